This design comes from an exercise in tuning for small area on the open sky130 flow, not from production work.
At most, simulation tests tie the RTL to the original design; equivalence was not proved.
Runs are listed by start time; runs that overlapped did not see each other's results, and the first one shown may already differ from the original design.
The series may have gaps, and a smaller design here may also do less where the tests do not look.
Only the layout flow was run in run 1; the RTL was not checked for function there.
Power is estimated from default activity; no workload was simulated.

==> config.mk <==
export PLATFORM = sky130hd
export DESIGN_NAME = reg_file
export DESIGN_NICKNAME = reg_file
export VERILOG_FILES = /design/flow/design.v
export SDC_FILE = /design/flow/constraint.sdc
export NUM_CORES = 4
export LEC_CHECK = 0
export CAP_MARGIN = 0
export CORE_MARGIN = 2
export CORE_UTILIZATION = 40
export GPL_TIMING_DRIVEN = 0
export PLACE_DENSITY = 0.45
export SETUP_SLACK_MARGIN = 0
export SLEW_MARGIN = 0
export SYNTH_HIERARCHICAL = 1
==> constraint.sdc <==
create_clock -name core_clock -period 5.0 [get_ports {clk}]
set_input_delay 1.0000 -clock core_clock [delete_from_list [all_inputs] [get_ports {clk}]]
set_output_delay 1.0000 -clock core_clock [all_outputs]
set_load 0.01 [all_outputs]
==> design.v <==
module rf_hold #(
    parameter int unsigned W = 32
) (
    input  logic [W-1:0] q,
    input  logic [W-1:0] wdx,
    input  logic         we,
    input  logic         nwe,
    output logic [W-1:0] d
);
    assign d = ~((q | {W{we}}) & (wdx | {W{nwe}}));
endmodule
module rf_oai22 (
    input  logic a1, a2, b1, b2,
    output logic y
);
    assign y = ~((a1 | a2) & (b1 | b2));
endmodule
module rf_red16 (
    input  logic [15:0] p,
    input  logic        h,
    output logic        y
);
    assign y = (~|p) ^ h;
endmodule
module rf_rdbit (
    input  logic [30:0] s,
    input  logic [30:0] nsel,
    input  logic        h,
    output logic        y
);
    logic [15:0] p;
    for (genvar k = 0; k < 15; k++) begin : g_p
        rf_oai22 u_p (.a1(s[2*k]), .a2(nsel[2*k]), .b1(s[2*k+1]), .b2(nsel[2*k+1]), .y(p[k]));
    end
    assign p[15] = ~(s[30] | nsel[30]);
    rf_red16 u_r (.p(p), .h(h), .y(y));
endmodule
module reg_file #(
    parameter int unsigned DATA_WIDTH = 32,
    parameter int unsigned ADDR_WIDTH = 5,
    parameter int unsigned NUM_REGS   = 32
) (
    input  logic                  clk,
    input  logic                  rst_n,
    input  logic                  reg_write,
    input  logic [ADDR_WIDTH-1:0] write_addr,
    input  logic [DATA_WIDTH-1:0] write_data,
    input  logic [ADDR_WIDTH-1:0] read_addr1,
    input  logic [ADDR_WIDTH-1:0] read_addr2,
    output logic [DATA_WIDTH-1:0] read_data1,
    output logic [DATA_WIDTH-1:0] read_data2
);
    logic [DATA_WIDTH-1:0] regs [1:NUM_REGS-1];
    logic [DATA_WIDTH-1:0] regs_d [1:NUM_REGS-1];
    logic [NUM_REGS-1:1]   valid;
    logic                  phase;
    logic [NUM_REGS-1:1]   we;
    logic [DATA_WIDTH-1:0] wdx;
    always_comb begin
        for (int unsigned i = 1; i < NUM_REGS; i++) begin
            we[i] = reg_write && (write_addr == ADDR_WIDTH'(i));
        end
    end
    assign wdx = write_data ^ {DATA_WIDTH{phase}};
    always_ff @(posedge clk or negedge rst_n) begin
        if (!rst_n) begin
            phase <= 1'b0;
            valid <= '0;
        end else begin
            phase <= ~phase;
            valid <= valid | we;
        end
    end
    for (genvar i = 1; i < NUM_REGS; i++) begin : g_hold
        rf_hold #(.W(DATA_WIDTH)) u_hold (
            .q(regs[i]), .wdx(wdx), .we(we[i]), .nwe(~we[i]), .d(regs_d[i])
        );
    end
    always_ff @(posedge clk) begin
        for (int unsigned i = 1; i < NUM_REGS; i++) begin
            regs[i] <= regs_d[i];
        end
    end
    logic [NUM_REGS-1:1] nsel1, nsel2;
    logic                h1, h2;
    always_comb begin
        for (int unsigned i = 1; i < NUM_REGS; i++) begin
            nsel1[i] = !(valid[i] && (read_addr1 == ADDR_WIDTH'(i)));
            nsel2[i] = !(valid[i] && (read_addr2 == ADDR_WIDTH'(i)));
        end
        h1 = phase | (&nsel1);
        h2 = phase | (&nsel2);
    end
    for (genvar b = 0; b < DATA_WIDTH; b++) begin : g_rd
        logic [NUM_REGS-1:1] col;
        for (genvar i = 1; i < NUM_REGS; i++) begin : g_col
            assign col[i] = regs[i][b];
        end
        rf_rdbit u_rd1 (.s(col), .nsel(nsel1), .h(h1), .y(read_data1[b]));
        rf_rdbit u_rd2 (.s(col), .nsel(nsel2), .h(h2), .y(read_data2[b]));
    end
endmodule
==> flow/run.sh <==
#!/bin/bash
# Layout flow: the standard ORFS flow (standard.sh) with extra ORFS
# variables that trim area overhead:
#  - remove the buffers ABC inserted before placement (the resizer re-buffers
#    only where needed),
#  - plain buf_1 cells as the port buffers,
#  - no dummy loads in clock tree synthesis,
#  - power recovery (downsizing gates off the critical paths) after global route.
# ORFS writes each tool's full log under orfs/logs/; make's own output goes to
# flow_make.log in the work folder.
set -euo pipefail
bash standard.sh \
  REMOVE_ABC_BUFFERS=1 \
  "BUFFER_PORTS_ARGS=-buffer_cell sky130_fd_sc_hd__buf_1" \
  "CTS_ARGS=-sink_clustering_enable -repair_clock_nets -dont_use_dummy_load -sink_clustering_size 24 -buf_list {sky130_fd_sc_hd__clkbuf_8 sky130_fd_sc_hd__clkbuf_4}" \
  RECOVER_POWER=100 \
  finish > flow_make.log 2>&1
==> standard.sh <==
#!/bin/bash
# synth_recipe.tcl (not shown) runs the flow's synth.tcl, then flattens the netlist and writes it again
# the make line also repeats each setting of config.mk as NAME=value (left out here)
make -C /OpenROAD-flow-scripts/flow DESIGN_CONFIG=/design/flow/config.mk WORK_HOME=/design/flow/orfs CLKGATE_MAP_FILE= SYNTH_SCRIPT=/design/flow/synth_recipe.tcl "${@:-finish}"
==> results of run 1 <==
[modules after synthesis (local to each module, per instance), excerpt]
module,cells,times used,cell area (um2),flops+latches
reg_file,1327,1,22400,1024
rf_rdbit,1,64,3.75,0
rf_oai22,1,960,6.26,0
rf_red16,6,64,46.3,0
[through the flow]
step	instance area, um2	utilization	hold WS (ns)
final	47300	0.483	0.468
after global routing	47300	0.483	0.478
after CTS	47600	0.486	0.206
after detailed placement	44300	0.452	0.461
after global placement	39800	0.406	0.453
after floorplan	37700	-	0.445
[flip-flops by register name (all words and copies together), names as in the netlist]
| register | cells |
|---|---|
| regs | 992 |
| phase | 1 |
| valid | 31 |
[critical path, cell delays in order]
cell	delay (ns)
buf_2	0.22
and2_2	0.40
nand3_2	0.58
o22ai_1	0.19
nor4_1	0.94
nand4_1	0.35
xnor2_1	0.23
buf_1	0.17
[cell type report]
class                      count  area (um2)
sequential                  1024       20700
clock buffer                 180        2480
fill                        8902       50700
inverter                      33         124
antenna                        9        22.5
tap                         1287        1610
multi-input combinational   2649       19100
timing repair buffer         289        3360
[power groups by stage]
stage | registers [mW] | logic (mW) | clock network, mW
floorplan | 11.4 | 2.03 | 0
global placement | 11.7 | 2.89 | 0
detailed placement | 11.8 | 3.18 | 0
CTS | 11.7 | 3.24 | 6.38
global route | 12.0 | 3.53 | 6.74
finish | 11.8 | 3.38 | 6.37
[cells by family after synthesis]
group,after synthesis,share of synthesized area
xor gates and xnor gates,96,0.0213
muxes,6,0.00165
DFF,1024,0.524
AOI/OAI and AO/OA,1973,0.314
and+or+nand+nor,574,0.0929
buffers and inverters,240,0.0457
[how the worst max path moves through the flow]
stage / start / endpoint / slack (ns)
2_1_floorplan: read_addr2[0] / read_data2[0] / -1.50
3_3_place_gp: read_addr2[1] / read_data2[13] / -7.34
3_5_place_dp: read_addr1[0] / read_data1[17] / -1.16
4_1_cts: read_addr2[3] / read_data2[2] / -0.09
5_1_grt: read_addr2[3] / read_data2[4] / -0.03
6_report: read_addr1[1] / read_data1[15] / -0.09
[routing by layer]
metal | wire, um | GRT usage | vias up
met5 | 259 | 0.00615 | -
met4 | 13900 | 0.222 | 32
li1 | - | - | 17000
met3 | 35000 | 0.185 | 915
met1 | 87100 | 0.562 | 21000
met2 | 87600 | 0.571 | 3854
[cell usage after synthesis (3+ instances only)]
cell type | count | share of area
o22ai_1 | 1952 | 0.31
nor2b_1 | 6 | 0.00095
and3b_1 | 4 | 0.00089
xor2_1 | 32 | 0.0071
nand3b_1 | 6 | 0.0011
nand2_1 | 39 | 0.0037
buf_2 | 64 | 0.0081
nand4_1 | 69 | 0.011
a22o_1 | 9 | 0.0020
mux2_2 | 4 | 0.0011
xnor2_1 | 64 | 0.014
dfrtp_1 | 32 | 0.020
inv_1 | 33 | 0.0031
buf_6 | 94 | 0.027
and2_1 | 3 | 0.00048
nor3b_1 | 6 | 0.0011
nor2_1 | 76 | 0.0072
or2_2 | 4 | 0.00063
nand3_1 | 65 | 0.0083
nor4_1 | 193 | 0.031
nor3_1 | 5 | 0.00063
nand2b_1 | 30 | 0.0048
nor4_2 | 64 | 0.020
dfxtp_1 | 992 | 0.50
buf_4 | 31 | 0.0059
clkbuf_1 | 18 | 0.0017
[what timing repair did]
item                       4_1_cts  5_1_grt
gates cloned                     0        0
setup endpoints to repair       64       47
pin swaps                        1       14
resized for setup              124       41
setup buffers                    8       10
==> impl_metrics.env, run 1 <==
export IMPL_gp_congestion=0.904
export IMPL_hold_path_endpoint="regs[16][12]"
export IMPL_power_frac_comb=0.157
export IMPL_async_reset_ff_frac=0.0313
export IMPL_finalSetupTns_ns=-0.720
export IMPL_drive_gt1_frac=0.145
export IMPL_dp_cells=5264
export IMPL_first_pass_iters=7
export IMPL_final_common_cell="o22ai_1"
export IMPL_skew_ns=0.0641
export IMPL_hold_viol=0
export IMPL_design_core_area_um2=98000
export IMPL_crit_fanout=15
export IMPL_cts_made_buffers=180
export IMPL_dp_hpwl_um=139000
export IMPL_rrSetupSlack_ns=2.47
export IMPL_internal_power_mw=14.9
export IMPL_ios=114
export IMPL_drtAntennaViolNets=0
export IMPL_synth_edf_count=0
export IMPL_grt_max_degree=34
export IMPL_synth_cell_type_count=39
export IMPL_ys_ff_latch=1024
export IMPL_clockBufferDepth=3
export IMPL_row_count=115
export IMPL_drtIter0Drc=7392
export IMPL_place_ws_ns=-1.16
export IMPL_die_x_um=318
export IMPL_final_cells=5471
export IMPL_leakage_nw=17.2
export IMPL_grt_pass1_vias=40600
export IMPL_swShare=0.308
export IMPL_clockRootBuffer="clkbuf_8"
export IMPL_path_clk_slew_ns=0.05
export IMPL_drc_errors=0
export IMPL_yosysWarnings=10
export IMPL_finalWirelength_um=224000
export IMPL_p_clk_frac=0.296
export IMPL_ff2ff_path_depth=4
export IMPL_setup_worst_path_class="in -> out"
export IMPL_clock_latency_ns=0.89
export IMPL_wl_per_cell_um=40.9
export IMPL_synthesis_instances=3913
export IMPL_hold_start="regs[16][12]"
export IMPL_violations="max-capacitance violations, max-slew violations, negative setup slack"
export IMPL_status="finished with violations"
export IMPL_dieArea_um2=101000
export IMPL_fmax_mhz=196
export IMPL_start_util=0.402
export IMPL_critPathRequiredTime_ns=4.00
export IMPL_ir_worst_vdd_mv=0.266
export IMPL_vias=42800
export IMPL_power_mw=21.5
export IMPL_synth_flop_cell="dfxtp_1"
export IMPL_grt_pass1_wl_um=307000
export IMPL_fin_nets=4227
export IMPL_antenna_found_initial=29
export IMPL_syn_area_um2=39400
export IMPL_reg2reg_to="regs[22][22]"
export IMPL_cts_tree="built"
export IMPL_syn_avg_cell_area_um2=10.1
export IMPL_overflow=0
export IMPL_netSwitchingPower_mw=6.64
export IMPL_critPathLaunchType="input pin"
export IMPL_viasPerCell=7.82
export IMPL_cts_sinks=1024
export IMPL_critPathArrivalTime_ns=4.09
export IMPL_die_h_um=318
export IMPL_reg2reg_from="phase"
export IMPL_fin_ws_ns=-0.0920
export IMPL_relSlewSlack=-0.703
export IMPL_cap_violations=34
export IMPL_ctsHoldBuffers=0
export IMPL_end_kind="output pin"
export IMPL_synth_seq_area_share=0.524
export IMPL_track_usage=0.422
export IMPL_htree_levels=4
export IMPL_min_path_type="reg -> reg"
export IMPL_finalCritPeriodShare=1.02
export IMPL_period_needed_ns=5.09
export IMPL_seqPwrFrac=0.547
export IMPL_hold_depth=1
export IMPL_portBuffers=113
export IMPL_tightest_slew_ns=2.55
export IMPL_setup_violations_final=15
export IMPL_maxSlewViolCount=902
export IMPL_p_per_area_nw_per_um2=455
export IMPL_layout_common_cells="o22ai_1, dfxtp_1, clkbuf_8"
export IMPL_area_growth_syn_to_layout_pct=20.1
==> run 2, diff against run 1 <==
--- a/design.v
+++ b/design.v
@@ -83,13 +83,15 @@
     end
     logic [NUM_REGS-1:1] nsel1, nsel2;
     logic                h1, h2;
+    logic [NUM_REGS-1:0] valid_ext;
+    assign valid_ext = {valid, 1'b0};
     always_comb begin
         for (int unsigned i = 1; i < NUM_REGS; i++) begin
             nsel1[i] = !(valid[i] && (read_addr1 == ADDR_WIDTH'(i)));
             nsel2[i] = !(valid[i] && (read_addr2 == ADDR_WIDTH'(i)));
         end
-        h1 = phase | (&nsel1);
-        h2 = phase | (&nsel2);
+        h1 = phase | !valid_ext[read_addr1];
+        h2 = phase | !valid_ext[read_addr2];
     end
     for (genvar b = 0; b < DATA_WIDTH; b++) begin : g_rd
         logic [NUM_REGS-1:1] col;
--- a/flow/run.sh
+++ b/flow/run.sh
@@ -12,6 +12,6 @@
 bash standard.sh \
   REMOVE_ABC_BUFFERS=1 \
   "BUFFER_PORTS_ARGS=-buffer_cell sky130_fd_sc_hd__buf_1" \
-  "CTS_ARGS=-sink_clustering_enable -repair_clock_nets -dont_use_dummy_load -sink_clustering_size 24 -buf_list {sky130_fd_sc_hd__clkbuf_8 sky130_fd_sc_hd__clkbuf_4}" \
+  "CTS_ARGS=-sink_clustering_enable -repair_clock_nets -dont_use_dummy_load -sink_clustering_size 20 -sink_clustering_max_diameter 120 -buf_list {sky130_fd_sc_hd__clkbuf_16}" \
   RECOVER_POWER=100 \
   finish > flow_make.log 2>&1
==> run 2 against run 1 <==
Compared with the run above: critical path depth unchanged; the layout still fails its checks (max-capacitance violations, max-slew violations, negative setup slack); area after synthesis up 0.42%; via count down 5.0%; sequential cell count did not move.
==> impl_metrics.env, run 2 <==
export IMPL_maxSlewViolCount=1802
export IMPL_antenna_found_initial=2
export IMPL_grtUsageMet2=0.589
export IMPL_fin_nets=4084
export IMPL_synth_area_top_cells="dfxtp_1, o22ai_1, nor4_1"
export IMPL_viasPerCell=7.64
export IMPL_critPathTopFamily="simple AND/OR/NAND/NOR gates"
export IMPL_critical_path_max_stage_delay_ns=1.22
export IMPL_die_h_um=319
export IMPL_wl_per_cell_um=38.8
export IMPL_dp_hpwl_um=132000
export IMPL_drtIter0Drc=5371
export IMPL_top_register="regs"
export IMPL_period_needed_ns=5.18
export IMPL_design_core_area_um2=98300
export IMPL_clockRootBuffer="clkbuf_16"
export IMPL_drive_gt1_frac=0.107
export IMPL_min_path_type="reg -> reg"
export IMPL_clockBufferDepth=3
export IMPL_overflow=0
export IMPL_clock_latency_ns=0.69
export IMPL_layout_common_cells="o22ai_1, dfxtp_1, nor4_1"
export IMPL_top_regs="regs (992), valid (31), phase (1)"
export IMPL_syn_area_um2=39600
export IMPL_synth_common_cells="o22ai_1, dfxtp_1, nor4_1"
export IMPL_synth_seq_area_share=0.522
export IMPL_first_pass_iters=7
export IMPL_synth_most_common_cell="o22ai_1"
export IMPL_leakage_nw=16.2
export IMPL_ios=114
export IMPL_synth_cell_type_count=42
export IMPL_slowest_stage="nor4_1"
export IMPL_cts_made_buffers=57
export IMPL_cts_tree="built"
export IMPL_ys_ff_latch=1024
export IMPL_finalCritPeriodShare=1.04
export IMPL_cap_violations=59
export IMPL_drc_errors=0
export IMPL_final_area_um2=45100
export IMPL_row_count=115
export IMPL_largest_register_ffs=992
export IMPL_seqPwrFrac=0.590
export IMPL_tightest_slew_ns=2.92
export IMPL_grt_pass1_vias=39300
export IMPL_violations="max-capacitance violations, max-slew violations, negative setup slack"
export IMPL_htree_levels=2
export IMPL_setup_violations_final=11
export IMPL_hold_ws_ns=0.473
export IMPL_synth_edf_count=0
export IMPL_grt_setup_unrepaired="yes"
export IMPL_setup_worst_path_class="in -> out"
export IMPL_grt_max_degree=34
export IMPL_swShare=0.311
export IMPL_final_common_cell="o22ai_1"
export IMPL_drtAntennaViolNets=0
export IMPL_crit_chain="clkdlybuf4s18_2 -> nor2b_4 -> nand3_2 -> o22ai_1 -> nor4_1 -> nand4_1 -> xnor2_1 -> buf_1"
export IMPL_relSlewSlack=-0.954
export IMPL_crit_fanout=15
export IMPL_critPathArrivalTime_ns=4.18
export IMPL_skew_ns=0.0325
export IMPL_die_x_um=319
export IMPL_p_per_area_nw_per_um2=441
export IMPL_synth_top_area_frac=0.502
export IMPL_synthesis_instances=3918
export IMPL_fmax_mhz=193
export IMPL_dpl_cell_area_um2=43700
export IMPL_hold_viol=0
export IMPL_portBuffers=113
export IMPL_async_reset_ff_frac=0.0313
export IMPL_power_frac_comb=0.167
export IMPL_yosysWarnings=10
export IMPL_internal_power_mw=13.7
export IMPL_met3_usage=0.0729
export IMPL_power_mw=19.9
export IMPL_start_util=0.403
export IMPL_ir_worst_vdd_mv=0.284
export IMPL_path_buf_inv=2
export IMPL_critPathRequiredTime_ns=4.00
export IMPL_grt_pass1_wl_um=289000
export IMPL_netSwitchingPower_mw=6.18
export IMPL_vias=40600
export IMPL_p_clk_frac=0.243
export IMPL_fin_ws_ns=-0.181
export IMPL_yosysTopAreaCell="dfxtp_1"
export IMPL_syn_avg_cell_area_um2=10.1
export IMPL_status="finished with violations"
export IMPL_synth_flop_cell="dfxtp_1"
export IMPL_finalSetupTns_ns=-0.425
export IMPL_grt_busiest_layer="met2"
export IMPL_gp_congestion=0.981
export IMPL_finalWirelength_um=206000
export IMPL_path_clk_slew_ns=0.08
export IMPL_track_usage=0.389
export IMPL_end_kind="output pin"
export IMPL_grt_use_met1=0.504
export IMPL_dieArea_um2=102000
export IMPL_cts_sinks=1024
export IMPL_area_growth_syn_to_layout_pct=13.9
export IMPL_critPathLaunchType="input pin"
## run 2: cell types whose count changed after synthesis, moves of 3 or more
cell and delta:
nand3_1 -10, a22o_1 -8, mux2i_1 +8, mux4_2 +6, nand3b_1 -5, nor2_1 +5
nor2b_1 +5, buf_1 +4, mux4_1 +4, and3b_1 -3, clkbuf_1 -3, nand4_1 +3
## run 2: kinds of logic after synthesis
kind of cell | synth area share
and+or+nand+nor | 0.0911
DFF | 0.522
buffers and inverters | 0.0459
AOI/OAI and AO/OA | 0.311
xor gates and xnor gates | 0.0212
muxes | 0.00945
## run 2: metrics by stage
| stage | util | setup slack [ns] | instances |
|---|---|---|---|
| detailed placement | 0.445 | -1.71 | 5245 |
| floorplan | - | 0.358 | 3709 |
| global route | 0.459 | -0.0530 | 5319 |
| finish | 0.459 | -0.181 | 5320 |
| CTS | 0.469 | -0.0113 | 5319 |
| global placement | 0.406 | -3.01 | 5109 |
## run 2: path summary, 6_finish.rpt
path / startpoint / to / slack, ns / cells past startpoint
min in group asynchronous: rst_n / valid[3] / 0.89 / 1
min reg2reg: regs[14][23] / regs[14][23] / 0.47 / 1
max in group asynchronous: rst_n / valid[30] / 2.90 / 1
min: regs[14][23] / regs[14][23] / 0.47 / 1
max reg2reg: phase / regs[30][22] / 0.26 / 5
max: read_addr2[0] / read_data2[15] / -0.18 / 8
## run 2: what timing repair did
| item | 4_1_cts | 5_1_grt |
|---|---|---|
| pin swaps | 11 | 7 |
| endpoints found under the setup margin | 64 | 50 |
| setup buffers | 17 | 0 |
| hold buffers | 0 | 0 |
| gates resized for setup | 135 | 31 |
## run 2: routing by layer
metal / up-vias / part of all wire / routed length, um
met5: - / 0 / 0
met4: 0 / 0.083 / 17100
met3: 671 / 0.10 / 20900
met2: 3080 / 0.43 / 88300
met1: 20200 / 0.39 / 80200
li1: 16700 / - / -
## run 2: final cells by class
cell class                 instances  area [um2]
multi-input combinational       2651       18600
fill                            9220       53200
antenna                            1        2.50
clock buffer                      57        1430
tap                             1287        1610
inverter                          34         128
sequential                      1024       20700
timing repair buffer             266        2680
## run 2: power groups by stage
stage	Combinational (mW)	Clock (mW)	Sequential [mW]
CTS	3.28	4.88	11.7
global placement	2.95	0	11.7
global route	3.47	5.17	12.0
detailed placement	3.21	0	11.8
floorplan	2.06	0	11.4
finish	3.32	4.83	11.7
## run 2: per-module statistics from Yosys (local to each module, per instance), a selection
module / flops+latches / copies in the design
reg_file: 1024 / 1
rf_red16: 0 / 64
rf_oai22: 0 / 960
rf_rdbit: 0 / 64
==> run 3, diff against run 2 <==
==> flow/run.sh (replaced) <==
#!/bin/bash
# Layout flow: the standard ORFS flow (standard.sh) with extra ORFS
# variables that trim area overhead:
#  - remove the buffers ABC inserted before placement (the resizer re-buffers
#    only where needed),
#  - plain buf_1 cells as the port buffers,
#  - post-placement repair_design limited to buffers up to buf_4
#    (flow/pre_resize.tcl); later timing repair is unrestricted,
#  - clock tree: larger sink clusters driven by clkbuf_16, no dummy loads,
# ORFS writes each tool's full log under orfs/logs/; make's own output goes to
# flow_make.log in the work folder.
set -euo pipefail
here=$(pwd)
bash standard.sh \
  REMOVE_ABC_BUFFERS=1 \
  "BUFFER_PORTS_ARGS=-buffer_cell sky130_fd_sc_hd__buf_1" \
  "PRE_RESIZE_TCL=$here/flow/pre_resize.tcl" \
  "CTS_ARGS=-sink_clustering_enable -repair_clock_nets -dont_use_dummy_load -sink_clustering_size 20 -sink_clustering_max_diameter 120 -buf_list {sky130_fd_sc_hd__clkbuf_16}" \
  finish > flow_make.log 2>&1
==> flow/pre_resize.tcl (new file) <==
# Sourced by ORFS before the post-placement repair_design step. That step
# otherwise fixes every long, high-fanout net with the largest buffers in the
# library; capping the buffer size there leaves the timing-critical nets to
# the later repair_timing steps, which size only where slack demands it.
set_dont_use {
  sky130_fd_sc_hd__buf_6 sky130_fd_sc_hd__buf_8 sky130_fd_sc_hd__buf_12
  sky130_fd_sc_hd__buf_16 sky130_fd_sc_hd__bufbuf_8 sky130_fd_sc_hd__bufbuf_16
  sky130_fd_sc_hd__clkbuf_8 sky130_fd_sc_hd__clkbuf_16
}
==> config.mk (replaced) <==
export PLATFORM = sky130hd
export DESIGN_NAME = reg_file
export DESIGN_NICKNAME = reg_file
export VERILOG_FILES = /design/flow/design.v
export SDC_FILE = /design/flow/constraint.sdc
export NUM_CORES = 4
export LEC_CHECK = 0
export CAP_MARGIN = 10
export CORE_MARGIN = 2
export CORE_UTILIZATION = 50
export GPL_TIMING_DRIVEN = 0
export PLACE_DENSITY = 0.55
export SETUP_SLACK_MARGIN = 0.1
export SLEW_MARGIN = 10
export SYNTH_HIERARCHICAL = 1
==> run 3 against run 2 <==
Compared with the run above: the layout fails its checks (negative setup slack); via count increased by 5.0%; synthesized cell count unchanged; die area decreased by 20%; setup slack improved by 0.16 ns; sequential power about the same; highest routed layer is now met5; critical path type unchanged; final area increased by 0.44%.
==> impl_metrics.env, run 3 <==
export IMPL_status="finished with violations"
export IMPL_violations="negative setup slack"
export IMPL_synth_top_area_frac=0.502
export IMPL_skew_ns=0.0447
export IMPL_synth_flop_cell="dfxtp_1"
export IMPL_grt_pass1_wl_um=288000
export IMPL_start_util=0.503
export IMPL_power_frac_comb=0.171
export IMPL_ios=114
export IMPL_grt_pass1_vias=40400
export IMPL_htree_levels=2
export IMPL_swShare=0.311
export IMPL_largest_register_ffs=992
export IMPL_period_needed_ns=5.02
export IMPL_synth_seq_area_share=0.522
export IMPL_leakage_nw=16.3
export IMPL_dp_hpwl_um=137000
export IMPL_async_reset_ff_frac=0.0313
export IMPL_path_buf_inv=3
export IMPL_final_util=0.575
export IMPL_vias=42700
export IMPL_end_kind="output pin"
export IMPL_syn_avg_cell_area_um2=10.1
export IMPL_die_x_um=285
export IMPL_critPathRequiredTime_ns=4.00
export IMPL_internal_power_mw=13.7
export IMPL_fin_nets=4136
export IMPL_top_register="regs"
export IMPL_wl_per_cell_um=40.3
export IMPL_dp_cells=5054
export IMPL_seqPwrFrac=0.590
export IMPL_synth_cell_type_count=42
export IMPL_row_count=103
export IMPL_yosysWarnings=10
export IMPL_synth_area_top_cells="dfxtp_1, o22ai_1, nor4_1"
export IMPL_final_common_cell="o22ai_1"
export IMPL_clockBufferDepth=3
export IMPL_critPathLaunchType="input pin"
export IMPL_final_cells=5141
export IMPL_dieArea_um2=81400
export IMPL_synthesis_instances=3918
export IMPL_finalCritPeriodShare=1.00
export IMPL_top_regs="regs (992), valid (31), phase (1)"
export IMPL_clockRootBuffer="clkbuf_16"
export IMPL_layout_common_cells="o22ai_1, dfxtp_1, buf_4"
export IMPL_ys_ff_latch=1024
export IMPL_ir_worst_vdd_mv=0.334
export IMPL_grt_setup_unrepaired="yes"
export IMPL_yosysTopAreaCell="dfxtp_1"
export IMPL_setup_worst_path_class="in -> out"
export IMPL_p_per_area_nw_per_um2=440
export IMPL_critical_path_max_stage_delay_ns=0.60
export IMPL_cts_made_buffers=57
export IMPL_relSlewSlack=0.295
export IMPL_drc_errors=0
export IMPL_die_h_um=285
export IMPL_slowest_stage="nor4_4"
export IMPL_fmax_mhz=199
export IMPL_finalWirelength_um=207000
export IMPL_path_clk_slew_ns=0.09
export IMPL_synth_most_common_cell="o22ai_1"
export IMPL_tightest_slew_ns=1.06
export IMPL_clock_latency_ns=0.68
export IMPL_area_growth_syn_to_layout_pct=14.4
export IMPL_cts_sinks=1024
export IMPL_cts_tree="built"
export IMPL_critPathArrivalTime_ns=4.02
export IMPL_maxSlewViolCount=0
export IMPL_gp_congestion=1.04
export IMPL_portBuffers=113
export IMPL_antenna_found_initial=14
export IMPL_syn_area_um2=39600
export IMPL_ctsHoldBuffers=0
export IMPL_fin_ws_ns=-0.0216
export IMPL_setup_violations_final=3
export IMPL_synth_common_cells="o22ai_1, dfxtp_1, nor4_1"
export IMPL_hold_viol=0
export IMPL_power_mw=19.9
export IMPL_drtIter0Drc=7167
export IMPL_track_usage=0.485
export IMPL_hold_ws_ns=0.394
export IMPL_critPathTopFamily="simple AND/OR/NAND/NOR gates"
export IMPL_min_path_type="in -> async"
export IMPL_design_core_area_um2=78700
export IMPL_crit_chain="buf_2 -> nor2_1 -> nand3_4 -> buf_6 -> o22ai_1 -> nor4_4 -> nand4_1 -> xnor2_1 -> clkbuf_2"
export IMPL_netSwitchingPower_mw=6.20
export IMPL_crit_fanout=18
export IMPL_first_pass_iters=9
export IMPL_p_clk_frac=0.239
export IMPL_drtAntennaViolNets=0
export IMPL_synth_edf_count=0
export IMPL_grt_max_degree=34
export IMPL_overflow=0
export IMPL_cap_violations=0
export IMPL_viasPerCell=8.30
export IMPL_drive_gt1_frac=0.149
[run 3: what timing repair did]
item / in CTS / in global routing
setup buffers: 16 / 7
cloned: 0 / 0
gates resized for setup: 225 / 42
setup endpoints to repair: 64 / 59
pin swaps: 14 / 15
[run 3: per-module statistics from Yosys (local to each module, per instance), excerpt]
module	times used	cells	flip-flops and latches	area, um2
rf_red16	64	6	0	46.3
rf_rdbit	64	1	0	3.75
reg_file	1	1332	1024	22600
rf_oai22	960	1	0	6.26
[run 3: worst paths after layout]
path	from	endpoint	slack, ns	cells past startpoint
max	read_addr1[1]	read_data1[6]	-0.02	9
min	rst_n	valid[29]	0.39	1
max reg2reg	phase	regs[5][14]	2.22	4
min reg2reg	regs[19][8]	regs[19][8]	0.47	1
max in group asynchronous	rst_n	phase	4.01	1
min in group core_clock	regs[19][8]	regs[19][8]	0.47	1
[run 3: kinds of logic after synthesis]
logic type      Yosys count  synth area share
xor+xnor                 96            0.0212
buf+inv                 243            0.0459
flops                  1024             0.522
mux                      23           0.00945
simple gates            571            0.0911
compound gates         1961             0.311
[run 3: power groups by stage]
stage          Clock, mW  Combinational, mW  Sequential (mW)
6_report            4.77               3.40             11.8
5_1_grt             5.05               3.50             12.0
4_1_cts             4.73               3.22             11.7
3_5_place_dp           0               3.11             11.8
3_3_place_gp           0               2.89             11.7
2_1_floorplan          0               2.06             11.4
[run 3: final cells by class]
cell class / count / area, um2
inverters: 34 / 131
repair buffers: 318 / 2070
clock buffers: 57 / 1430
flip-flops and latches: 1024 / 20700
diodes: 7 / 17.5
multi-input cells: 2651 / 19700
fillers: 6698 / 33400
well taps: 1050 / 1310
[run 3: metal layers]
metal,GRT usage,share of wire,vias up
li1,-,-,16800
met1,0.593,0.34,20400
met2,0.699,0.41,4261
met3,0.173,0.15,1212
met4,0.371,0.096,12
met5,0.00174,0.00043,-
[run 3: worst register-to-register path: stages (launching register included)]
cell     delay, ns
dfrtp_4       0.65
buf_4         0.71
xor2_4        0.70
buf_4         0.42
o22ai_1       0.16
[run 3: metrics by stage]
stage	area [um2]	TNS, ns	setup WS (ns)
2_1_floorplan	37900	0	0.358
3_3_place_gp	39600	-242.79	-2.69
3_5_place_dp	42100	-67.93	-1.52
4_1_cts	45000	0	0.0381
5_1_grt	45300	0	0.0337
6_report	45300	-0.0342	-0.0216
==> run 4, diff against run 3 <==
--- a/config.mk
+++ b/config.mk
@@ -7,9 +7,9 @@
 export LEC_CHECK = 0
 export CAP_MARGIN = 10
 export CORE_MARGIN = 2
-export CORE_UTILIZATION = 50
+export CORE_UTILIZATION = 40
 export GPL_TIMING_DRIVEN = 0
-export PLACE_DENSITY = 0.55
-export SETUP_SLACK_MARGIN = 0.1
+export PLACE_DENSITY = 0.45
+export SETUP_SLACK_MARGIN = 0.3
 export SLEW_MARGIN = 10
 export SYNTH_HIERARCHICAL = 1
==> run 4 against run 3 <==
Compared with the run above: now clean on timing, DRC and antenna; power increased by 0.50%; combinational power about the same; critical endpoint is now read_data1[2]; critical path type unchanged; clock power increased by 1%; die area increased by 25%; sequential cell count unchanged; global-route usage decreased by 9.3 points; fmax increased by 5.2%.
==> impl_metrics.env, run 4 <==
export IMPL_setup_worst_path_class="in -> out"
export IMPL_portBuffers=113
export IMPL_htree_levels=2
export IMPL_reg2reg_to="regs[20][19]"
export IMPL_gp_congestion=0.981
export IMPL_path_buf_inv=5
export IMPL_skew_ns=0.0510
export IMPL_p_per_area_nw_per_um2=433
export IMPL_final_area_um2=46300
export IMPL_ios=114
export IMPL_largest_register_ffs=992
export IMPL_grt_pass1_vias=39400
export IMPL_grt_max_degree=34
export IMPL_finalSetupTns_ns=0
export IMPL_dp_cells=5280
export IMPL_yosysTopAreaCell="dfxtp_1"
export IMPL_synth_most_common_cell="o22ai_1"
export IMPL_synth_area_top_cells="dfxtp_1, o22ai_1, nor4_1"
export IMPL_synth_top_area_frac=0.502
export IMPL_row_count=115
export IMPL_period_needed_ns=4.77
export IMPL_setup_violations_final=0
export IMPL_wl_per_cell_um=38.5
export IMPL_antenna_found_initial=3
export IMPL_ir_worst_vdd_mv=0.264
export IMPL_yosysWarnings=10
export IMPL_critPathArrivalTime_ns=3.77
export IMPL_finalWirelength_um=208000
export IMPL_cts_made_buffers=57
export IMPL_path_clk_slew_ns=0.10
export IMPL_final_cells=5398
export IMPL_layout_common_cells="o22ai_1, dfxtp_1, buf_4"
export IMPL_dpl_cell_area_um2=42200
export IMPL_min_path_type="in -> async"
export IMPL_crit_fanout=17
export IMPL_async_reset_ff_frac=0.0313
export IMPL_final_util=0.471
export IMPL_ff2ff_path_depth=5
export IMPL_relSlewSlack=0.306
export IMPL_die_x_um=319
export IMPL_reg2reg_from="phase"
export IMPL_die_h_um=319
export IMPL_syn_area_um2=39600
export IMPL_dp_hpwl_um=136000
export IMPL_finalCritPeriodShare=0.955
export IMPL_synth_flop_cell="dfxtp_1"
export IMPL_slowest_stage="nor4_4"
export IMPL_hold_ws_ns=0.380
export IMPL_end_kind="output pin"
export IMPL_place_ws_ns=-1.94
export IMPL_leakage_nw=16.7
export IMPL_status="timing/DRC/antenna clean"
export IMPL_drtAntennaViolNets=0
export IMPL_rrSetupSlack_ns=1.67
export IMPL_ys_ff_latch=1024
export IMPL_final_common_cell="o22ai_1"
export IMPL_synth_common_cells="o22ai_1, dfxtp_1, nor4_1"
export IMPL_fin_ws_ns=0.226
export IMPL_cap_violations=0
export IMPL_area_growth_syn_to_layout_pct=16.9
export IMPL_cts_tree="built"
export IMPL_start_util=0.403
export IMPL_first_pass_iters=6
export IMPL_clock_latency_ns=0.70
export IMPL_crit_chain="buf_4 -> nor2b_4 -> nor2b_4 -> nand4_1 -> buf_6 -> buf_8 -> buf_6 -> o22ai_1 -> nor4_4 -> nand4_1 -> xnor2_1 -> buf_1"
export IMPL_syn_avg_cell_area_um2=10.1
export IMPL_top_regs="regs (992), valid (31), phase (1)"
export IMPL_clockRootBuffer="clkbuf_16"
export IMPL_critical_path_max_stage_delay_ns=0.48
export IMPL_viasPerCell=7.58
export IMPL_critPathRequiredTime_ns=4.00
export IMPL_grt_setup_unrepaired="yes"
export IMPL_synth_edf_count=0
export IMPL_grt_pass1_wl_um=292000
export IMPL_maxSlewViolCount=0
export IMPL_vias=40900
export IMPL_overflow=0
export IMPL_drive_gt1_frac=0.166
export IMPL_fmax_mhz=209
export IMPL_track_usage=0.392
export IMPL_critPathLaunchType="input pin"
export IMPL_cts_sinks=1024
export IMPL_dieArea_um2=102000
export IMPL_top_register="regs"
export IMPL_ctsHoldBuffers=0
export IMPL_hold_viol=0
export IMPL_design_core_area_um2=98300
export IMPL_power_mw=20.0
export IMPL_synthesis_instances=3918
export IMPL_drc_errors=0
export IMPL_synth_cell_type_count=42
export IMPL_critPathTopFamily="simple AND/OR/NAND/NOR gates"
export IMPL_synth_seq_area_share=0.522
export IMPL_drtIter0Drc=5479
export IMPL_clockBufferDepth=3
export IMPL_fin_nets=4162
export IMPL_tightest_slew_ns=1.04
run 4: cell types whose count changed in the layout (fill, tap and decap cells not counted), sizes merged:
cell,before,now
buf,313,340
diode,7,1
clkbuf,62,61
inv,33,34
clkinvlp,1,0
run 4: cell families after synthesis:
group | count (synthesis) | share of synthesized area
flip-flops | 1024 | 0.522
buffers and inverters | 243 | 0.0459
AND/OR/NAND/NOR | 571 | 0.0911
multiplexers | 23 | 0.00945
AO/OA/AOI/OAI | 1961 | 0.311
XOR/XNOR | 96 | 0.0212
run 4: layout make-up:
type	count	area [um2]
antenna	1	2.50
fill	9225	52000
tap	1287	1610
sequential	1024	20700
timing repair buffer	344	2460
inverter	34	128
clock buffer	57	1430
multi-input combinational	2651	20000
run 4: worst max path at each step:
stage	from	to	slack [ns]	cells past startpoint
final	read_addr1[2]	read_data1[2]	0.23	12
after global placement	read_addr1[0]	read_data1[20]	-3.01	9
after floorplan	read_addr2[0]	read_data2[0]	0.36	5
after detailed placement	read_addr1[0]	read_data1[29]	-1.94	10
after global routing	read_addr2[3]	read_data2[16]	0.25	10
after CTS	read_addr1[3]	read_data1[29]	0.13	10
run 4: Yosys stat by module (local to each module, per instance), excerpt:
| module | area (um2) | flip-flops and latches | copies in the design |
|---|---|---|---|
| reg_file | 22600 | 1024 | 1 |
| rf_red16 | 46.3 | 0 | 64 |
| rf_rdbit | 3.75 | 0 | 64 |
| rf_oai22 | 6.26 | 0 | 960 |
run 4: worst register-to-register path: stages (launching register included):
cell and delay (ns):
dfrtp_4 0.66, buf_4 0.65, buf_4 0.79, xor2_4 0.48
buf_4 0.40, o22ai_1 0.20
run 4: report_power, final:
| part | internal [mW] | switching, mW | total (mW) | leakage [nW] |
|---|---|---|---|---|
| combinational | 1.61 | 1.83 | 3.43 | 7.09 |
| clock | 2.02 | 2.82 | 4.84 | 0.702 |
| sequential | 10.1 | 1.61 | 11.8 | 8.88 |
run 4: per-layer routing:
| metal | vias to the layer above | global-route usage | routed length [um] | part of all wire |
|---|---|---|---|---|
| li1 | 16800 | - | - | - |
| met1 | 20400 | 0.510 | 80600 | 0.39 |
| met2 | 3123 | 0.593 | 89600 | 0.43 |
| met3 | 601 | 0.0777 | 21800 | 0.10 |
| met4 | 0 | 0.256 | 15600 | 0.075 |
| met5 | - | 0 | 0 | 0 |
run 4: repair_timing:
| item | CTS | global route |
|---|---|---|
| resized for setup | 300 | 66 |
| setup endpoints to repair | 64 | 62 |
| pin swaps | 37 | 18 |
| endpoints found under the hold margin | 0 | 0 |
| setup buffers | 32 | 28 |
==> run 5, diff against run 4 <==
--- a/design.v
+++ b/design.v
@@ -15,12 +15,39 @@
 );
     assign y = ~((a1 | a2) & (b1 | b2));
 endmodule
+module rf_nor2 (
+    input  logic a, b,
+    output logic y
+);
+    assign y = ~(a | b);
+endmodule
+module rf_nand4 (
+    input  logic a, b, c, d,
+    output logic y
+);
+    assign y = ~(a & b & c & d);
+endmodule
+module rf_fin (
+    input  logic r0, r1,
+    input  logic h,
+    output logic y
+);
+    assign y = (~(r0 | r1)) ^ h;
+endmodule
 module rf_red16 (
     input  logic [15:0] p,
     input  logic        h,
     output logic        y
 );
-    assign y = (~|p) ^ h;
+    logic [7:0] q;
+    logic [1:0] r;
+    for (genvar k = 0; k < 8; k++) begin : g_q
+        rf_nor2 u_q (.a(p[2*k]), .b(p[2*k+1]), .y(q[k]));
+    end
+    for (genvar j = 0; j < 2; j++) begin : g_r
+        rf_nand4 u_r (.a(q[4*j]), .b(q[4*j+1]), .c(q[4*j+2]), .d(q[4*j+3]), .y(r[j]));
+    end
+    rf_fin u_f (.r0(r[0]), .r1(r[1]), .h(h), .y(y));
 endmodule
 module rf_rdbit (
     input  logic [30:0] s,
==> run 5 against run 4 <==
Compared with the run above: core utilization down 1.4 points; final cell count up 7.4%; clock skew up 0.00056 ns; critical endpoint is now read_data2[27]; non-clock buffer count up 1; sequential cell count unchanged; die area up 1.4%; largest cell class unchanged; power down 1.2%; routed wire length down 4.1%; register-to-register slack better by 0.05 ns; highest routed layer is now met5; setup slack better by 0.011 ns; clock-buffer cell count unchanged.
==> impl_metrics.env, run 5 <==
export IMPL_syn_avg_cell_area_um2=9.33
export IMPL_ff2ff_path_depth=5
export IMPL_final_common_cell="o22ai_1"
export IMPL_start_util=0.402
export IMPL_crit_fanout=22
export IMPL_power_mw=19.8
export IMPL_met2_length_um=85500
export IMPL_async_reset_ff_frac=0.0313
export IMPL_reg2reg_from="phase"
export IMPL_status="timing/DRC/antenna clean"
export IMPL_yosysTopAreaCell="dfxtp_1"
export IMPL_synth_flop_cell="dfxtp_1"
export IMPL_drc_errors=0
export IMPL_setup_worst_path_class="in -> out"
export IMPL_dp_hpwl_um=129000
export IMPL_critPathArrivalTime_ns=3.76
export IMPL_top_regs="regs (992), valid (31), phase (1)"
export IMPL_critPathRequiredTime_ns=4.00
export IMPL_synth_most_common_cell="o22ai_1"
export IMPL_synth_cell_type_count=39
export IMPL_antenna_found_initial=6
export IMPL_synth_area_top_cells="dfxtp_1, o22ai_1, nor2_1"
export IMPL_cap_violations=0
export IMPL_seqPwrFrac=0.591
export IMPL_drtAntennaViolNets=0
export IMPL_cts_tree="built"
export IMPL_design_core_area_um2=99900
export IMPL_drive_gt1_frac=0.111
export IMPL_hold_viol=0
export IMPL_die_h_um=321
export IMPL_ys_ff_latch=1024
export IMPL_cts_sinks=1024
export IMPL_finalSetupTns_ns=0
export IMPL_reg2reg_to="regs[18][1]"
export IMPL_largest_register_ffs=992
export IMPL_synthesis_instances=4302
export IMPL_fmax_mhz=210
export IMPL_gp_congestion=0.892
export IMPL_synth_seq_area_share=0.515
export IMPL_finalWirelength_um=199000
export IMPL_area_growth_syn_to_layout_pct=13.5
export IMPL_p_clk_frac=0.247
export IMPL_grt_setup_unrepaired="yes"
export IMPL_wl_met1_um=83200
export IMPL_skew_ns=0.0516
export IMPL_ios=114
export IMPL_period_needed_ns=4.76
export IMPL_clock_latency_ns=0.70
export IMPL_rrSetupSlack_ns=1.72
export IMPL_grt_pass1_vias=38400
export IMPL_power_frac_comb=0.163
export IMPL_vias=40900
export IMPL_finalCritPeriodShare=0.953
export IMPL_layout_common_cells="o22ai_1, dfxtp_1, nor2_1"
export IMPL_dpl_cell_area_um2=42800
export IMPL_drtIter0Drc=4964
export IMPL_first_pass_iters=5
export IMPL_track_usage=0.371
export IMPL_ctsHoldBuffers=0
export IMPL_grt_max_degree=33
export IMPL_portBuffers=113
export IMPL_top_register="regs"
export IMPL_clockRootBuffer="clkbuf_16"
export IMPL_internal_power_mw=13.6
export IMPL_row_count=116
export IMPL_critPathLaunchType="input pin"
export IMPL_p_per_area_nw_per_um2=434
export IMPL_htree_levels=2
export IMPL_tightest_slew_ns=0.967
export IMPL_viasPerCell=7.06
export IMPL_relSlewSlack=0.354
export IMPL_path_clk_slew_ns=0.09
export IMPL_end_kind="output pin"
export IMPL_synth_top_area_frac=0.495
export IMPL_synth_common_cells="o22ai_1, dfxtp_1, nor2_1"
export IMPL_dieArea_um2=103000
export IMPL_clockBufferDepth=3
export IMPL_dr_wl_met3_um=19400
export IMPL_ir_worst_vdd_mv=0.285
export IMPL_swShare=0.311
export IMPL_grt_pass1_wl_um=278000
export IMPL_min_path_type="in -> async"
export IMPL_final_area_um2=45600
export IMPL_overflow=0
export IMPL_wl_per_cell_um=34.3
export IMPL_setup_violations_final=0
export IMPL_highest_signal_layer="met5"
export IMPL_die_x_um=321
export IMPL_yosysWarnings=10
export IMPL_leakage_nw=16.4
export IMPL_cts_made_buffers=57
export IMPL_synth_edf_count=0
export IMPL_maxSlewViolCount=0
export IMPL_netSwitchingPower_mw=6.16
export IMPL_fin_nets=4548
export IMPL_syn_area_um2=40100
-- run 5: per-layer routing --
| layer | GRT usage | up-vias |
|---|---|---|
| met4 | 0.182 | 4 |
| met5 | 0 | - |
| met1 | 0.496 | 20300 |
| li1 | - | 17600 |
| met2 | 0.561 | 2364 |
| met3 | 0.0890 | 588 |
-- run 5: stage by stage --
step	utilization	hold WS [ns]	std cells	setup WS (ns)
after global routing	0.456	0.412	5794	0.244
final	0.456	0.366	5797	0.237
after CTS	0.452	0.359	5769	0.298
after detailed placement	0.428	0.461	5675	-1.47
after global placement	0.406	0.455	5504	-2.31
after floorplan	-	0.445	4093	0.409
-- run 5: cell type report --
| class | instances | area, um2 |
|---|---|---|
| clock buffers | 57 | 1430 |
| inverters | 34 | 131 |
| diodes | 3 | 7.51 |
| multi-input cells | 3036 | 19200 |
| fillers | 9656 | 54300 |
| flip-flops and latches | 1024 | 20700 |
| repair buffers | 345 | 2510 |
| well taps | 1298 | 1620 |
-- run 5: worst max-delay path by stage --
stage,from,endpoint,slack (ns),cells after the start
final,read_addr2[1],read_data2[27],0.24,10
after global routing,read_addr2[1],read_data2[7],0.24,10
after CTS,read_addr1[1],read_data1[6],0.30,10
after detailed placement,read_addr1[0],read_data1[6],-1.47,12
after global placement,read_addr1[0],read_data1[6],-2.31,10
after floorplan,read_addr2[0],read_data2[0],0.41,5
-- run 5: kinds of logic (layout without fill, tap and decap cells) --
family,count (synthesis),in the layout,synth area share
xor gates and xnor gates,96,96,0.0209
DFF,1024,1024,0.515
and+or+nand+nor,955,955,0.104
AOI/OAI and AO/OA,1961,1962,0.306
buffers and inverters,243,436,0.0452
other,0,3,0
muxes,23,23,0.00932
-- run 5: worst max-delay path, stage by stage --
cell     delay, ns
buf_4         0.21
nor3_2        0.47
nand3_2       0.51
buf_6         0.39
o22ai_1       0.22
nor2_1        0.07
nand4_1       0.39
nor2_1        0.11
xor2_1        0.19
buf_1         0.18
-- run 5: modules after synthesis, one instance, submodules excluded, excerpt --
| module | flip-flops and latches | cells inside | cell area (um2) |
|---|---|---|---|
| rf_oai22 | 0 | 1 | 6.26 |
| rf_nor2 | 0 | 1 | 3.75 |
| rf_nand4 | 0 | 1 | 6.26 |
| reg_file | 1024 | 1332 | 22600 |
| rf_rdbit | 0 | 1 | 3.75 |
| rf_fin | 0 | 2 | 12.5 |
-- run 5: repair_timing --
action	CTS	global route
endpoints found under the setup margin	64	48
pin swaps	17	12
resized for setup	141	46
setup buffers	36	25
hold endpoints to repair	0	0
cloned	1	0
-- run 5: power by group through the flow --
stage / clock (mW) / combinational, mW / sequential, mW
after floorplan: 0 / 2.04 / 11.4
after global placement: 0 / 2.88 / 11.8
after detailed placement: 0 / 3.03 / 11.8
after CTS: 4.96 / 3.08 / 11.6
after global routing: 5.25 / 3.41 / 12.0
final: 4.88 / 3.22 / 11.7
==> run 6, diff against run 5 <==
--- a/flow/run.sh
+++ b/flow/run.sh
@@ -5,7 +5,7 @@
 #    only where needed),
 #  - plain buf_1 cells as the port buffers,
 #  - post-placement repair_design limited to buffers up to buf_4
-#    (flow/pre_resize.tcl); later timing repair is unrestricted,
+#    and gate upsizing of XOR/XNOR (flow/pre_resize.tcl); later timing repair is unrestricted,
 #  - clock tree: larger sink clusters driven by clkbuf_16, no dummy loads,
 # ORFS writes each tool's full log under orfs/logs/; make's own output goes to
 # flow_make.log in the work folder.
==> flow/pre_resize.tcl (replaced) <==
# Sourced by ORFS before the post-placement repair_design step. That step
# otherwise fixes every long, high-fanout net with the largest buffers in the
# library, or by upsizing the driving gate to its largest size; capping both
# here leaves the timing-critical nets to the later repair_timing steps, which
# size only where slack demands it.
set_dont_use {
  sky130_fd_sc_hd__buf_6 sky130_fd_sc_hd__buf_8 sky130_fd_sc_hd__buf_12
  sky130_fd_sc_hd__buf_16 sky130_fd_sc_hd__bufbuf_8 sky130_fd_sc_hd__bufbuf_16
  sky130_fd_sc_hd__clkbuf_8 sky130_fd_sc_hd__clkbuf_16
  sky130_fd_sc_hd__xor2_2 sky130_fd_sc_hd__xor2_4
  sky130_fd_sc_hd__xnor2_2 sky130_fd_sc_hd__xnor2_4
}
==> run 6 against run 5 <==
Compared with the run above: final cell count increased by 1.2%; first-iteration DRC count fell by 2.0%; worst hold slack improved by 0.0093 ns; critical path depth increased by 1; highest routed layer unchanged; fmax up 1.2%; still clean; routed wire length grew 0.15%; critical endpoint is now read_data2[6]; via count up 0.42%; area after synthesis unchanged; synthesized cell count unchanged.
==> impl_metrics.env, run 6 <==
export IMPL_portBuffers=113
export IMPL_drtIter0Drc=4867
export IMPL_setup_worst_path_class="in -> out"
export IMPL_multi_input_area_um2=18600
export IMPL_layout_common_cells="o22ai_1, dfxtp_1, nor2_1"
export IMPL_overflow=0
export IMPL_ys_ff_latch=1024
export IMPL_syn_area_um2=40100
export IMPL_yosysWarnings=10
export IMPL_synth_seq_area_share=0.515
export IMPL_finalWirelength_um=199000
export IMPL_final_common_cell="o22ai_1"
export IMPL_fmax_mhz=212
export IMPL_antenna_found_initial=5
export IMPL_dp_hpwl_um=130000
export IMPL_track_usage=0.371
export IMPL_critPathRequiredTime_ns=4.00
export IMPL_ctsHoldBuffers=0
export IMPL_tightest_slew_ns=0.975
export IMPL_wl_per_cell_um=34.0
export IMPL_die_h_um=321
export IMPL_critPathLaunchType="input pin"
export IMPL_synth_edf_count=0
export IMPL_place_ws_ns=-1.44
export IMPL_viasPerCell=7.00
export IMPL_min_path_type="in -> async"
export IMPL_maxSlewViolCount=0
export IMPL_async_reset_ff_frac=0.0313
export IMPL_top_regs="regs (992), valid (31), phase (1)"
export IMPL_synth_most_common_cell="o22ai_1"
export IMPL_ir_worst_vdd_mv=0.288
export IMPL_status="timing/DRC/antenna clean"
export IMPL_grt_pass1_wl_um=279000
export IMPL_cts_sinks=1024
export IMPL_dieArea_um2=103000
export IMPL_startpoint="read_addr2[3]"
export IMPL_first_pass_iters=6
export IMPL_grt_setup_unrepaired="yes"
export IMPL_synth_cell_type_count=39
export IMPL_htree_levels=2
export IMPL_fin_ws_ns=0.293
export IMPL_hold_viol=0
export IMPL_clockRootBuffer="clkbuf_16"
export IMPL_reg2reg_from="phase"
export IMPL_p_per_area_nw_per_um2=437
export IMPL_end_kind="output pin"
export IMPL_drive_gt1_frac=0.117
export IMPL_area_growth_syn_to_layout_pct=12.7
export IMPL_path_clk_slew_ns=0.09
export IMPL_power_mw=19.8
export IMPL_leakage_nw=16.5
export IMPL_row_count=116
export IMPL_vias=41100
export IMPL_regArea_um2=20700
export IMPL_syn_avg_cell_area_um2=9.33
export IMPL_synthesis_instances=4302
export IMPL_synth_top_area_frac=0.495
export IMPL_design_core_area_um2=99900
export IMPL_die_x_um=321
export IMPL_cts_made_buffers=57
export IMPL_critPathArrivalTime_ns=3.71
export IMPL_clockBufferDepth=3
export IMPL_final_cells=5866
export IMPL_largest_register_ffs=992
export IMPL_fin_nets=4617
export IMPL_crit_fanout=21
export IMPL_synth_flop_cell="dfxtp_1"
export IMPL_dpl_cell_area_um2=42400
export IMPL_dp_cells=5740
export IMPL_gp_congestion=0.892
export IMPL_rrSetupSlack_ns=1.94
export IMPL_final_area_um2=45300
export IMPL_clock_latency_ns=0.69
export IMPL_relSlewSlack=0.349
export IMPL_period_needed_ns=4.71
export IMPL_grt_pass1_vias=38500
export IMPL_grt_max_degree=33
export IMPL_synth_area_top_cells="dfxtp_1, o22ai_1, nor2_1"
export IMPL_setup_violations_final=0
export IMPL_finalCritPeriodShare=0.941
export IMPL_drc_errors=0
export IMPL_hold_ws_ns=0.375
export IMPL_fillers=9871
export IMPL_cts_tree="built"
export IMPL_cap_violations=0
export IMPL_ios=114
export IMPL_synth_common_cells="o22ai_1, dfxtp_1, nor2_1"
export IMPL_yosysTopAreaCell="dfxtp_1"
export IMPL_start_util=0.402
export IMPL_top_register="regs"
export IMPL_skew_ns=0.0401
export IMPL_drtAntennaViolNets=0
## run 6: cell counts after synthesis
No cell type changed its count.
## run 6: path summary, 6_finish.rpt
kind / to / cells after the start
worst max-delay path: read_data2[6] / 11
worst min-delay path: valid[3] / 1
worst max register to register: regs[21][10] / 6
worst min register to register: regs[26][29] / 1
max in group asynchronous: phase / 1
min in group core_clock: regs[26][29] / 1
## run 6: stage by stage
stage           util  setup TNS, ns
2_1_floorplan      -              0
4_1_cts        0.449              0
6_report       0.453              0
3_5_place_dp   0.425         -58.95
3_3_place_gp   0.406        -464.75
5_1_grt        0.453              0
## run 6: layer usage
metal,vias up,share of wire,track usage
met2,2416,0.43,0.561
met4,4,0.050,0.173
met5,-,0.00013,0.00236
li1,17800,-,-
met1,20300,0.41,0.492
met3,559,0.10,0.101
## run 6: critical path, cell delays in order
cell	delay, ns
clkbuf_4	0.22
nand2_1	0.21
nor2_4	0.10
nand3_4	0.24
buf_4	0.43
o22ai_1	0.16
nor2_1	0.22
nand4_1	0.36
nor2_1	0.34
xor2_1	0.17
buf_1	0.20
## run 6: timing repair
item,4_1_cts,5_1_grt
pin swaps,17,14
setup buffers,40,25
resized for setup,142,40
cloned,1,0
hold endpoints to repair,0,0
setup endpoints to repair,64,42
## run 6: Yosys stat by module, one instance, submodules excluded, excerpt
| module | cells | flip-flops and latches | times used |
|---|---|---|---|
| reg_file | 1332 | 1024 | 1 |
| rf_fin | 2 | 0 | 64 |
| rf_nand4 | 1 | 0 | 128 |
| rf_nor2 | 1 | 0 | 512 |
| rf_oai22 | 1 | 0 | 960 |
| rf_rdbit | 1 | 0 | 64 |
## run 6: cells by family (layout without fill, tap and decap cells)
logic type	count (synthesis)	after routing	share of synthesized area
AOI/OAI and AO/OA	1961	1962	0.306
xor gates and xnor gates	96	96	0.0209
buffers and inverters	243	505	0.0452
DFF	1024	1024	0.515
muxes	23	23	0.00932
other	0	3	0
and+or+nand+nor	955	955	0.104
## run 6: layout make-up
type / count / share of cell area
diodes: 3 / 0.000166
inverters: 34 / 0.00290
clock buffers: 57 / 0.0315
multi-input cells: 3036 / 0.411
flip-flops and latches: 1024 / 0.457
well taps: 1298 / 0.0359
repair buffers: 414 / 0.0618
## run 6: power by group
part,internal (mW),switching (mW)
sequential,10.1,1.55
combinational,1.47,1.75
clock,2.02,2.84
total,13.6,6.15
==> run 7, diff against run 6 <==
--- a/flow/run.sh
+++ b/flow/run.sh
@@ -15,5 +15,5 @@
   REMOVE_ABC_BUFFERS=1 \
   "BUFFER_PORTS_ARGS=-buffer_cell sky130_fd_sc_hd__buf_1" \
   "PRE_RESIZE_TCL=$here/flow/pre_resize.tcl" \
-  "CTS_ARGS=-sink_clustering_enable -repair_clock_nets -dont_use_dummy_load -sink_clustering_size 20 -sink_clustering_max_diameter 120 -buf_list {sky130_fd_sc_hd__clkbuf_16}" \
+  "CTS_ARGS=-sink_clustering_enable -repair_clock_nets -dont_use_dummy_load -sink_clustering_size 24 -sink_clustering_max_diameter 150 -buf_list {sky130_fd_sc_hd__clkbuf_16}" \
   finish > flow_make.log 2>&1
--- a/config.mk
+++ b/config.mk
@@ -10,6 +10,6 @@
 export CORE_UTILIZATION = 40
 export GPL_TIMING_DRIVEN = 0
 export PLACE_DENSITY = 0.45
-export SETUP_SLACK_MARGIN = 0.3
+export SETUP_SLACK_MARGIN = 0.2
 export SLEW_MARGIN = 10
 export SYNTH_HIERARCHICAL = 1
==> run 7 against run 6 <==
Compared with the run above: combinational power is essentially flat; highest routed layer unchanged; still clean; core utilization shrank 0.39 points; sequential share of layout area grew 0.40 points; sequential power is essentially flat; area after synthesis is the same; final area shrank 0.86%.
==> impl_metrics.env, run 7 <==
export IMPL_min_path_type="in -> async"
export IMPL_synth_top_area_frac=0.495
export IMPL_row_count=116
export IMPL_final_area_um2=44900
export IMPL_dieArea_um2=103000
export IMPL_crit_fanout=21
export IMPL_final_common_cell="o22ai_1"
export IMPL_clockRootBuffer="clkbuf_16"
export IMPL_tightest_slew_ns=0.993
export IMPL_die_h_um=321
export IMPL_ys_ff_latch=1024
export IMPL_cts_tree="built"
export IMPL_path_clk_slew_ns=0.10
export IMPL_synth_seq_area_share=0.515
export IMPL_cap_violations=0
export IMPL_portBuffers=113
export IMPL_dp_hpwl_um=130000
export IMPL_antenna_found_initial=6
export IMPL_design_core_area_um2=99900
export IMPL_final_cells=5848
export IMPL_ios=114
export IMPL_setup_violations_final=0
export IMPL_path_common_cell="nor2_1"
export IMPL_finalCritPeriodShare=0.958
export IMPL_setup_worst_path_class="in -> out"
export IMPL_fmax_mhz=209
export IMPL_fin_ws_ns=0.209
export IMPL_clock_latency_ns=0.69
export IMPL_hold_ws_ns=0.384
export IMPL_drtAntennaViolNets=0
export IMPL_critical_path_max_stage_delay_ns=0.47
export IMPL_synth_edf_count=0
export IMPL_drtIter0Drc=4691
export IMPL_status="timing/DRC/antenna clean"
export IMPL_dp_cells=5740
export IMPL_area_growth_syn_to_layout_pct=11.7
export IMPL_end_kind="output pin"
export IMPL_yosysWarnings=10
export IMPL_start_util=0.402
export IMPL_synth_flop_cell="dfxtp_1"
export IMPL_overflow=0
export IMPL_gp_congestion=0.892
export IMPL_critPathLaunchType="input pin"
export IMPL_grt_pass1_vias=38400
export IMPL_vias=40900
export IMPL_crit_chain="buf_2 -> nor2b_4 -> buf_12 -> nand3_2 -> buf_4 -> o22ai_1 -> nor2_1 -> nand4_1 -> nor2_1 -> xor2_1 -> buf_1"
export IMPL_ctsHoldBuffers=0
export IMPL_drive_gt1_frac=0.113
export IMPL_htree_levels=2
export IMPL_p_per_area_nw_per_um2=432
export IMPL_viasPerCell=7.00
export IMPL_place_ws_ns=-1.44
export IMPL_first_pass_iters=6
export IMPL_synth_common_cells="o22ai_1, dfxtp_1, nor2_1"
export IMPL_syn_avg_cell_area_um2=9.33
export IMPL_hold_viol=0
export IMPL_track_usage=0.370
export IMPL_syn_area_um2=40100
export IMPL_slowest_stage="buf_4"
export IMPL_grt_pass1_wl_um=278000
export IMPL_layout_common_cells="o22ai_1, dfxtp_1, nor2_1"
export IMPL_yosysTopAreaCell="dfxtp_1"
export IMPL_leakage_nw=16.3
export IMPL_synth_area_top_cells="dfxtp_1, o22ai_1, nor2_1"
export IMPL_top_regs="regs (992), valid (31), phase (1)"
export IMPL_ir_worst_vdd_mv=0.237
export IMPL_critPathArrivalTime_ns=3.79
export IMPL_final_util=0.449
export IMPL_largest_register_ffs=992
export IMPL_wl_per_cell_um=34.0
export IMPL_dpl_cell_area_um2=42400
export IMPL_relSlewSlack=0.337
export IMPL_finalWirelength_um=199000
export IMPL_die_x_um=321
export IMPL_synth_cell_type_count=39
export IMPL_top_register="regs"
export IMPL_synthesis_instances=4302
export IMPL_cts_sinks=1024
export IMPL_async_reset_ff_frac=0.0313
export IMPL_synth_most_common_cell="o22ai_1"
export IMPL_skew_ns=0.0566
export IMPL_fin_nets=4598
export IMPL_critPathRequiredTime_ns=4.00
export IMPL_drc_errors=0
export IMPL_grt_setup_unrepaired="no"
export IMPL_grt_max_degree=33
export IMPL_clockBufferDepth=3
export IMPL_period_needed_ns=4.79
export IMPL_cts_made_buffers=48
export IMPL_maxSlewViolCount=0
run 7: cell counts after synthesis:
No cell type changed its count.
run 7: final cells by class:
type | instances | area (um2)
Sequential cell | 1024 | 20700
Antenna cell | 4 | 10.0
Inverter | 34 | 131
Multi-Input combinational cell | 3036 | 18600
Tap cell | 1298 | 1620
Clock buffer | 48 | 1200
Timing Repair Buffer | 404 | 2670
Fill cell | 9906 | 55000
run 7: timing repair:
item,in CTS,in global routing
resized for setup,111,47
setup buffers,26,29
gates cloned,1,0
setup endpoints to repair,64,52
pin swaps,12,10
run 7: worst max-delay path, delay by kind of cell:
family / cells / cell delay, ns
AND/OR/NAND/NOR: 5 / 1.39
AO/OA/AOI/OAI: 1 / 0.16
XOR/XNOR: 1 / 0.21
buffers and inverters: 4 / 1.00
run 7: modules after synthesis, one instance, submodules excluded, excerpt:
module | flip-flops and latches | cells inside
rf_oai22 | 0 | 1
rf_fin | 0 | 2
rf_nand4 | 0 | 1
rf_nor2 | 0 | 1
reg_file | 1024 | 1332
rf_rdbit | 0 | 1
run 7: metrics by stage:
step           total power [mW]  setup TNS (ns)
6_report                   19.4               0
5_1_grt                    20.2               0
4_1_cts                    19.3               0
3_5_place_dp               14.8          -58.95
3_3_place_gp               14.6         -464.75
2_1_floorplan              13.5               0
run 7: worst paths after layout:
| kind | start | endpoint | slack, ns | depth (start not counted) |
|---|---|---|---|---|
| hold reg to reg | regs[10][2] | regs[10][2] | 0.47 | 1 |
| min in group core_clock | regs[10][2] | regs[10][2] | 0.47 | 1 |
| setup reg to reg | phase | regs[21][10] | 1.94 | 6 |
| max in group asynchronous | rst_n | phase | 4.09 | 1 |
| setup / recovery | read_addr2[2] | read_data2[27] | 0.21 | 11 |
| hold / removal | rst_n | valid[30] | 0.38 | 1 |
run 7: metal layers:
layer | GRT usage | vias to the layer above | routed length (um)
met2 | 0.560 | 2376 | 86300
li1 | - | 17700 | -
met5 | 0 | - | 25
met1 | 0.492 | 20200 | 82300
met4 | 0.174 | 4 | 9700
met3 | 0.0970 | 553 | 20400
run 7: power by group:
group / leakage [nW] / total [mW] / switching (mW) / internal [mW]
sequential: 8.88 / 11.7 / 1.55 / 10.1
combinational: 6.86 / 3.20 / 1.74 / 1.46
clock: 0.592 / 4.49 / 2.76 / 1.73
total: 16.3 / 19.4 / 6.06 / 13.3
run 7: kinds of logic after synthesis:
kind of cell    count (synthesis)  synth area share
mux                            23           0.00932
simple gates                  955             0.104
buf+inv                       243            0.0452
xor+xnor                       96            0.0209
flops                        1024             0.515
compound gates               1961             0.306
==> run 8, diff against run 7 <==
--- a/config.mk
+++ b/config.mk
@@ -7,9 +7,9 @@
 export LEC_CHECK = 0
 export CAP_MARGIN = 10
 export CORE_MARGIN = 2
-export CORE_UTILIZATION = 40
+export CORE_UTILIZATION = 50
 export GPL_TIMING_DRIVEN = 0
-export PLACE_DENSITY = 0.45
+export PLACE_DENSITY = 0.55
 export SETUP_SLACK_MARGIN = 0.2
 export SLEW_MARGIN = 10
 export SYNTH_HIERARCHICAL = 1
==> run 8 against run 7 <==
Compared with the run above: clock skew down 0.039 ns; non-clock buffer count down 39; setup slack worse by 0.063 ns; core utilization up 10 points; worst hold slack better by 0.055 ns; sequential power about the same; largest cell class unchanged.
==> impl_metrics.env, run 8 <==
export IMPL_status="timing/DRC/antenna clean"
export IMPL_area_growth_syn_to_layout_pct=9.25
export IMPL_drtAntennaViolNets=0
export IMPL_rrSetupSlack_ns=2.01
export IMPL_overflow=0
export IMPL_finalWirelength_um=181000
export IMPL_synth_most_common_cell="o22ai_1"
export IMPL_synth_edf_count=0
export IMPL_syn_area_um2=40100
export IMPL_diodes=0
export IMPL_dp_hpwl_um=119000
export IMPL_design_core_area_um2=79300
export IMPL_ctsHoldBuffers=0
export IMPL_fillers=7329
export IMPL_dieArea_um2=82600
export IMPL_top_register="regs"
export IMPL_grt_pass1_wl_um=258000
export IMPL_yosysTopAreaCell="dfxtp_1"
export IMPL_synth_compound_area_share=0.306
export IMPL_vias=41100
export IMPL_clockBufferDepth=3
export IMPL_drive_gt1_frac=0.105
export IMPL_crit_fanout=13
export IMPL_synthMuxAreaShare=0.00932
export IMPL_ys_ff_latch=1024
export IMPL_wl_per_cell_um=32.6
export IMPL_grt_pass1_vias=38400
export IMPL_row_count=103
export IMPL_cts_made_buffers=48
export IMPL_synth_seq_area_share=0.515
export IMPL_track_usage=0.422
export IMPL_finalCritPeriodShare=0.971
export IMPL_end_kind="output pin"
export IMPL_async_reset_ff_frac=0.0313
export IMPL_hold_ws_ns=0.438
export IMPL_path_clk_slew_ns=0.10
export IMPL_synth_cell_type_count=39
export IMPL_cts_tree="built"
export IMPL_maxSlewViolCount=0
export IMPL_yosysWarnings=10
export IMPL_synth_fa_ha_area_frac=0
export IMPL_layout_common_cells="o22ai_1, dfxtp_1, nor2_1"
export IMPL_drc_errors=0
export IMPL_ios=114
export IMPL_clock_latency_ns=0.63
export IMPL_ff2ff_path_depth=6
export IMPL_synth_xor_area_share=0.0209
export IMPL_fmax_mhz=206
export IMPL_largest_register_ffs=992
export IMPL_period_needed_ns=4.85
export IMPL_synth_common_cells="o22ai_1, dfxtp_1, nor2_1"
export IMPL_cts_sinks=1024
export IMPL_hold_viol=0
export IMPL_tightest_slew_ns=0.991
export IMPL_antenna_found_initial=4
export IMPL_setup_violations_final=0
export IMPL_viasPerCell=7.39
export IMPL_cap_violations=0
export IMPL_critPathRequiredTime_ns=4.00
export IMPL_ir_worst_vdd_mv=0.319
export IMPL_synth_area_top_cells="dfxtp_1, o22ai_1, nor2_1"
export IMPL_start_util=0.507
export IMPL_critPathLaunchType="input pin"
export IMPL_critPathArrivalTime_ns=3.85
export IMPL_relSlewSlack=0.337
export IMPL_power_mw=19.2
export IMPL_synth_flop_cell="dfxtp_1"
export IMPL_grt_max_degree=33
export IMPL_skew_ns=0.0171
export IMPL_fin_nets=4558
export IMPL_final_common_cell="o22ai_1"
export IMPL_grt_setup_unrepaired="no"
export IMPL_leakage_nw=16.0
export IMPL_htree_levels=2
export IMPL_syn_avg_cell_area_um2=9.33
export IMPL_synthesis_instances=4302
export IMPL_min_path_type="in -> async"
export IMPL_synthSimpleGateAreaFrac=0.104
export IMPL_die_x_um=287
export IMPL_synth_comb_area_leader="compound AO/OA/AOI/OAI gates"
export IMPL_die_h_um=287
export IMPL_p_per_area_nw_per_um2=437
export IMPL_gp_congestion=0.936
export IMPL_portBuffers=113
export IMPL_drtIter0Drc=5239
export IMPL_setup_worst_path_class="in -> out"
export IMPL_synth_top_area_frac=0.495
export IMPL_clockRootBuffer="clkbuf_16"
export IMPL_top_regs="regs (992), valid (31), phase (1)"
export IMPL_reg2reg_from="phase"
export IMPL_first_pass_iters=8
export IMPL_reg2reg_to="regs[17][5]"
==> run 8: changes by cell type in the layout (fill, tap and decap cells not counted), moves of 2 or more <==
cell	delta
buf_4	-22
nand3_2	+20
nand3_4	-20
buf_12	-12
buf_2	+5
buf_8	-5
diode_2	-4
buf_6	-3
clkbuf_4	-2
xor2_1	-2
xor2_2	+2
==> run 8: cell families (layout without fill, tap and decap cells) <==
kind of cell              Yosys count  count (layout)
muxes                              23              23
AOI/OAI and AO/OA                1961            1961
xor gates and xnor gates           96              96
and+or+nand+nor                   955             955
buffers and inverters             243             447
DFF                              1024            1024
==> run 8: layer usage <==
layer,track usage,part of all wire
met1,0.553,0.39
met2,0.631,0.43
met3,0.112,0.12
met4,0.231,0.061
met5,0,0.000055
==> run 8: how the worst max path moves through the flow <==
stage / start / to / slack (ns)
final: read_addr1[3] / read_data1[1] / 0.15
after global routing: read_addr1[2] / read_data1[9] / 0.20
after CTS: read_addr2[0] / read_data2[10] / 0.18
after detailed placement: read_addr1[0] / read_data1[14] / -1.48
after global placement: read_addr1[0] / read_data1[20] / -2.48
after floorplan: read_addr2[0] / read_data2[0] / 0.41
==> run 8: final cells by class <==
type | count | area, um2 | area share
multi-input cells | 3035 | 18400 | 0.419
clock buffers | 48 | 1200 | 0.0274
repair buffers | 365 | 2170 | 0.0494
flip-flops and latches | 1024 | 20700 | 0.471
inverters | 34 | 131 | 0.00300
well taps | 1050 | 1310 | 0.0300
==> run 8: power by group <==
part / internal, mW / leakage, nW / switching, mW / total (mW)
clock network: 1.72 / 0.592 / 2.63 / 4.35
logic: 1.44 / 6.58 / 1.71 / 3.15
registers: 10.1 / 8.88 / 1.53 / 11.7
==> run 8: critical path: stages <==
cell and delay, ns:
buf_2 0.28, nor2_1 0.18, and2_1 0.29, nand4_1 0.16, buf_4 0.25, buf_2 0.25
o22ai_1 0.12, nor2_1 0.23, nand4_1 0.43, nor2_1 0.29, xor2_1 0.17, buf_1 0.17
==> run 8: Yosys stat by module (local to each module, per instance), a selection <==
module | cell area (um2) | cells inside | times used
rf_oai22 | 6.26 | 1 | 960
rf_nand4 | 6.26 | 1 | 128
rf_nor2 | 3.75 | 1 | 512
reg_file | 22600 | 1332 | 1
rf_rdbit | 3.75 | 1 | 64
rf_fin | 12.5 | 2 | 64
==> run 8: repair_timing <==
action                     in CTS  in global routing
pin swaps                      10                  3
setup buffers                  19                  5
gates resized for setup        77                 32
setup endpoints to repair      64                 47
==> run 8: stage by stage <==
| step | instance area [um2] | util | std cells | setup WS (ns) | setup TNS, ns |
|---|---|---|---|---|---|
| 2_1_floorplan | 38500 | - | 4093 | 0.409 | 0 |
| 3_3_place_gp | 40200 | 0.507 | 5256 | -2.48 | -270.44 |
| 3_5_place_dp | 42000 | 0.530 | 5484 | -1.48 | -61.62 |
| 4_1_cts | 43700 | 0.551 | 5551 | 0.182 | 0 |
| 5_1_grt | 43900 | 0.553 | 5556 | 0.202 | 0 |
| 6_report | 43900 | 0.553 | 5556 | 0.146 | 0 |
==> run 9, diff against run 8 <==
--- a/config.mk
+++ b/config.mk
@@ -7,9 +7,9 @@
 export LEC_CHECK = 0
 export CAP_MARGIN = 10
 export CORE_MARGIN = 2
-export CORE_UTILIZATION = 50
+export CORE_UTILIZATION = 55
 export GPL_TIMING_DRIVEN = 0
-export PLACE_DENSITY = 0.55
+export PLACE_DENSITY = 0.6
 export SETUP_SLACK_MARGIN = 0.2
 export SLEW_MARGIN = 10
 export SYNTH_HIERARCHICAL = 1
==> run 9 against run 8 <==
Compared with the run above: sequential cell count did not move; combinational power barely moved; highest routed layer unchanged; sequential power barely moved; final cell count fell by 1.6%; clock skew rose by 0.011 ns; clock-buffer cell count did not move; setup slack got worse by 0.0057 ns; largest power group unchanged; routed wire length fell by 0.72%.
==> impl_metrics.env, run 9 <==
export IMPL_largest_register_ffs=992
export IMPL_yosysTopAreaCell="dfxtp_1"
export IMPL_drc_errors=0
export IMPL_drive_gt1_frac=0.105
export IMPL_cts_sinks=1024
export IMPL_portBuffers=113
export IMPL_critPathArrivalTime_ns=3.86
export IMPL_p_clk_frac=0.227
export IMPL_regArea_um2=20700
export IMPL_clock_latency_ns=0.65
export IMPL_netSwitchingPower_mw=5.92
export IMPL_synth_common_cells="o22ai_1, dfxtp_1, nor2_1"
export IMPL_maxSlewViolCount=0
export IMPL_synth_area_top_cells="dfxtp_1, o22ai_1, nor2_1"
export IMPL_grt_max_degree=34
export IMPL_drtAntennaViolNets=0
export IMPL_dp_hpwl_um=114000
export IMPL_htree_levels=2
export IMPL_final_area_um2=43900
export IMPL_crit_fanout=22
export IMPL_skew_ns=0.0284
export IMPL_design_core_area_um2=72600
export IMPL_syn_area_um2=40100
export IMPL_synth_flop_cell="dfxtp_1"
export IMPL_critPathRequiredTime_ns=4.00
export IMPL_finalSetupTns_ns=0
export IMPL_swShare=0.308
export IMPL_viasPerCell=7.71
export IMPL_place_ws_ns=-1.08
export IMPL_cap_violations=0
export IMPL_multi_input_area_um2=18500
export IMPL_relSlewSlack=0.325
export IMPL_synth_top_area_frac=0.495
export IMPL_setup_violations_final=0
export IMPL_seqPwrFrac=0.608
export IMPL_status="timing/DRC/antenna clean"
export IMPL_period_needed_ns=4.86
export IMPL_fmax_mhz=206
export IMPL_ir_worst_vdd_mv=0.316
export IMPL_synth_edf_count=0
export IMPL_finalCritPeriodShare=0.972
export IMPL_dpl_cell_area_um2=41800
export IMPL_wl_per_cell_um=32.9
export IMPL_end_kind="output pin"
export IMPL_clockBufferDepth=3
export IMPL_power_frac_comb=0.165
export IMPL_row_count=99
export IMPL_dp_cells=5381
export IMPL_grt_pass1_vias=38200
export IMPL_gp_congestion=0.990
export IMPL_clockRootBuffer="clkbuf_16"
export IMPL_ios=114
export IMPL_startpoint="read_addr2[3]"
export IMPL_antenna_found_initial=7
export IMPL_die_x_um=274
export IMPL_async_reset_ff_frac=0.0313
export IMPL_ctsHoldBuffers=0
export IMPL_reg2reg_from="phase"
export IMPL_synth_most_common_cell="o22ai_1"
export IMPL_critPathLaunchType="input pin"
export IMPL_drtIter0Drc=6342
export IMPL_top_regs="regs (992), valid (31), phase (1)"
export IMPL_ys_ff_latch=1024
export IMPL_hold_viol=0
export IMPL_final_common_cell="o22ai_1"
export IMPL_synth_cell_type_count=39
export IMPL_cts_tree="built"
export IMPL_fin_ws_ns=0.141
export IMPL_synth_seq_area_share=0.515
export IMPL_start_util=0.553
export IMPL_setup_worst_path_class="in -> out"
export IMPL_area_growth_syn_to_layout_pct=9.32
export IMPL_track_usage=0.457
export IMPL_syn_avg_cell_area_um2=9.33
export IMPL_path_clk_slew_ns=0.10
export IMPL_grt_setup_unrepaired="yes"
export IMPL_p_per_area_nw_per_um2=438
export IMPL_finalWirelength_um=180000
export IMPL_tightest_slew_ns=1.01
export IMPL_die_h_um=274
export IMPL_synthesis_instances=4302
export IMPL_min_path_type="in -> async"
export IMPL_overflow=0
export IMPL_dieArea_um2=75200
export IMPL_top_register="regs"
export IMPL_cts_made_buffers=48
export IMPL_layout_common_cells="o22ai_1, dfxtp_1, nor2_1"
export IMPL_grt_pass1_wl_um=255000
export IMPL_vias=42200
export IMPL_first_pass_iters=6
export IMPL_internal_power_mw=13.3
export IMPL_final_cells=5469
export IMPL_fin_nets=4558
export IMPL_hold_ws_ns=0.428
export IMPL_leakage_nw=16.1
export IMPL_fillers=6510
export IMPL_yosysWarnings=10
[run 9: changes by cell type in the layout (fill, tap and decap cells not counted), moves of 2 or more]
| cell | delta |
|---|---|
| nand3_2 | -12 |
| nand3_4 | +12 |
| buf_2 | -6 |
| diode_2 | +4 |
| buf_6 | +2 |
| clkbuf_2 | +2 |
[run 9: timing repair]
item	CTS	global route
endpoints found under the setup margin	64	45
pin swaps	12	5
setup buffers	25	11
gates resized for setup	66	57
[run 9: logic make-up after synthesis]
group                     count (synthesis)  share of synthesized area
muxes                                    23                    0.00932
AOI/OAI and AO/OA                      1961                      0.306
and+or+nand+nor                         955                      0.104
buffers and inverters                   243                     0.0452
xor gates and xnor gates                 96                     0.0209
DFF                                    1024                      0.515
[run 9: worst paths after layout]
| check | end | slack (ns) | cells past startpoint |
|---|---|---|---|
| max in group asynchronous | phase | 3.99 | 1 |
| min in group core_clock | regs[16][8] | 0.47 | 1 |
| worst max register to register | regs[14][1] | 2.10 | 5 |
| worst min register to register | regs[16][8] | 0.47 | 1 |
| worst max-delay path | read_data2[6] | 0.14 | 10 |
| worst min-delay path | valid[12] | 0.43 | 1 |
[run 9: layer usage]
layer / track usage / part of all wire
met3: 0.155 / 0.14
met4: 0.261 / 0.072
met2: 0.670 / 0.42
met5: 0 / 0.00011
met1: 0.587 / 0.38
[run 9: area by class of cell]
| class | instances | share of cell area |
|---|---|---|
| Antenna cell | 4 | 0.000228 |
| Clock buffer | 48 | 0.0274 |
| Inverter | 34 | 0.00299 |
| Multi-Input combinational cell | 3035 | 0.421 |
| Sequential cell | 1024 | 0.471 |
| Tap cell | 959 | 0.0273 |
| Timing Repair Buffer | 365 | 0.0502 |
[run 9: metrics by stage]
stage               power [mW]  utilization
finish                    19.2        0.605
global route              19.9        0.605
CTS                       18.9        0.599
detailed placement        14.7        0.576
global placement          14.5        0.552
floorplan                 13.5            -
[run 9: power groups by stage]
stage | clock network, mW | registers [mW] | logic, mW
floorplan | 0 | 11.4 | 2.04
global placement | 0 | 11.7 | 2.80
detailed placement | 0 | 11.8 | 2.96
CTS | 4.35 | 11.6 | 2.98
global route | 4.63 | 11.9 | 3.34
finish | 4.36 | 11.7 | 3.18
[run 9: Yosys stat by module (local to each module, per instance), excerpt]
module,area (um2),flops+latches
rf_nor2,3.75,0
reg_file,22600,1024
rf_oai22,6.26,0
rf_fin,12.5,0
rf_rdbit,3.75,0
rf_nand4,6.26,0
[run 9: worst max-delay path: stages]
cell and delay (ns):
buf_2 0.34, nor3_2 0.17, nand3_2 0.31, buf_4 0.43
o22ai_1 0.16, nor2_1 0.12, nand4_1 0.57, nor2_1 0.31
xor2_1 0.23, buf_1 0.18
==> run 10, diff against run 9 <==
--- a/config.mk
+++ b/config.mk
@@ -7,9 +7,9 @@
 export LEC_CHECK = 0
 export CAP_MARGIN = 10
 export CORE_MARGIN = 2
-export CORE_UTILIZATION = 55
+export CORE_UTILIZATION = 50
 export GPL_TIMING_DRIVEN = 0
-export PLACE_DENSITY = 0.6
-export SETUP_SLACK_MARGIN = 0.2
+export PLACE_DENSITY = 0.55
+export SETUP_SLACK_MARGIN = 0.1
 export SLEW_MARGIN = 10
 export SYNTH_HIERARCHICAL = 1
==> run 10 against run 9 <==
Compared with the run above: now fails the layout checks on negative setup slack; non-clock buffer count unchanged; sequential power about the same; register-to-register slack worse by 0.13 ns; final area down 0.36%; clock-buffer cell count unchanged; synthesized cell count unchanged; final cell count up 1.6%; core utilization down 5.3 points; fmax down 3.8%; first-iteration DRC count down 18%; sequential share of layout area up 0.17 points; setup slack worse by 0.19 ns; critical endpoint is now read_data2[9].
==> impl_metrics.env, run 10 <==
export IMPL_status="finished with violations"
export IMPL_violations="negative setup slack"
export IMPL_maxSlewViolCount=0
export IMPL_grt_pass1_vias=38300
export IMPL_synth_common_cells="o22ai_1, dfxtp_1, nor2_1"
export IMPL_swShare=0.306
export IMPL_critPathArrivalTime_ns=4.05
export IMPL_cts_tree="built"
export IMPL_power_frac_comb=0.164
export IMPL_path_clk_slew_ns=0.10
export IMPL_drive_gt1_frac=0.103
export IMPL_htree_levels=2
export IMPL_grt_max_degree=33
export IMPL_layout_common_cells="o22ai_1, dfxtp_1, nor2_1"
export IMPL_synth_flop_cell="dfxtp_1"
export IMPL_syn_avg_cell_area_um2=9.33
export IMPL_ff2ff_path_depth=5
export IMPL_fin_ws_ns=-0.0531
export IMPL_vias=41100
export IMPL_start_util=0.507
export IMPL_final_common_cell="o22ai_1"
export IMPL_drtIter0Drc=5183
export IMPL_finalCritPeriodShare=1.01
export IMPL_overflow=0
export IMPL_dieArea_um2=82600
export IMPL_wl_per_cell_um=32.6
export IMPL_setup_worst_path_class="in -> out"
export IMPL_track_usage=0.421
export IMPL_gp_congestion=0.936
export IMPL_clockRootBuffer="clkbuf_16"
export IMPL_ios=114
export IMPL_synth_cell_type_count=39
export IMPL_yosysWarnings=10
export IMPL_netSwitchingPower_mw=5.88
export IMPL_period_needed_ns=5.05
export IMPL_internal_power_mw=13.3
export IMPL_synth_top_area_frac=0.495
export IMPL_tightest_slew_ns=0.965
export IMPL_ir_worst_vdd_mv=0.319
export IMPL_critPathLaunchType="input pin"
export IMPL_row_count=103
export IMPL_finalWirelength_um=181000
export IMPL_largest_register_ffs=992
export IMPL_synth_most_common_cell="o22ai_1"
export IMPL_cts_sinks=1024
export IMPL_final_util=0.552
export IMPL_relSlewSlack=0.356
export IMPL_die_h_um=287
export IMPL_design_core_area_um2=79300
export IMPL_critPathRequiredTime_ns=4.00
export IMPL_top_register="regs"
export IMPL_cap_violations=0
export IMPL_drtAntennaViolNets=0
export IMPL_synthesis_instances=4302
export IMPL_end_kind="output pin"
export IMPL_ys_ff_latch=1024
export IMPL_place_ws_ns=-1.48
export IMPL_synth_area_top_cells="dfxtp_1, o22ai_1, nor2_1"
export IMPL_crit_fanout=23
export IMPL_antenna_found_initial=4
export IMPL_viasPerCell=7.40
export IMPL_fin_nets=4558
export IMPL_portBuffers=113
export IMPL_setup_violations_final=1
export IMPL_synth_edf_count=0
export IMPL_area_growth_syn_to_layout_pct=8.93
export IMPL_yosysTopAreaCell="dfxtp_1"
export IMPL_diodes=0
export IMPL_grt_pass1_wl_um=258000
export IMPL_async_reset_ff_frac=0.0313
export IMPL_grt_setup_unrepaired="yes"
export IMPL_leakage_nw=16.0
export IMPL_first_pass_iters=6
export IMPL_p_clk_frac=0.228
export IMPL_p_per_area_nw_per_um2=439
export IMPL_skew_ns=0.0180
export IMPL_dp_hpwl_um=119000
export IMPL_seqPwrFrac=0.608
export IMPL_finalSetupTns_ns=-0.0531
export IMPL_top_regs="regs (992), valid (31), phase (1)"
export IMPL_clockBufferDepth=3
export IMPL_die_x_um=287
export IMPL_fmax_mhz=198
export IMPL_min_path_type="in -> async"
export IMPL_hold_viol=0
export IMPL_syn_area_um2=40100
export IMPL_clock_latency_ns=0.63
export IMPL_drc_errors=0
export IMPL_cts_made_buffers=48
export IMPL_synth_seq_area_share=0.515
[run 10: cell counts after synthesis]
No cell type changed its count.
[run 10: worst paths after layout]
path	from	endpoint	slack, ns
max in group asynchronous	rst_n	phase	4.00
worst min-delay path	rst_n	valid[3]	0.44
worst max register to register	phase	regs[21][23]	1.97
worst max-delay path	read_addr2[1]	read_data2[9]	-0.05
min in group core_clock	regs[31][25]	regs[31][25]	0.47
worst min register to register	regs[31][25]	regs[31][25]	0.47
[run 10: through the flow]
step / hold WS [ns] / total power, mW / cell area, um2 / instances
after global placement: 0.454 / 14.5 / 40200 / 5256
after CTS: 0.432 / 19.0 / 43600 / 5551
final: 0.439 / 19.2 / 43700 / 5556
after detailed placement: 0.461 / 14.8 / 42000 / 5484
after global routing: 0.487 / 19.9 / 43700 / 5556
after floorplan: 0.445 / 13.5 / 38500 / 4093
[run 10: timing repair]
action	4_1_cts	5_1_grt
resized for setup	61	20
pin swaps	10	2
endpoints found under the setup margin	64	43
hold buffers	0	0
setup buffers	19	5
[run 10: power groups by stage]
stage	Sequential, mW	Combinational, mW	Clock (mW)
finish	11.7	3.14	4.37
global route	11.9	3.31	4.66
CTS	11.6	2.99	4.37
detailed placement	11.8	2.98	0
global placement	11.7	2.83	0
floorplan	11.4	2.04	0
[run 10: area by class of cell]
cell class	count	area [um2]
fill	7350	35500
sequential	1024	20700
multi-input combinational	3035	18300
timing repair buffer	365	2110
tap	1050	1310
clock buffer	48	1200
inverter	34	128
[run 10: critical path, stage by stage]
cell     delay (ns)
buf_2          0.34
nor3_1         0.20
nand3_2        0.33
buf_4          0.47
o22ai_1        0.15
nor2_1         0.14
nand4_1        0.46
nor2_1         0.38
xor2_1         0.35
buf_1          0.19
[run 10: logic make-up (layout without fill, tap and decap cells)]
logic type,count (synthesis),count (layout),share of synthesized area
AND/OR/NAND/NOR,955,955,0.104
AO/OA/AOI/OAI,1961,1961,0.306
flip-flops,1024,1024,0.515
multiplexers,23,23,0.00932
XOR/XNOR,96,96,0.0209
buffers and inverters,243,447,0.0452
[run 10: per-module statistics from Yosys (local to each module, per instance), excerpt]
| module | flip-flops and latches | cells | copies in the design | area [um2] |
|---|---|---|---|---|
| reg_file | 1024 | 1332 | 1 | 22600 |
| rf_fin | 0 | 2 | 64 | 12.5 |
| rf_nand4 | 0 | 1 | 128 | 6.26 |
| rf_nor2 | 0 | 1 | 512 | 3.75 |
| rf_oai22 | 0 | 1 | 960 | 6.26 |
| rf_rdbit | 0 | 1 | 64 | 3.75 |
[run 10: routing by layer]
metal / up-vias / GRT usage / routed length [um]
li1: 17600 / - / -
met2: 2861 / 0.629 / 77400
met5: - / 0 / 13
met3: 701 / 0.113 / 21300
met1: 19900 / 0.552 / 71400
met4: 2 / 0.232 / 11000
==> run 11, diff against run 10 <==
--- a/config.mk
+++ b/config.mk
@@ -7,9 +7,9 @@
 export LEC_CHECK = 0
 export CAP_MARGIN = 10
 export CORE_MARGIN = 2
-export CORE_UTILIZATION = 50
+export CORE_UTILIZATION = 60
 export GPL_TIMING_DRIVEN = 0
-export PLACE_DENSITY = 0.55
-export SETUP_SLACK_MARGIN = 0.1
+export PLACE_DENSITY = 0.65
+export SETUP_SLACK_MARGIN = 0.3
 export SLEW_MARGIN = 10
 export SYNTH_HIERARCHICAL = 1
==> run 11 against run 10 <==
Compared with the run above: now clean on timing, DRC and antenna; sequential cell count stayed put; routed wire length down 3.9%; setup slack improved by 0.23 ns; non-clock buffer count decreased by 17; sequential share of layout area increased by 0.12 points; critical path depth increased by 1.
==> impl_metrics.env, run 11 <==
export IMPL_synth_area_top_cells="dfxtp_1, o22ai_1, nor2_1"
export IMPL_grt_setup_unrepaired="yes"
export IMPL_seqPwrFrac=0.608
export IMPL_start_util=0.608
export IMPL_synth_edf_count=0
export IMPL_row_count=94
export IMPL_crit_chain="buf_2 -> nor2b_4 -> and2_1 -> nand3_4 -> buf_4 -> o22ai_1 -> nor2_1 -> nand4_1 -> nor2_2 -> xor2_1 -> buf_1"
export IMPL_synth_flop_cell="dfxtp_1"
export IMPL_synth_most_common_cell="o22ai_1"
export IMPL_internal_power_mw=13.3
export IMPL_power_mw=19.2
export IMPL_antenna_found_initial=3
export IMPL_reg2reg_from="phase"
export IMPL_cp_num_cells=11
export IMPL_grt_pass1_vias=38400
export IMPL_path_buf_inv=3
export IMPL_design_core_area_um2=66000
export IMPL_synth_seq_area_share=0.515
export IMPL_drtIter0Drc=7176
export IMPL_overflow=0
export IMPL_vias=42200
export IMPL_reg2reg_to="regs[11][11]"
export IMPL_p_clk_frac=0.226
export IMPL_drive_gt1_frac=0.103
export IMPL_dieArea_um2=69000
export IMPL_tightest_slew_ns=1.02
export IMPL_p_per_area_nw_per_um2=441
export IMPL_synth_top_area_frac=0.495
export IMPL_critPathLaunchType="input pin"
export IMPL_ctsHoldBuffers=0
export IMPL_cts_sinks=1024
export IMPL_cap_violations=0
export IMPL_final_cells=5354
export IMPL_htree_levels=2
export IMPL_critPathArrivalTime_ns=3.82
export IMPL_netSwitchingPower_mw=5.93
export IMPL_status="timing/DRC/antenna clean"
export IMPL_synth_common_cells="o22ai_1, dfxtp_1, nor2_1"
export IMPL_maxSlewViolCount=0
export IMPL_viasPerCell=7.88
export IMPL_ios=114
export IMPL_setup_violations_final=0
export IMPL_relSlewSlack=0.315
export IMPL_portBuffers=113
export IMPL_critPathRequiredTime_ns=4.00
export IMPL_dp_hpwl_um=108000
export IMPL_rrSetupSlack_ns=2.13
export IMPL_top_regs="regs (992), valid (31), phase (1)"
export IMPL_finalWirelength_um=174000
export IMPL_path_clk_slew_ns=0.10
export IMPL_setup_worst_path_class="in -> out"
export IMPL_crit_fanout=17
export IMPL_fillers=5536
export IMPL_layout_common_cells="o22ai_1, dfxtp_1, nor2_1"
export IMPL_largest_register_ffs=992
export IMPL_synthesis_instances=4302
export IMPL_top_register="regs"
export IMPL_critPathTopFamily="simple AND/OR/NAND/NOR gates"
export IMPL_yosysWarnings=10
export IMPL_hold_viol=0
export IMPL_gp_congestion=1.10
export IMPL_fin_nets=4541
export IMPL_syn_area_um2=40100
export IMPL_slowest_stage="nor2_2"
export IMPL_synth_cell_type_count=39
export IMPL_min_path_type="in -> async"
export IMPL_ir_worst_vdd_mv=0.300
export IMPL_grt_pass1_wl_um=247000
export IMPL_wl_per_cell_um=32.5
export IMPL_yosysTopAreaCell="dfxtp_1"
export IMPL_dp_cells=5276
export IMPL_ff2ff_path_depth=5
export IMPL_swShare=0.308
export IMPL_die_x_um=263
export IMPL_clockRootBuffer="clkbuf_16"
export IMPL_grt_max_degree=34
export IMPL_drtAntennaViolNets=0
export IMPL_track_usage=0.475
export IMPL_clock_latency_ns=0.66
export IMPL_ys_ff_latch=1024
export IMPL_final_common_cell="o22ai_1"
export IMPL_async_reset_ff_frac=0.0313
export IMPL_die_h_um=263
export IMPL_drc_errors=0
export IMPL_end_kind="output pin"
export IMPL_area_growth_syn_to_layout_pct=8.64
export IMPL_clockBufferDepth=3
export IMPL_fmax_mhz=207
export IMPL_finalCritPeriodShare=0.964
export IMPL_skew_ns=0.0231
export IMPL_cts_made_buffers=48
export IMPL_first_pass_iters=11
export IMPL_power_frac_comb=0.166
export IMPL_period_needed_ns=4.82
export IMPL_syn_avg_cell_area_um2=9.33
export IMPL_cts_tree="built"
export IMPL_leakage_nw=16.0
export IMPL_critical_path_max_stage_delay_ns=0.43
[run 11: final cells by class]
type	count	area [um2]	area share
Sequential cell	1024	20700	0.474
Timing Repair Buffer	348	2080	0.0478
Tap cell	864	1080	0.0248
Multi-Input combinational cell	3035	18500	0.423
Inverter	34	131	0.00301
Antenna cell	1	2.50	0.0000574
Clock buffer	48	1200	0.0275
[run 11: kinds of logic after synthesis]
group                  Yosys count  share of synthesized area
buffers and inverters          243                     0.0452
flip-flops                    1024                      0.515
XOR/XNOR                        96                     0.0209
multiplexers                    23                    0.00932
AO/OA/AOI/OAI                 1961                      0.306
AND/OR/NAND/NOR                955                      0.104
[run 11: worst max-delay path by stage]
stage | from | end
6_report | read_addr1[3] | read_data1[13]
5_1_grt | read_addr2[1] | read_data2[27]
4_1_cts | read_addr2[4] | read_data2[27]
3_5_place_dp | read_addr1[2] | read_data1[1]
3_3_place_gp | read_addr1[0] | read_data1[26]
2_1_floorplan | read_addr2[0] | read_data2[0]
[run 11: repair_timing]
item	in CTS	in global routing
resized for setup	73	60
endpoints found under the hold margin	0	0
pin swaps	12	7
endpoints found under the setup margin	64	61
setup buffers	22	7
[run 11: Yosys stat by module, one instance, submodules excluded, a selection]
module	copies in the design	flip-flops and latches	area (um2)
rf_oai22	960	0	6.26
rf_fin	64	0	12.5
reg_file	1	1024	22600
rf_rdbit	64	0	3.75
rf_nor2	512	0	3.75
rf_nand4	128	0	6.26
[run 11: power groups by stage]
stage,sequential (mW),combinational [mW],clock (mW)
global route,11.9,3.32,4.60
finish,11.7,3.19,4.36
floorplan,11.4,2.04,0
detailed placement,11.8,2.94,0
CTS,11.6,2.96,4.32
global placement,11.7,2.77,0
[run 11: through the flow]
stage / worst slack, ns / util / cell area, um2 / setup TNS [ns] / hold slack (ns)
finish: 0.180 / 0.661 / 43600 / 0 / 0.414
global route: 0.219 / 0.661 / 43600 / 0 / 0.479
CTS: 0.298 / 0.656 / 43300 / 0 / 0.416
detailed placement: -0.981 / 0.631 / 41600 / -44.51 / 0.461
global placement: -1.95 / 0.606 / 40000 / -108.21 / 0.453
floorplan: 0.409 / - / 38500 / 0 / 0.445
[run 11: routing by layer]
metal / vias to the layer above / share of wire / wire length (um) / GRT usage
met2: 3711 / 0.41 / 70800 / 0.682
met1: 19900 / 0.36 / 62400 / 0.599
met3: 1000 / 0.16 / 27400 / 0.187
met4: 4 / 0.078 / 13500 / 0.292
li1: 17600 / - / - / -
met5: - / 0.00043 / 75 / 0
==> run 12, diff against run 11 <==
--- a/config.mk
+++ b/config.mk
@@ -7,9 +7,9 @@
 export LEC_CHECK = 0
 export CAP_MARGIN = 10
 export CORE_MARGIN = 2
-export CORE_UTILIZATION = 60
+export CORE_UTILIZATION = 50
 export GPL_TIMING_DRIVEN = 0
 export PLACE_DENSITY = 0.65
-export SETUP_SLACK_MARGIN = 0.3
+export SETUP_SLACK_MARGIN = 0.25
 export SLEW_MARGIN = 10
 export SYNTH_HIERARCHICAL = 1
==> run 12 against run 11 <==
Compared with the run above: still clean; sequential share of layout area down 0.43 points; largest cell class unchanged; core utilization is 11 points lower; first-iteration DRC count down 10%; critical path type unchanged.
==> impl_metrics.env, run 12 <==
export IMPL_fmax_mhz=207
export IMPL_synth_seq_area_share=0.515
export IMPL_synth_common_cells="o22ai_1, dfxtp_1, nor2_1"
export IMPL_design_core_area_um2=79300
export IMPL_startpoint="read_addr1[3]"
export IMPL_dieArea_um2=82600
export IMPL_syn_avg_cell_area_um2=9.33
export IMPL_path_buf_inv=4
export IMPL_gp_congestion=1.09
export IMPL_min_path_type="in -> async"
export IMPL_top_register="regs"
export IMPL_setup_worst_path_class="in -> out"
export IMPL_reg2reg_from="phase"
export IMPL_synth_most_common_cell="o22ai_1"
export IMPL_area_growth_syn_to_layout_pct=9.65
export IMPL_clockBufferDepth=3
export IMPL_grt_pass1_vias=38700
export IMPL_end_kind="output pin"
export IMPL_critPathRequiredTime_ns=4.00
export IMPL_slowest_stage="nor2_1"
export IMPL_critPathArrivalTime_ns=3.83
export IMPL_first_pass_iters=6
export IMPL_highest_signal_layer="met5"
export IMPL_drive_gt1_frac=0.105
export IMPL_antenna_found_initial=2
export IMPL_wl_met1_um=64900
export IMPL_critical_path_max_stage_delay_ns=0.61
export IMPL_synth_top_area_frac=0.495
export IMPL_finalSetupTns_ns=0
export IMPL_maxSlewViolCount=0
export IMPL_hold_viol=0
export IMPL_row_count=103
export IMPL_leakage_nw=16.1
export IMPL_p_per_area_nw_per_um2=438
export IMPL_clockRootBuffer="clkbuf_16"
export IMPL_met2_length_um=74900
export IMPL_ios=114
export IMPL_start_util=0.507
export IMPL_largest_register_ffs=992
export IMPL_finalCritPeriodShare=0.965
export IMPL_cts_made_buffers=48
export IMPL_cts_sinks=1024
export IMPL_crit_fanout=13
export IMPL_crit_chain="clkbuf_4 -> nor2b_4 -> and2_2 -> nand4_1 -> buf_4 -> buf_4 -> o22ai_1 -> nor2_1 -> nand4_1 -> nor2_1 -> xor2_1 -> buf_1"
export IMPL_grt_setup_unrepaired="yes"
export IMPL_yosysTopAreaCell="dfxtp_1"
export IMPL_htree_levels=2
export IMPL_drc_errors=0
export IMPL_skew_ns=0.0393
export IMPL_wl_per_cell_um=32.0
export IMPL_clock_latency_ns=0.64
export IMPL_grt_max_degree=34
export IMPL_ys_ff_latch=1024
export IMPL_drtIter0Drc=6451
export IMPL_dr_wl_met3_um=25100
export IMPL_track_usage=0.411
export IMPL_tightest_slew_ns=1.04
export IMPL_overflow=0
export IMPL_synth_flop_cell="dfxtp_1"
export IMPL_async_reset_ff_frac=0.0313
export IMPL_critPathTopFamily="simple AND/OR/NAND/NOR gates"
export IMPL_period_needed_ns=4.83
export IMPL_vias=42000
export IMPL_die_x_um=287
export IMPL_synthesis_instances=4302
export IMPL_path_clk_slew_ns=0.11
export IMPL_syn_area_um2=40100
export IMPL_finalWirelength_um=178000
export IMPL_yosysWarnings=10
export IMPL_synth_edf_count=0
export IMPL_ctsHoldBuffers=0
export IMPL_critPathLaunchType="input pin"
export IMPL_viasPerCell=7.56
export IMPL_portBuffers=113
export IMPL_synth_area_top_cells="dfxtp_1, o22ai_1, nor2_1"
export IMPL_status="timing/DRC/antenna clean"
export IMPL_hold_ws_ns=0.428
export IMPL_setup_violations_final=0
export IMPL_relSlewSlack=0.303
export IMPL_synth_cell_type_count=39
export IMPL_fin_nets=4554
export IMPL_layout_common_cells="o22ai_1, dfxtp_1, nor2_1"
export IMPL_grt_pass1_wl_um=254000
export IMPL_cts_tree="built"
export IMPL_cap_violations=0
export IMPL_ir_worst_vdd_mv=0.255
export IMPL_dp_hpwl_um=114000
export IMPL_top_regs="regs (992), valid (31), phase (1)"
export IMPL_die_h_um=287
export IMPL_drtAntennaViolNets=0
export IMPL_final_common_cell="o22ai_1"
export IMPL_power_mw=19.3
[run 12: cell counts after synthesis]
No cell type changed its count.
[run 12: logic make-up after synthesis]
family / after synthesis / share of synthesized area
buffers and inverters: 243 / 0.0452
AO/OA/AOI/OAI: 1961 / 0.306
flip-flops: 1024 / 0.515
AND/OR/NAND/NOR: 955 / 0.104
multiplexers: 23 / 0.00932
XOR/XNOR: 96 / 0.0209
[run 12: area by class of cell]
class | count | area (um2)
diodes | 2 | 5.00
clock buffers | 48 | 1200
fillers | 7281 | 35200
inverters | 34 | 128
multi-input cells | 3035 | 18500
flip-flops and latches | 1024 | 20700
well taps | 1050 | 1310
repair buffers | 361 | 2200
[run 12: Yosys stat by module, one instance, submodules excluded, a selection]
module,flops+latches,copies in the design,cells inside
rf_rdbit,0,64,1
rf_fin,0,64,2
rf_nand4,0,128,1
rf_oai22,0,960,1
reg_file,1024,1,1332
rf_nor2,0,512,1
[run 12: report_power, final]
group	switching [mW]	leakage [nW]	internal [mW]
registers	1.57	8.88	10.1
logic	1.75	6.59	1.45
clock network	2.66	0.592	1.72
total	5.98	16.1	13.3
[run 12: path summary, 6_finish.rpt]
check / to / depth (start not counted) / slack, ns
max in group asynchronous: phase / 1 / 4.03
hold reg to reg: regs[14][14] / 1 / 0.47
setup / recovery: read_data1[1] / 12 / 0.17
min in group core_clock: regs[14][14] / 1 / 0.47
hold / removal: phase / 1 / 0.43
setup reg to reg: regs[24][16] / 6 / 1.93
[run 12: timing repair]
item	in CTS	in global routing
endpoints found under the setup margin	64	55
setup buffers	20	14
resized for setup	74	64
pin swaps	8	8
[run 12: per-layer routing]
| layer | up-vias | GRT usage |
|---|---|---|
| li1 | 17600 | - |
| met1 | 20100 | 0.507 |
| met2 | 3356 | 0.610 |
| met3 | 901 | 0.154 |
| met4 | 2 | 0.240 |
| met5 | - | 0.00872 |
[run 12: through the flow]
step                       util  setup slack, ns  instance area (um2)  std cells
final                     0.555            0.174                44000       5554
after global routing      0.555            0.180                44000       5552
after CTS                 0.550            0.256                43600       5538
after detailed placement  0.529            -1.17                41900       5470
after global placement    0.507            -2.14                40200       5256
after floorplan               -            0.409                38500       4093

==> port drivers added, routing unchanged <==
No port has a modelled driver above. Below, the same layouts with a new extraction and two added sets of constraints. Step 1 sets driving cells, clkbuf_16 on the clock port and buf_2 on the other inputs (assumed; they add their load-dependent delay and slew). Step 2 moves the port delays by t, midway between the first and last clock arrival at a register: inputs arrive t later, outputs are due t later. That takes back most of the time a late clock gives input paths. a / b / c = ideal ports / drivers / drivers and shift; a / b = the first two.
| run | shift t [ns] | setup WS [ns] | hold WS [ns] | clock arrival spread, ns | worst slew at a driven data input, ns |
|---|---|---|---|---|---|
| run 1 | 0.933 | -0.092 / -0.240 / -0.985 | 0.468 / 0.468 / 0.468 | 0.064 / 0.064 | 0.17 |
| run 2 | 0.760 | -0.181 / -0.204 / -0.862 | 0.473 / 0.473 / 0.473 | 0.065 / 0.065 | 0.15 |
| run 3 | 0.738 | -0.022 / -0.125 / -0.125 | 0.394 / 0.413 / 0.473 | 0.066 / 0.066 | 0.15 |
| run 4 | 0.754 | 0.226 / 0.197 / 0.197 | 0.380 / 0.331 / 0.472 | 0.067 / 0.067 | 0.15 |
| run 5 | 0.754 | 0.237 / 0.207 / 0.207 | 0.366 / 0.311 / 0.473 | 0.053 / 0.053 | 0.18 |
| run 6 | 0.750 | 0.293 / 0.254 / 0.254 | 0.375 / 0.325 / 0.473 | 0.048 / 0.048 | 0.21 |
| run 7 | 0.730 | 0.209 / 0.187 / 0.187 | 0.384 / 0.334 / 0.473 | 0.060 / 0.059 | 0.19 |
| run 8 | 0.696 | 0.146 / 0.117 / 0.117 | 0.438 / 0.395 / 0.475 | 0.029 / 0.028 | 0.04 |
| run 9 | 0.712 | 0.141 / 0.101 / 0.101 | 0.428 / 0.376 / 0.473 | 0.033 / 0.033 | 0.15 |
| run 10 | 0.702 | -0.053 / -0.074 / -0.074 | 0.439 / 0.391 / 0.474 | 0.028 / 0.028 | 0.04 |
| run 11 | 0.714 | 0.180 / 0.131 / 0.131 | 0.414 / 0.366 / 0.474 | 0.039 / 0.039 | 0.05 |
| run 12 | 0.705 | 0.174 / 0.150 / 0.150 | 0.428 / 0.382 / 0.472 | 0.056 / 0.056 | 0.05 |
The setup slack of run 1, which loses most, moves by -0.148 ns with the drivers and by -0.893 ns with both steps.
